Source: an optimization exercise on an open RTL-to-GDS flow (aim: small area and a short achievable clock period). Production flows keep margins and buffers that such runs may drop.
Where RTL was checked, it was by simulation tests only, not by an equivalence proof against the original.
Runs are listed by start time; runs that overlapped did not see each other's results, and the first one shown may already differ from the original design.
Some runs may be left out. An edit can pass the tests and still lose a function that they never use.
Only the layout flow was run in run 2; the RTL was not checked for function there.
Power and IR drop assume default switching activity.

[flow/design.v]
`default_nettype none
`timescale 1ns/10ps
package isa_pkg;
  localparam int XLEN       = 32;  
  localparam int REG_ADDR_W = 5;
  localparam int NUM_REGS   = 32;
  localparam int IMM_I_W    = 12;  
  localparam int LANE_W     = 8;   
  localparam int NUM_LANES  = 4;
  typedef logic [XLEN-1:0]       word_t;
  typedef logic [REG_ADDR_W-1:0] reg_addr_t;
  typedef enum logic [6:0] {
    OPC_OP_IMM = 7'b0010011,  
    OPC_OP     = 7'b0110011,  
    OPC_LUI    = 7'b0110111,
    OPC_VECTOR = 7'b1010111
  } opcode_e;
  localparam logic [9:0] FUNCT_ADD = 10'b0000000_000;
  localparam logic [9:0] FUNCT_SUB = 10'b0100000_000;
  localparam logic [9:0] FUNCT_MUL = 10'b0000001_000;
  localparam logic [9:0] FUNCT_OR  = 10'b0000000_110;
  localparam logic [9:0] FUNCT_AND = 10'b0000000_111;
  localparam logic [9:0] VFUNCT_VADD = 10'b000000_1_001;
  localparam logic [9:0] VFUNCT_VSUB = 10'b010000_1_000;
  localparam logic [9:0] VFUNCT_VDOT = 10'b000000_1_110;
endpackage
`default_nettype wire
`default_nettype none
`timescale 1ns/10ps
package core_pkg;
  typedef enum logic {
    UNIT_SCALAR = 1'b0,
    UNIT_VECTOR = 1'b1
  } unit_e;
  typedef enum logic [2:0] {
    ALU_ADD = 3'b001,
    ALU_SUB = 3'b010,
    ALU_AND = 3'b011,
    ALU_OR  = 3'b100,
    ALU_MUL = 3'b110
  } alu_op_e;
  typedef enum logic [1:0] {
    VALU_ADD = 2'b00,
    VALU_SUB = 2'b01,
    VALU_DOT = 2'b10
  } valu_op_e;
endpackage
`default_nettype wire
`default_nettype none
`timescale 1ns/10ps
import isa_pkg::*;
import core_pkg::*;
module insn_decoder (
  input  isa_pkg::word_t     instr_i,
  input  logic      instr_valid_i,
  output isa_pkg::reg_addr_t rs1_addr_o,
  output isa_pkg::reg_addr_t rs2_addr_o,
  output isa_pkg::reg_addr_t rd_addr_o,
  output isa_pkg::word_t     imm_o,
  output logic      use_imm_o,
  output logic      reg_write_o,
  output core_pkg::unit_e     unit_o,
  output core_pkg::alu_op_e   alu_op_o,
  output core_pkg::valu_op_e  valu_op_o
);
  isa_pkg::opcode_e opcode;
  logic [9:0] funct;  
  assign opcode = isa_pkg::opcode_e'(instr_i[6:0]);
  assign funct  = {instr_i[31:25], instr_i[14:12]};
  assign rs2_addr_o = instr_i[24:20];
  assign rd_addr_o  = instr_i[11:7];
  always_comb begin
    rs1_addr_o  = instr_i[19:15];
    imm_o       = {{(XLEN-IMM_I_W){instr_i[31]}}, instr_i[31:20]};
    use_imm_o   = 1'b0;
    reg_write_o = 1'b0;
    unit_o      = UNIT_SCALAR;
    alu_op_o    = ALU_ADD;
    valu_op_o   = VALU_ADD;
    case (opcode)
      OPC_OP_IMM: begin
        use_imm_o   = 1'b1;
        reg_write_o = instr_valid_i;
      end
      OPC_LUI: begin
        rs1_addr_o  = '0;  
        imm_o       = {instr_i[31:IMM_I_W], {IMM_I_W{1'b0}}};
        use_imm_o   = 1'b1;
        reg_write_o = instr_valid_i;
      end
      OPC_OP: begin
        reg_write_o = instr_valid_i;
        case (funct)
          FUNCT_SUB: alu_op_o = ALU_SUB;
          FUNCT_MUL: alu_op_o = ALU_MUL;
          FUNCT_OR:  alu_op_o = ALU_OR;
          FUNCT_AND: alu_op_o = ALU_AND;
          default:   alu_op_o = ALU_ADD;  
        endcase
      end
      OPC_VECTOR: begin
        reg_write_o = instr_valid_i;
        unit_o      = UNIT_VECTOR;
        case (funct)
          VFUNCT_VSUB: valu_op_o = VALU_SUB;
          VFUNCT_VDOT: valu_op_o = VALU_DOT;
          default:     valu_op_o = VALU_ADD;  
        endcase
      end
      default: ;  
    endcase
  end
endmodule
`default_nettype wire
`default_nettype none
`timescale 1ns/10ps
import isa_pkg::*;
module reg_file (
  input  logic      clk_i,
  input  logic      start_i,
  input  isa_pkg::reg_addr_t rs1_addr_i,
  input  isa_pkg::reg_addr_t rs2_addr_i,
  input  isa_pkg::reg_addr_t dbg_addr_i,
  input  isa_pkg::reg_addr_t wr_addr_i,
  input  isa_pkg::word_t     wr_data_i,
  input  logic      wr_en_i,
  output isa_pkg::word_t     rs1_data_o,
  output isa_pkg::word_t     rs2_data_o,
  output isa_pkg::word_t     dbg_data_o
);
  isa_pkg::word_t regs [0:NUM_REGS-1];
  assign rs1_data_o = regs[rs1_addr_i];
  assign rs2_data_o = regs[rs2_addr_i];
  assign dbg_data_o = regs[dbg_addr_i];
  always_ff @(posedge clk_i or negedge start_i) begin
    if (!start_i) begin
      for (int i = 0; i < NUM_REGS; i++) begin
        regs[i] <= '0;
      end
    end else if (wr_en_i && (wr_addr_i != '0)) begin
      regs[wr_addr_i] <= wr_data_i;
    end
  end
endmodule
`default_nettype wire
`default_nettype none
`timescale 1ns/10ps
import isa_pkg::*;
import core_pkg::*;
module scalar_alu (
  input  isa_pkg::word_t   a_i,
  input  isa_pkg::word_t   b_i,
  input  core_pkg::alu_op_e op_i,
  output isa_pkg::word_t   y_o
);
  always_comb begin
    case (op_i)
      ALU_ADD: y_o = a_i + b_i;
      ALU_SUB: y_o = a_i - b_i;
      ALU_AND: y_o = a_i & b_i;
      ALU_OR:  y_o = a_i | b_i;
      ALU_MUL: y_o = a_i * b_i;  
      default: y_o = a_i + b_i;
    endcase
  end
endmodule
`default_nettype wire
`default_nettype none
`timescale 1ns/10ps
import isa_pkg::*;
import core_pkg::*;
module vector_alu (
  input  isa_pkg::word_t    a_i,
  input  isa_pkg::word_t    b_i,
  input  core_pkg::valu_op_e op_i,
  output isa_pkg::word_t    y_o
);
  logic signed [LANE_W-1:0] lane_a [NUM_LANES];
  logic signed [LANE_W-1:0] lane_b [NUM_LANES];
  logic signed [XLEN-1:0]   prod   [NUM_LANES];
  isa_pkg::word_t                    vsum;
  isa_pkg::word_t                    vdiff;
  logic signed [XLEN-1:0]   dot;
  for (genvar g = 0; g < NUM_LANES; g++) begin : g_lane
    assign lane_a[g] = a_i[g*LANE_W +: LANE_W];  
    assign lane_b[g] = b_i[g*LANE_W +: LANE_W];
    assign vsum[g*LANE_W +: LANE_W]  = lane_a[g] + lane_b[g];  
    assign vdiff[g*LANE_W +: LANE_W] = lane_a[g] - lane_b[g];
    assign prod[g] = $signed({{(XLEN-LANE_W){lane_a[g][LANE_W-1]}}, lane_a[g]}) *
                     $signed({{(XLEN-LANE_W){lane_b[g][LANE_W-1]}}, lane_b[g]});
  end
  always_comb begin
    dot = '0;
    for (int i = 0; i < NUM_LANES; i++) begin
      dot = dot + prod[i];
    end
  end
  always_comb begin
    case (op_i)
      VALU_ADD: y_o = vsum;
      VALU_SUB: y_o = vdiff;
      VALU_DOT: y_o = dot;
      default:  y_o = vsum;
    endcase
  end
endmodule
`default_nettype wire
`default_nettype none
`timescale 1ns/10ps
import isa_pkg::*;
import core_pkg::*;
module exec_stage (
  input  logic      clk_i,
  input  logic      start_i,
  input  logic      valid_i,
  input  isa_pkg::reg_addr_t rs1_addr_i,
  input  isa_pkg::reg_addr_t rs2_addr_i,
  input  isa_pkg::reg_addr_t rd_addr_i,
  input  isa_pkg::word_t     rs1_data_i,
  input  isa_pkg::word_t     rs2_data_i,
  input  isa_pkg::word_t     imm_i,
  input  logic      use_imm_i,
  input  core_pkg::unit_e     unit_i,
  input  core_pkg::alu_op_e   alu_op_i,
  input  core_pkg::valu_op_e  valu_op_i,
  output logic      wb_valid_o,
  output isa_pkg::reg_addr_t wb_addr_o,
  output isa_pkg::word_t     wb_data_o
);
  logic      fwd_rs1, fwd_rs2;
  isa_pkg::word_t     rs1_fwd, rs2_fwd;
  logic      valid_q;
  isa_pkg::reg_addr_t rd_q;
  isa_pkg::word_t     rs1_q, rs2_q, imm_q;
  logic      use_imm_q;
  core_pkg::unit_e     unit_q;
  core_pkg::alu_op_e   alu_op_q;
  core_pkg::valu_op_e  valu_op_q;
  isa_pkg::word_t     op_b;
  isa_pkg::word_t     scalar_res, vector_res;
  assign fwd_rs1 = wb_valid_o && (wb_addr_o != '0) && (wb_addr_o == rs1_addr_i);
  assign fwd_rs2 = wb_valid_o && (wb_addr_o != '0) && (wb_addr_o == rs2_addr_i);
  assign rs1_fwd = fwd_rs1 ? wb_data_o : rs1_data_i;
  assign rs2_fwd = fwd_rs2 ? wb_data_o : rs2_data_i;
  always_ff @(posedge clk_i or negedge start_i) begin
    if (!start_i) begin
      valid_q <= 1'b0;
    end else begin
      valid_q <= valid_i;
    end
  end
  always_ff @(posedge clk_i) begin
    rd_q      <= rd_addr_i;
    rs1_q     <= rs1_fwd;
    rs2_q     <= rs2_fwd;
    imm_q     <= imm_i;
    use_imm_q <= use_imm_i;
    unit_q    <= unit_i;
    alu_op_q  <= alu_op_i;
    valu_op_q <= valu_op_i;
  end
  assign op_b = use_imm_q ? imm_q : rs2_q;  
  scalar_alu u_scalar_alu (
    .a_i  (rs1_q),
    .b_i  (op_b),
    .op_i (alu_op_q),
    .y_o  (scalar_res)
  );
  vector_alu u_vector_alu (
    .a_i  (rs1_q),
    .b_i  (op_b),
    .op_i (valu_op_q),
    .y_o  (vector_res)
  );
  assign wb_valid_o = valid_q;
  assign wb_addr_o  = rd_q;
  assign wb_data_o  = (unit_q == UNIT_VECTOR) ? vector_res : scalar_res;
endmodule
`default_nettype wire
`default_nettype none
`timescale 1ns/10ps
import isa_pkg::*;
import core_pkg::*;
module core_top (
  input  logic      clk_i,
  input  logic      start_i,        
  input  isa_pkg::word_t     instr_i,
  input  logic      instr_valid_i,
  input  isa_pkg::reg_addr_t dbg_addr_i,
  output logic      wb_valid_o,
  output isa_pkg::reg_addr_t wb_addr_o,
  output isa_pkg::word_t     wb_data_o,
  output isa_pkg::word_t     dbg_data_o
);
  isa_pkg::reg_addr_t rs1_addr, rs2_addr, rd_addr;
  isa_pkg::word_t     rs1_data, rs2_data, imm;
  logic      use_imm, reg_write;
  core_pkg::unit_e     unit;
  core_pkg::alu_op_e   alu_op;
  core_pkg::valu_op_e  valu_op;
  insn_decoder u_decoder (
    .instr_i       (instr_i),
    .instr_valid_i (instr_valid_i),
    .rs1_addr_o    (rs1_addr),
    .rs2_addr_o    (rs2_addr),
    .rd_addr_o     (rd_addr),
    .imm_o         (imm),
    .use_imm_o     (use_imm),
    .reg_write_o   (reg_write),
    .unit_o        (unit),
    .alu_op_o      (alu_op),
    .valu_op_o     (valu_op)
  );
  reg_file u_reg_file (
    .clk_i      (clk_i),
    .start_i    (start_i),
    .rs1_addr_i (rs1_addr),
    .rs2_addr_i (rs2_addr),
    .dbg_addr_i (dbg_addr_i),
    .wr_addr_i  (wb_addr_o),
    .wr_data_i  (wb_data_o),
    .wr_en_i    (wb_valid_o),
    .rs1_data_o (rs1_data),
    .rs2_data_o (rs2_data),
    .dbg_data_o (dbg_data_o)
  );
  exec_stage u_exec_stage (
    .clk_i      (clk_i),
    .start_i    (start_i),
    .valid_i    (reg_write),
    .rs1_addr_i (rs1_addr),
    .rs2_addr_i (rs2_addr),
    .rd_addr_i  (rd_addr),
    .rs1_data_i (rs1_data),
    .rs2_data_i (rs2_data),
    .imm_i      (imm),
    .use_imm_i  (use_imm),
    .unit_i     (unit),
    .alu_op_i   (alu_op),
    .valu_op_i  (valu_op),
    .wb_valid_o (wb_valid_o),
    .wb_addr_o  (wb_addr_o),
    .wb_data_o  (wb_data_o)
  );
endmodule
`default_nettype wire
[flow/run.sh]
#!/bin/bash
# synth_recipe.tcl (not shown) runs the flow's synth.tcl, then flattens the netlist and writes it again
# the make line also repeats each setting of config.mk as NAME=value (left out here)
make -C /OpenROAD-flow-scripts/flow DESIGN_CONFIG=/design/flow/config.mk WORK_HOME=/design/flow/orfs CLKGATE_MAP_FILE= SYNTH_SCRIPT=/design/flow/synth_recipe.tcl finish
[flow/config.mk]
export PLATFORM = sky130hd
export DESIGN_NAME = core_top
export DESIGN_NICKNAME = core_top
export VERILOG_FILES = /design/flow/design.v
export SDC_FILE = /design/flow/constraint.sdc
export NUM_CORES = 4
export LEC_CHECK = 0
export CAP_MARGIN = 40
export CELL_PAD_IN_SITES_DETAIL_PLACEMENT = 2
export CELL_PAD_IN_SITES_GLOBAL_PLACEMENT = 2
export CORE_MARGIN = 2
export CORE_UTILIZATION = 30
export PLACE_DENSITY = 0.5
export SLEW_MARGIN = 40
[flow/constraint.sdc]
create_clock -name core_clock -period 15.0 [get_ports {clk_i}]
set_input_delay 3.0000 -clock core_clock [delete_from_list [all_inputs] [get_ports {clk_i}]]
set_output_delay 3.0000 -clock core_clock [all_outputs]
set_load 0.01 [all_outputs]
==> impl_metrics.tcl, run 1 <==
set metrics [dict create \
    fin_nets 10900 \
    crit_fanout 22 \
    regToRegSetupSlack_ns 4.08 \
    wl_per_cell_um 46.6 \
    ir_worst_vdd_mv 0.0806 \
    tightest_slew_ns 1.08 \
    drv_cap 0 \
    die_w_um 548 \
    synth_top_area_share_pct 28.9 \
    syn-instance-count 10000 \
    power.leakage_nw 44.1 \
    critPathLaunchType "flop" \
    io_buffer_count 109 \
    yosysSeqAreaShare_pct 31.3 \
    cts_resized 0 \
    critPathCaptureType "output port" \
    cts_made_buffers 148 \
    row_count 199 \
    die_h_um 548 \
    ys.flop_type "dfrtp_1" \
    final_common_cell "nand2_1" \
    clockBufferDepth 4 \
    cpPeakStageDelay_ns 0.64 \
    cts_tree "done" \
    power_w 0.00840 \
    avgSynthCellArea_sq_um 8.84 \
    cpMostUsedCell "inv_1" \
    cts_root_buf "clkbuf_16" \
    clk_latency_ns 0.86 \
    clock.fmax_mhz 70.1 \
    syn-cell-area_sq_um 88800 \
    viasPerCell 6.65 \
    criticalPathCategory "reg2out" \
    ios 110 \
    yosysUniqueCellTypes 99 \
    track_usage_pct 42.4 \
    area_growth_pct 14.3 \
    grt_max_degree 139 \
    setup_viol 0 \
    async_flop_share_pct 90.5 \
    syn_nets 11100 \
    min_path_type "reg2reg" \
    drv_slew 0 \
    cellPowerDensity_nw_per_um2 82.8 \
    yosysTopAreaCell "dfrtp_1" \
    arrival_ns 11.27 \
    start_util_pct 30.2 \
    min_period_over_period_pct 95.1 \
    cts_sinks 1133 \
    slowest_stage "a211o_1" \
    antenna_found_initial 78 \
    cts_hold_buf 0 \
    dr_total_vias 92700 \
    ys_ff_latch 1133 \
    grt_overflow 0 \
    postLayoutCoreUtil_pct 34.5 \
    cts_htree_levels 4 \
    finalHoldViolations 0 \
    nFillCells 32300 \
    yosys_warnings 9 \
    required_ns 12.00 \
    final_cell_mix "nand2_1, o21ai_0, dfrtp_1" \
    ant_nets 0 \
    first_global_vias 95500 \
    period_minus_slack_ns 14.27 \
    drtIter0Drc 12300 \
    status "finished clean" \
    finalClockSkew_ns 0.0505 \
    relSlewSlack_pct 27.5 \
    die_area_sq_um 300000 \
    tns_ns 0 \
    grt_setup_unrepaired "false" \
    critical_path.top_delay_family "adder cells" \
    path_buf_inv 11 \
    yosys-top-cells-area "dfrtp_1, fa_1, nand2_1, o21ai_0, a22oi_1" \
    gp_congestion 0.942 \
    wl_um 649000 \
    coreArea_sq_um 294000 \
    grt_pass1_wl_um 869000 \
    dp_hpwl_um 431000 \
    drive_gt1_share_pct 9.24 \
    drc 0 \
    cts.clk_slew.worst_paths_ns 0.06 \
    post-cts-setup-buffers 0 \
    drt_pre_antenna_iters 7 \
    synth_edf_count 0 \
]
## final timing paths
path	from	end	cells after the start
worst max register to register	u_exec_stage.use_imm_q	u_exec_stage.rs2_q[29]	32
worst min-delay path	u_reg_file.regs[0][13]	u_reg_file.regs[0][13]	0
worst min register to register	u_reg_file.regs[0][13]	u_reg_file.regs[0][13]	0
max in group asynchronous	start_i	u_reg_file.regs[9][16]	5
worst max-delay path	u_exec_stage.use_imm_q	wb_data_o[21]	31
min in group asynchronous	start_i	u_reg_file.regs[18][1]	1
## kinds of logic after synthesis
logic type               count (synthesis)  share of synthesized area [%]
adder cells (fa/ha/maj)                984                           19.4
buffers and inverters                 1797                           7.74
AO/OA/AOI/OAI                         3157                           24.6
XOR/XNOR                               266                           2.64
multiplexers                            51                          0.712
flip-flops                            1133                           31.3
AND/OR/NAND/NOR                       2657                           13.5
## flip-flops by register name (all words and copies together) (netlist names)
signal                  flops
u_exec_stage.rd_q           5
u_exec_stage.rs2_q         32
u_exec_stage.unit_q         1
u_exec_stage.use_imm_q      1
u_reg_file.regs          1024
u_exec_stage.valid_q        1
u_exec_stage.imm_q         32
u_exec_stage.rs1_q         32
u_exec_stage.valu_op_q      2
u_exec_stage.alu_op_q       3
## cell type report
type / count / area (sq um) / share of cell area (%)
inverters: 971 / 3650 / 3.59
clock buffers: 211 / 4220 / 4.16
clock inverters: 42 / 523 / 0.516
flip-flops and latches: 1133 / 27800 / 27.4
well taps: 3919 / 4900 / 4.83
repair buffers: 511 / 4700 / 4.64
diodes: 44 / 110 / 0.109
multi-input cells: 7115 / 55500 / 54.7
## per-layer routing
metal | up-vias | track usage (%) | wire (um)
met5 | - | 0 | 355
met4 | 52 | 28.4 | 52100
met3 | 2170 | 11.9 | 61100
met2 | 6314 | 65.6 | 287000
met1 | 49200 | 51.3 | 249000
li1 | 34900 | - | -
## cell usage after synthesis (all sizes together) (61+ instances only)
master  count
a21o       71
a21oi     233
a221oi    433
a22o      425
a22oi     629
and2      261
buf        65
clkbuf    761
dfrtp    1025
dfxtp     108
fa        660
ha        324
inv       965
nand2    1502
nand3     135
nand4     220
nor2      308
o21ai    1105
o32a       61
xnor2     203
xor2       62
## metrics by stage
| stage | hold WS, ns | cells | cell area [sq um] | setup WS (ns) |
|---|---|---|---|---|
| final | 0.446 | 13900 | 101000 | 0.733 |
| after global placement | 0.419 | 13600 | 95700 | 1.39 |
| after global routing | 0.455 | 13900 | 101000 | 0.375 |
| after CTS | 0.446 | 13900 | 101000 | 0.597 |
| after detailed placement | 0.433 | 13600 | 96400 | 1.50 |
| after floorplan | 0.468 | 10000 | 88800 | 3.64 |
## power by group
group	leakage, nW	switching, W	total [W]	internal, W
combinational	26.6	0.00109	0.00146	0.000365
sequential	15.2	0.000110	0.00322	0.00311
clock	2.32	0.00157	0.00371	0.00214
total	44.1	0.00277	0.00840	0.00562
==> run 2: too many edits to list; what changed since run 1 <==
flow/design.v: 346 -> 1791 lines; modules unchanged: 0
  insn_decoder: edited, 61 -> 55 lines
  reg_file: edited, 27 -> 39 lines
  scalar_alu: edited, 17 -> 1473 lines, shown in part
  vector_alu: edited, 35 -> 24 lines
  exec_stage: edited, 67 -> 68 lines
  core_top: edited, 62 -> 74 lines
  code outside the modules changed too, not shown
==> module insn_decoder as of run 2 <==
module insn_decoder (
  input  isa_pkg::word_t     instr_i,
  input  logic               instr_valid_i,
  output isa_pkg::reg_addr_t rs1_addr_o,
  output isa_pkg::reg_addr_t rs2_addr_o,
  output isa_pkg::reg_addr_t rd_addr_o,
  output isa_pkg::word_t     imm_o,       
  output logic               use_imm_o,
  output logic               reg_write_o,
  output logic               c_mul_o,     
  output logic               c_dot_o,     
  output logic               c_row0_o,    
  output logic               t00_o, t01_o, t10_o, t11_o,  
  output logic               cin0_o,      
  output logic               vsub_o,      
  output logic               vmode_o      
);
  logic is_opimm, is_lui, is_op, is_vec;
  logic [9:0] funct;
  logic op_sub, op_mul, op_or, op_and, op_add;
  logic v_sub, v_dot, v_add;
  logic add_like, sub_like;
  assign is_opimm = (instr_i[6:0] == OPC_OP_IMM);
  assign is_lui   = (instr_i[6:0] == OPC_LUI);
  assign is_op    = (instr_i[6:0] == OPC_OP);
  assign is_vec   = (instr_i[6:0] == OPC_VECTOR);
  assign funct    = {instr_i[31:25], instr_i[14:12]};
  assign op_sub = is_op & (funct == FUNCT_SUB);
  assign op_mul = is_op & (funct == FUNCT_MUL);
  assign op_or  = is_op & (funct == FUNCT_OR);
  assign op_and = is_op & (funct == FUNCT_AND);
  assign op_add = (is_op & ~op_sub & ~op_mul & ~op_or & ~op_and) | is_opimm;
  assign v_sub  = is_vec & (funct == VFUNCT_VSUB);
  assign v_dot  = is_vec & (funct == VFUNCT_VDOT);
  assign v_add  = is_vec & ~v_sub & ~v_dot;
  assign add_like = op_add | v_add | is_lui;   
  assign sub_like = op_sub | v_sub;            
  assign rs1_addr_o  = instr_i[19:15];
  assign rs2_addr_o  = instr_i[24:20];
  assign rd_addr_o   = instr_i[11:7];
  assign imm_o       = is_lui ? {instr_i[31:12], 12'h000}
                              : {{(XLEN-IMM_I_W){instr_i[31]}}, instr_i[31:20]};
  assign use_imm_o   = is_opimm | is_lui;
  assign reg_write_o = instr_valid_i & (is_opimm | is_lui | is_op | is_vec);
  assign c_mul_o  = op_mul;
  assign c_dot_o  = v_dot;
  assign c_row0_o = op_add | op_sub | v_add | v_sub;  
  assign t00_o    = sub_like;
  assign t01_o    = add_like | op_or;
  assign t10_o    = sub_like | op_or;
  assign t11_o    = add_like | op_and | op_or;
  assign cin0_o   = sub_like;
  assign vsub_o   = v_sub;
  assign vmode_o  = v_add | v_sub;
endmodule
==> module reg_file as of run 2 <==
module reg_file (
  input  logic      clk_i,
  input  logic      start_i,
  input  isa_pkg::reg_addr_t rs1_addr_i,
  input  isa_pkg::reg_addr_t rs2_addr_i,
  input  isa_pkg::reg_addr_t dbg_addr_i,
  input  isa_pkg::reg_addr_t wr_addr_i,
  input  isa_pkg::word_t     wr_data_i,
  input  logic      wr_en_i,
  output isa_pkg::word_t     rs1_data_o,
  output isa_pkg::word_t     rs2_data_o,
  output isa_pkg::word_t     dbg_data_o
);
  isa_pkg::word_t regs [1:NUM_REGS-1];
  logic [NUM_REGS-1:1] vld;
  function automatic isa_pkg::word_t rd(input isa_pkg::reg_addr_t addr);
    rd = '0;
    for (int i = 1; i < NUM_REGS; i++) begin
      if (addr == i[REG_ADDR_W-1:0] && vld[i]) rd = regs[i];
    end
  endfunction
  assign rs1_data_o = rd(rs1_addr_i);
  assign rs2_data_o = rd(rs2_addr_i);
  assign dbg_data_o = rd(dbg_addr_i);
  always_ff @(posedge clk_i) begin
    for (int i = 1; i < NUM_REGS; i++) begin
      if (wr_en_i && wr_addr_i == i[REG_ADDR_W-1:0]) regs[i] <= wr_data_i;
    end
  end
  always_ff @(posedge clk_i or negedge start_i) begin
    if (!start_i) begin
      vld <= '0;
    end else begin
      for (int i = 1; i < NUM_REGS; i++) begin
        if (wr_en_i && wr_addr_i == i[REG_ADDR_W-1:0]) vld[i] <= 1'b1;
      end
    end
  end
endmodule
==> module scalar_alu, changes in run 2, first 55 of 1488 lines <==
@@ -1,17 +1,1473 @@
 module scalar_alu (
-  input  isa_pkg::word_t   a_i,
-  input  isa_pkg::word_t   b_i,
-  input  core_pkg::alu_op_e op_i,
-  output isa_pkg::word_t   y_o
+  input  wire [31:0] a,
+  input  wire [31:0] b,
+  input  wire [31:0] opb,
+  input  wire        c_mul,       
+  input  wire        c_dot,       
+  input  wire        c_row0,      
+  input  wire        t00, t01, t10, t11,  
+  input  wire        cin0,        
+  input  wire        vsub,        
+  input  wire        vmode,       
+  output wire [63:0] rows_o
 );
-  always_comb begin
-    case (op_i)
-      ALU_ADD: y_o = a_i + b_i;
-      ALU_SUB: y_o = a_i - b_i;
-      ALU_AND: y_o = a_i & b_i;
-      ALU_OR:  y_o = a_i | b_i;
-      ALU_MUL: y_o = a_i * b_i;  
-      default: y_o = a_i + b_i;
-    endcase
-  end
+  wire c_mul_dot = c_mul | c_dot;
+  wire m1 = c_dot ? a[7] : a[8];
+  wire m2 = c_dot ? a[7] : a[9];
+  wire m3 = c_dot ? a[7] : a[10];
+  wire m4 = c_dot ? a[7] : a[11];
+  wire m5 = c_dot ? a[7] : a[12];
+  wire m6 = c_dot ? a[7] : a[13];
+  wire m7 = c_dot ? a[7] : a[14];
+  wire m8 = c_dot ? a[7] : a[15];
+  wire m9 = c_dot ? a[7] : a[16];
+  wire m10 = c_dot ? a[7] : a[17];
+  wire m11 = c_dot ? a[7] : a[18];
+  wire m12 = c_dot ? a[7] : a[19];
+  wire m13 = c_dot ? a[7] : a[20];
+  wire m14 = c_dot ? a[7] : a[21];
+  wire m15 = c_dot ? a[7] : a[22];
+  wire m16 = c_dot ? a[7] : a[23];
+  wire m17 = c_dot ? a[7] : a[24];
+  wire m18 = c_dot ? a[7] : a[25];
+  wire m19 = c_dot ? a[7] : a[26];
+  wire m20 = c_dot ? a[7] : a[27];
+  wire m21 = c_dot ? a[7] : a[28];
+  wire m22 = c_dot ? a[7] : a[29];
+  wire m23 = c_dot ? a[7] : a[30];
+  wire m24 = c_dot ? a[7] : a[31];
+  wire bo25 = b[0] ^ 1'b0;
+  wire bt26 = (b[1] & ~b[0] & ~1'b0) | (~b[1] & b[0] & 1'b0);
==> module vector_alu as of run 2 <==
module vector_alu (
  input  logic [NROWS*XLEN-1:0] rows_i,
  input  logic                  vmode_i,
  output isa_pkg::word_t        y_o
);
  isa_pkg::word_t s, c;
  logic [XLEN+2:0] sum;
  if (NROWS == 3) begin : g_csa
    isa_pkg::word_t r0, r1, r2, cy;
    assign r0 = rows_i[XLEN-1:0];
    assign r1 = rows_i[2*XLEN-1:XLEN];
    assign r2 = rows_i[3*XLEN-1:2*XLEN];
    assign s  = r0 ^ r1 ^ r2;
    assign cy = (r0 & r1) | (r0 & r2) | (r1 & r2);
    assign c  = {cy[30:24], cy[23] & ~vmode_i, cy[22:16], cy[15] & ~vmode_i,
                 cy[14:8], cy[7] & ~vmode_i, cy[6:0], 1'b0};
  end else begin : g_two
    assign s = rows_i[XLEN-1:0];
    assign c = rows_i[2*XLEN-1:XLEN];
  end
  assign sum = {s[31:24], ~vmode_i, s[23:16], ~vmode_i, s[15:8], ~vmode_i, s[7:0]}
             + {c[31:24], 1'b0,     c[23:16], 1'b0,     c[15:8], 1'b0,     c[7:0]};
  assign y_o = {sum[34:27], sum[25:18], sum[16:9], sum[7:0]};
endmodule
==> module exec_stage as of run 2 <==
module exec_stage (
  input  logic               clk_i,
  input  logic               start_i,
  input  logic               valid_i,
  input  isa_pkg::reg_addr_t rs1_addr_i,
  input  isa_pkg::reg_addr_t rs2_addr_i,
  input  isa_pkg::reg_addr_t rd_addr_i,
  input  isa_pkg::word_t     rs1_data_i,
  input  isa_pkg::word_t     rs2_data_i,
  input  isa_pkg::word_t     imm_i,
  input  logic               use_imm_i,
  input  logic               c_mul_i,
  input  logic               c_dot_i,
  input  logic               c_row0_i,
  input  logic               t00_i, t01_i, t10_i, t11_i,
  input  logic               cin0_i,
  input  logic               vsub_i,
  input  logic               vmode_i,
  output logic               wb_valid_o,
  output isa_pkg::reg_addr_t wb_addr_o,
  output isa_pkg::word_t     wb_data_o
);
  logic               fwd_rs1, fwd_rs2;
  isa_pkg::word_t     a, b, opb;
  logic [NROWS*XLEN-1:0] rows, rows_q;
  logic               valid_q, vmode_q;
  isa_pkg::reg_addr_t rd_q;
  assign fwd_rs1 = wb_valid_o && (wb_addr_o != '0) && (wb_addr_o == rs1_addr_i);
  assign fwd_rs2 = wb_valid_o && (wb_addr_o != '0) && (wb_addr_o == rs2_addr_i);
  assign a   = fwd_rs1 ? wb_data_o : rs1_data_i;
  assign b   = fwd_rs2 ? wb_data_o : rs2_data_i;
  assign opb = use_imm_i ? imm_i : b;
  scalar_alu u_issue (
    .a      (a),
    .b      (b),
    .opb    (opb),
    .c_mul  (c_mul_i),
    .c_dot  (c_dot_i),
    .c_row0 (c_row0_i),
    .t00    (t00_i),
    .t01    (t01_i),
    .t10    (t10_i),
    .t11    (t11_i),
    .cin0   (cin0_i),
    .vsub   (vsub_i),
    .vmode  (vmode_i),
    .rows_o (rows)
  );
  always_ff @(posedge clk_i or negedge start_i) begin
    if (!start_i) begin
      valid_q <= 1'b0;
    end else begin
      valid_q <= valid_i;
    end
  end
  always_ff @(posedge clk_i) begin
    rd_q    <= rd_addr_i;
    rows_q  <= rows;
    vmode_q <= vmode_i;
  end
  vector_alu u_wb (
    .rows_i  (rows_q),
    .vmode_i (vmode_q),
    .y_o     (wb_data_o)
  );
  assign wb_valid_o = valid_q;
  assign wb_addr_o  = rd_q;
endmodule
==> module core_top as of run 2 <==
module core_top (
  input  logic      clk_i,
  input  logic      start_i,        
  input  isa_pkg::word_t     instr_i,
  input  logic      instr_valid_i,
  input  isa_pkg::reg_addr_t dbg_addr_i,
  output logic      wb_valid_o,
  output isa_pkg::reg_addr_t wb_addr_o,
  output isa_pkg::word_t     wb_data_o,
  output isa_pkg::word_t     dbg_data_o
);
  isa_pkg::reg_addr_t rs1_addr, rs2_addr, rd_addr;
  isa_pkg::word_t     rs1_data, rs2_data, imm;
  logic use_imm, reg_write;
  logic c_mul, c_dot, c_row0, t00, t01, t10, t11, cin0, vsub, vmode;
  insn_decoder u_decoder (
    .instr_i       (instr_i),
    .instr_valid_i (instr_valid_i),
    .rs1_addr_o    (rs1_addr),
    .rs2_addr_o    (rs2_addr),
    .rd_addr_o     (rd_addr),
    .imm_o         (imm),
    .use_imm_o     (use_imm),
    .reg_write_o   (reg_write),
    .c_mul_o       (c_mul),
    .c_dot_o       (c_dot),
    .c_row0_o      (c_row0),
    .t00_o         (t00),
    .t01_o         (t01),
    .t10_o         (t10),
    .t11_o         (t11),
    .cin0_o        (cin0),
    .vsub_o        (vsub),
    .vmode_o       (vmode)
  );
  reg_file u_reg_file (
    .clk_i      (clk_i),
    .start_i    (start_i),
    .rs1_addr_i (rs1_addr),
    .rs2_addr_i (rs2_addr),
    .dbg_addr_i (dbg_addr_i),
    .wr_addr_i  (wb_addr_o),
    .wr_data_i  (wb_data_o),
    .wr_en_i    (wb_valid_o),
    .rs1_data_o (rs1_data),
    .rs2_data_o (rs2_data),
    .dbg_data_o (dbg_data_o)
  );
  exec_stage u_exec_stage (
    .clk_i      (clk_i),
    .start_i    (start_i),
    .valid_i    (reg_write),
    .rs1_addr_i (rs1_addr),
    .rs2_addr_i (rs2_addr),
    .rd_addr_i  (rd_addr),
    .rs1_data_i (rs1_data),
    .rs2_data_i (rs2_data),
    .imm_i      (imm),
    .use_imm_i  (use_imm),
    .c_mul_i    (c_mul),
    .c_dot_i    (c_dot),
    .c_row0_i   (c_row0),
    .t00_i      (t00),
    .t01_i      (t01),
    .t10_i      (t10),
    .t11_i      (t11),
    .cin0_i     (cin0),
    .vsub_i     (vsub),
    .vmode_i    (vmode),
    .wb_valid_o (wb_valid_o),
    .wb_addr_o  (wb_addr_o),
    .wb_data_o  (wb_data_o)
  );
endmodule
==> run 2 against run 1 <==
Against the previous run: still clean on timing, DRC and antenna; clock-buffer cell count down 41; global-route usage grew 2.5 points; cell count down 23%; critical path depth grew 4; sequential cell count down 39; combinational power is 77% lower; worst hold slack better by 0.12 ns; power is 13% lower; clock skew is 0.028 ns higher; synthesized area shrank 17%; register-to-register slack got worse by 0.42 ns; critical path type is now in2reg; largest cell class unchanged; largest power group unchanged.
==> impl_metrics.tcl, run 2 <==
set metrics [dict create \
    yosysSeqAreaShare_pct 43.3 \
    cpPeakStageDelay_ns 0.79 \
    yosysTopAreaCell "edfxtp_1" \
    drt_pre_antenna_iters 13 \
    top_register "u_reg_file.regs" \
    gp_congestion 1.03 \
    setup_viol 0 \
    clock.fmax_mhz 73.2 \
    die_area_sq_um 250000 \
    cts_htree_levels 4 \
    largest_reg_flops 992 \
    slowest_stage "clkdlybuf4s50_1" \
    drv_slew 0 \
    crit_fanout 16 \
    syn_nets 7668 \
    ys.flop_type "edfxtp_1" \
    internal-power_w 0.00541 \
    min_period_over_period_pct 91.1 \
    yosysUniqueCellTypes 103 \
    cts_hold_buf 0 \
    power_switching_w 0.00186 \
    p_clk_share_pct 49.8 \
    power_w 0.00726 \
    die_h_um 500 \
    grt_setup_unrepaired "false" \
    dr_total_vias 77900 \
    p_sw_share_pct 25.5 \
    largestRegisters "u_reg_file.regs: 992 flops, u_exec_stage.rows_q: 64 flops, u_reg_file.vld: 31 flops" \
    critPathLaunchType "input port" \
    synth_edf_count 992 \
    layout_setup_ws_ns 1.34 \
    area_growth_pct 18.4 \
    antenna_found_initial 53 \
    required_ns 15.70 \
    cts_sinks 1094 \
    status "finished clean" \
    finalHoldViolations 0 \
    yosysMostFrequentCell "edfxtp_1" \
    wl_um 579000 \
    ios 110 \
    min_path_type "reg2reg" \
    track_usage_pct 44.9 \
    ys_ff_latch 1094 \
    dp_hpwl_um 421000 \
    cts.clk_slew.worst_paths_ns 0.06 \
    async_flop_share_pct 2.93 \
    row_count 182 \
    arrival_ns 14.36 \
    finalClockSkew_ns 0.0789 \
    start_util_pct 30.1 \
    grt_overflow 0 \
    tightest_slew_ns 0.984 \
    avgSynthCellArea_sq_um 10.3 \
    wl_per_cell_um 53.7 \
    criticalPathCategory "in2reg" \
    ir_worst_vdd_mv 0.114 \
    grt_pass1_wl_um 752000 \
    grt_max_degree 108 \
    first_global_vias 75800 \
    viasPerCell 7.22 \
    final_cell_mix "edfxtp_1, a22oi_1, buf_4" \
    syn-instance-count 7189 \
    ant_nets 0 \
    tns_ns 0 \
    die_w_um 500 \
    drive_gt1_share_pct 15.1 \
    whs_ns 0.567 \
    power.leakage_nw 29.5 \
    clockBufferDepth 3 \
    nFillCells 26100 \
    relSlewSlack_pct 34.4 \
    yosys-top-cells-area "edfxtp_1, fa_1, a22oi_1, xnor2_1, o22ai_1" \
    yosys_warnings 3 \
    place_ws_ns 0.916 \
    drc 0 \
    cts_made_buffers 142 \
    seq_power_share_pct 45.5 \
    fin_nets 7903 \
    critPathCaptureType "flop" \
    final_common_cell "edfxtp_1" \
    drtIter0Drc 15200 \
    postLayoutCoreUtil_pct 35.7 \
    cpMostUsedCell "xnor2_1" \
    cellPowerDensity_nw_per_um2 83.0 \
    cts_tree "done" \
    drv_cap 0 \
    coreArea_sq_um 245000 \
    cts_root_buf "clkbuf_16" \
    period_minus_slack_ns 13.66 \
    cts_resized 0 \
    combPwrFrac_pct 4.7 \
    synth_top_area_share_pct 40.3 \
    io_buffer_count 109 \
    syn-cell-area_sq_um 73900 \
    yosys-top-cells-count "edfxtp_1, a22oi_1, nor2_1" \
    clk_latency_ns 0.86 \
    post-cts-setup-buffers 0 \
]
==> run 2: changes by cell type after synthesis, sizes merged, moves of 250 or more <==
cell / delta
nand2: -1069
dfrtp: -993
edfxtp: +992
clkbuf: -351
fa: -295
o21ai: -843
ha: -250
a221oi: -284
inv: -558
o22ai: +344
a22o: -334
==> run 2: cell type report <==
cell class                 count  area [sq um]  share of cell area [%]
antenna                       30          75.1                  0.0858
clock buffer                 170          3770                    4.31
clock inverter                88          1010                    1.16
inverter                     410          1540                    1.76
multi-input combinational   5071         39100                    44.7
sequential                  1094         32000                    36.6
tap                         3220          4030                    4.60
timing repair buffer         705          6010                    6.87
==> run 2: metrics by stage <==
step	std cells	cell area [sq um]
final	10800	87500
after global routing	10800	87400
after CTS	10800	87300
after detailed placement	10500	82500
after global placement	10500	82100
after floorplan	7189	73900
==> run 2: routing by layer <==
layer | GRT usage (%) | share of wire (%) | vias up
li1 | - | - | 28100
met4 | 26.3 | 7.2 | 14
met2 | 60.7 | 39 | 6761
met5 | 0.0193 | 0.016 | -
met3 | 13.4 | 13 | 1664
met1 | 62.8 | 41 | 41400
==> run 2: logic make-up (layout without fill, tap and decap cells) <==
family / Yosys count / count (layout) / synth area share, %
buffers and inverters: 1024 / 1373 / 5.49
muxes: 20 / 20 / 0.286
DFF: 1094 / 1094 / 43.3
AOI/OAI and AO/OA: 2471 / 2471 / 23.5
adders and majority gates: 439 / 439 / 11.1
xor gates and xnor gates: 398 / 398 / 4.84
other: 0 / 30 / 0
and+or+nand+nor: 1743 / 1743 / 11.5
==> run 2: power groups by stage <==
stage	combinational, W	sequential (W)	clock, W
floorplan	0.000136	0.00336	0
global placement	0.000321	0.00337	0
detailed placement	0.000326	0.00337	0
CTS	0.000327	0.00330	0.00364
global route	0.000345	0.00330	0.00373
finish	0.000343	0.00330	0.00362
==> run 2: critical path, delay by kind of cell <==
kind,cells,cell delay (ns)
compound gates,9,2.98
xor+xnor,13,2.80
fa+ha+maj,5,2.46
buf+inv,4,1.73
simple gates,4,1.33
==> run 2: path summary, 6_finish.rpt <==
check | startpoint | to | depth (start not counted) | slack, ns
hold / removal | u_reg_file.vld[4] | u_reg_file.vld[4] | 1 | 0.57
setup reg to reg | u_exec_stage.rows_q[18] | u_exec_stage.rows_q[63] | 37 | 3.66
max in group asynchronous | start_i | u_reg_file.vld[30] | 2 | 12.17
min in group asynchronous | start_i | u_reg_file.vld[2] | 2 | 2.24
setup / recovery | instr_i[24] | u_exec_stage.rows_q[63] | 35 | 1.34
hold reg to reg | u_reg_file.vld[4] | u_reg_file.vld[4] | 1 | 0.57
## Run 3: large edit since run 2, in outline
flow/design.v: 1791 -> 4219 lines; modules unchanged: 1
  rf_aoi222: new, 3 lines
  rf_aoi22: new, 3 lines
  rf_nand2: new, 3 lines
  rf_nand3: new, 3 lines
  rf_and4: new, 3 lines
  rf_and3: new, 3 lines
  rf_rdbit: new, 17 lines
  rf_rdbit_fwd: new, 19 lines
  rf_rdport: new, 18 lines
  rf_rdport_fwd: new, 23 lines
  reg_file: edited, 39 -> 44 lines
  alu_oai22: new, 3 lines
  alu_nor2: new, 3 lines
  alu_xor2: new, 3 lines
  alu_xnor2: new, 3 lines
  alu_nand2: new, 3 lines
  alu_or2: new, 3 lines
  alu_inv: new, 3 lines
  alu_aoi21: new, 3 lines
  alu_oai21: new, 3 lines
  alu_xor3: new, 3 lines
  alu_fa: new, 4 lines
  alu_ha: new, 4 lines
  scalar_alu: edited, 1473 -> 2654 lines, shown in part
  vector_alu: edited, 24 -> 1134 lines, not shown
  exec_stage: edited, 68 -> 65 lines
  core_top: edited, 74 -> 74 lines
  code outside the modules changed too, not shown
==> module rf_aoi222 as of run 3 <==
module rf_aoi222 (input logic a1, a2, b1, b2, c1, c2, output logic y);
  assign y = ~((a1 & a2) | (b1 & b2) | (c1 & c2));
endmodule
==> module rf_aoi22 as of run 3 <==
module rf_aoi22 (input logic a1, a2, b1, b2, output logic y);
  assign y = ~((a1 & a2) | (b1 & b2));
endmodule
==> module rf_nand2 as of run 3 <==
module rf_nand2 (input logic a, b, output logic y);
  assign y = ~(a & b);
endmodule
==> module rf_nand3 as of run 3 <==
module rf_nand3 (input logic a, b, c, output logic y);
  assign y = ~(a & b & c);
endmodule
==> module rf_and4 as of run 3 <==
module rf_and4 (input logic a, b, c, d, output logic y);
  assign y = a & b & c & d;
endmodule
==> module rf_and3 as of run 3 <==
module rf_and3 (input logic a, b, c, output logic y);
  assign y = a & b & c;
endmodule
==> module rf_rdbit as of run 3 <==
module rf_rdbit (
  input  logic [31:1] sel,
  input  logic [31:1] d,
  output logic        y
);
  logic [10:0] t;
  logic [2:0]  u;
  for (genvar k = 0; k < 10; k++) begin : g_aoi
    rf_aoi222 u_a (.a1(sel[3*k+1]), .a2(d[3*k+1]), .b1(sel[3*k+2]), .b2(d[3*k+2]),
                   .c1(sel[3*k+3]), .c2(d[3*k+3]), .y(t[k]));
  end
  rf_nand2 u_n31 (.a(sel[31]), .b(d[31]), .y(t[10]));
  rf_and4  u_n0 (.a(t[0]), .b(t[1]), .c(t[2]), .d(t[3]), .y(u[0]));
  rf_and4  u_n1 (.a(t[4]), .b(t[5]), .c(t[6]), .d(t[7]), .y(u[1]));
  rf_and3  u_n2 (.a(t[8]), .b(t[9]), .c(t[10]), .y(u[2]));
  rf_nand3 u_o  (.a(u[0]), .b(u[1]), .c(u[2]), .y(y));
endmodule
==> module rf_rdbit_fwd as of run 3 <==
module rf_rdbit_fwd (
  input  logic [31:1] sel,
  input  logic [31:1] d,
  input  logic        fsel,
  input  logic        fd,
  output logic        y
);
  logic [10:0] t;
  logic [2:0]  u;
  for (genvar k = 0; k < 10; k++) begin : g_aoi
    rf_aoi222 u_a (.a1(sel[3*k+1]), .a2(d[3*k+1]), .b1(sel[3*k+2]), .b2(d[3*k+2]),
                   .c1(sel[3*k+3]), .c2(d[3*k+3]), .y(t[k]));
  end
  rf_aoi22 u_a31 (.a1(sel[31]), .a2(d[31]), .b1(fsel), .b2(fd), .y(t[10]));
  rf_and4  u_n0 (.a(t[0]), .b(t[1]), .c(t[2]), .d(t[3]), .y(u[0]));
  rf_and4  u_n1 (.a(t[4]), .b(t[5]), .c(t[6]), .d(t[7]), .y(u[1]));
  rf_and3  u_n2 (.a(t[8]), .b(t[9]), .c(t[10]), .y(u[2]));
  rf_nand3 u_o  (.a(u[0]), .b(u[1]), .c(u[2]), .y(y));
endmodule
==> module rf_rdport as of run 3 <==
module rf_rdport (
  input  isa_pkg::reg_addr_t addr,
  input  logic [31:1]        vld,
  input  logic [(NUM_REGS-1)*XLEN-1:0] regs,  
  output isa_pkg::word_t     y
);
  logic [31:1] sel;
  for (genvar i = 1; i < NUM_REGS; i++) begin : g_sel
    assign sel[i] = (addr == i) & vld[i];
  end
  for (genvar b = 0; b < XLEN; b++) begin : g_bit
    logic [31:1] d;
    for (genvar i = 1; i < NUM_REGS; i++) begin : g_d
      assign d[i] = regs[(i-1)*XLEN+b];
    end
    rf_rdbit u_bit (.sel(sel), .d(d), .y(y[b]));
  end
endmodule
==> module rf_rdport_fwd as of run 3 <==
module rf_rdport_fwd (
  input  isa_pkg::reg_addr_t addr,
  input  logic [31:1]        vld,   
  input  logic [31:1]        wen,   
  input  logic [(NUM_REGS-1)*XLEN-1:0] regs,  
  input  isa_pkg::word_t     fwd_data,
  output isa_pkg::word_t     y
);
  logic [31:1] dec, sel;
  logic        fsel;
  for (genvar i = 1; i < NUM_REGS; i++) begin : g_sel
    assign dec[i] = (addr == i);
    assign sel[i] = dec[i] & vld[i] & ~wen[i];
  end
  assign fsel = |(dec & wen);
  for (genvar b = 0; b < XLEN; b++) begin : g_bit
    logic [31:1] d;
    for (genvar i = 1; i < NUM_REGS; i++) begin : g_d
      assign d[i] = regs[(i-1)*XLEN+b];
    end
    rf_rdbit_fwd u_bit (.sel(sel), .d(d), .fsel(fsel), .fd(fwd_data[b]), .y(y[b]));
  end
endmodule
==> module reg_file as of run 3 <==
module reg_file (
  input  logic      clk_i,
  input  logic      start_i,
  input  isa_pkg::reg_addr_t rs1_addr_i,
  input  isa_pkg::reg_addr_t rs2_addr_i,
  input  isa_pkg::reg_addr_t dbg_addr_i,
  input  isa_pkg::reg_addr_t wr_addr_i,
  input  isa_pkg::word_t     wr_data_i,
  input  isa_pkg::word_t     fwd_data_i,  
  input  logic      wr_en_i,
  output isa_pkg::word_t     rs1_data_o,
  output isa_pkg::word_t     rs2_data_o,
  output isa_pkg::word_t     dbg_data_o
);
  isa_pkg::word_t regs [1:NUM_REGS-1];
  logic [NUM_REGS-1:1] vld;
  logic [(NUM_REGS-1)*XLEN-1:0] regs_flat;
  logic [NUM_REGS-1:1] wen;
  for (genvar i = 1; i < NUM_REGS; i++) begin : g_wen
    assign wen[i] = wr_en_i && (wr_addr_i == i);
  end
  for (genvar i = 1; i < NUM_REGS; i++) begin : g_flat
    assign regs_flat[(i-1)*XLEN +: XLEN] = regs[i];
  end
  rf_rdport_fwd u_rd1 (.addr(rs1_addr_i), .vld(vld), .wen(wen), .regs(regs_flat),
                       .fwd_data(fwd_data_i), .y(rs1_data_o));
  rf_rdport_fwd u_rd2 (.addr(rs2_addr_i), .vld(vld), .wen(wen), .regs(regs_flat),
                       .fwd_data(fwd_data_i), .y(rs2_data_o));
  rf_rdport u_rdd (.addr(dbg_addr_i), .vld(vld), .regs(regs_flat), .y(dbg_data_o));
  always_ff @(posedge clk_i) begin
    for (int i = 1; i < NUM_REGS; i++) begin
      if (wen[i]) regs[i] <= wr_data_i;
    end
  end
  always_ff @(posedge clk_i or negedge start_i) begin
    if (!start_i) begin
      vld <= '0;
    end else begin
      for (int i = 1; i < NUM_REGS; i++) begin
        if (wen[i]) vld[i] <= 1'b1;
      end
    end
  end
endmodule
==> module alu_oai22 as of run 3 <==
module alu_oai22 (input wire a1, a2, b1, b2, output wire y);
  assign y = ~((a1 | a2) & (b1 | b2));
endmodule
==> module alu_nor2 as of run 3 <==
module alu_nor2 (input wire a, b, output wire y);
  assign y = ~(a | b);
endmodule
==> module alu_xor2 as of run 3 <==
module alu_xor2 (input wire a, b, output wire y);
  assign y = a ^ b;
endmodule
==> module alu_xnor2 as of run 3 <==
module alu_xnor2 (input wire a, b, output wire y);
  assign y = ~(a ^ b);
endmodule
==> module alu_nand2 as of run 3 <==
module alu_nand2 (input wire a, b, output wire y);
  assign y = ~(a & b);
endmodule
==> module alu_or2 as of run 3 <==
module alu_or2 (input wire a, b, output wire y);
  assign y = a | b;
endmodule
==> module alu_inv as of run 3 <==
module alu_inv (input wire a, output wire y);
  assign y = ~a;
endmodule
==> module alu_aoi21 as of run 3 <==
module alu_aoi21 (input wire a1, a2, b, output wire y);
  assign y = ~((a1 & a2) | b);
endmodule
==> module alu_oai21 as of run 3 <==
module alu_oai21 (input wire a1, a2, b, output wire y);
  assign y = ~((a1 | a2) & b);
endmodule
==> module alu_xor3 as of run 3 <==
module alu_xor3 (input wire a, b, c, output wire y);
  assign y = a ^ b ^ c;
endmodule
==> module alu_fa as of run 3 <==
module alu_fa (input wire a, b, ci, output wire s, co);
  assign s  = a ^ b ^ ci;
  assign co = (a & b) | (a & ci) | (b & ci);
endmodule
==> module alu_ha as of run 3 <==
module alu_ha (input wire a, b, output wire s, co);
  assign s  = a ^ b;
  assign co = a & b;
endmodule
==> module scalar_alu as of run 3, first 65 of 2654 lines <==
module scalar_alu (
  input  wire [31:0] a,
  input  wire [31:0] b,
  input  wire [31:0] opb,
  input  wire        c_mul,       
  input  wire        c_dot,       
  input  wire        c_row0,      
  input  wire        t00, t01, t10, t11,  
  input  wire        cin0,        
  input  wire        vsub,        
  input  wire        vmode,       
  output wire [191:0] rows_o   
);
  wire c_mul_dot = c_mul | c_dot;
  wire [31:0] an = ~a;
  wire m1 = c_dot ? a[7] : a[8];
  wire m2 = c_dot ? a[7] : a[9];
  wire m3 = c_dot ? a[7] : a[10];
  wire m4 = c_dot ? a[7] : a[11];
  wire m5 = c_dot ? a[7] : a[12];
  wire m6 = c_dot ? a[7] : a[13];
  wire m7 = c_dot ? a[7] : a[14];
  wire m8 = c_dot ? a[7] : a[15];
  wire m9 = c_dot ? a[7] : a[16];
  wire m10 = c_dot ? a[7] : a[17];
  wire m11 = c_dot ? a[7] : a[18];
  wire m12 = c_dot ? a[7] : a[19];
  wire m13 = c_dot ? a[7] : a[20];
  wire m14 = c_dot ? a[7] : a[21];
  wire m15 = c_dot ? a[7] : a[22];
  wire m16 = c_dot ? a[7] : a[23];
  wire m17 = c_dot ? a[7] : a[24];
  wire m18 = c_dot ? a[7] : a[25];
  wire m19 = c_dot ? a[7] : a[26];
  wire m20 = c_dot ? a[7] : a[27];
  wire m21 = c_dot ? a[7] : a[28];
  wire m22 = c_dot ? a[7] : a[29];
  wire m23 = c_dot ? a[7] : a[30];
  wire m24 = c_dot ? a[7] : a[31];
  wire mn25 = ~a[0];
  wire mn26 = ~a[1];
  wire mn27 = ~a[2];
  wire mn28 = ~a[3];
  wire mn29 = ~a[4];
  wire mn30 = ~a[5];
  wire mn31 = ~a[6];
  wire mn32 = ~a[7];
  wire mn33 = ~m1;
  wire mn34 = ~m2;
  wire mn35 = ~m3;
  wire mn36 = ~m4;
  wire mn37 = ~m5;
  wire mn38 = ~m6;
  wire mn39 = ~m7;
  wire mn40 = ~m8;
  wire mn41 = ~m9;
  wire mn42 = ~m10;
  wire mn43 = ~m11;
  wire mn44 = ~m12;
  wire mn45 = ~m13;
  wire mn46 = ~m14;
  wire mn47 = ~m15;
  wire mn48 = ~m16;
  wire mn49 = ~m17;
  wire mn50 = ~m18;
==> module exec_stage as of run 3 <==
module exec_stage (
  input  logic               clk_i,
  input  logic               start_i,
  input  logic               valid_i,
  input  isa_pkg::reg_addr_t rd_addr_i,
  input  isa_pkg::word_t     rs1_data_i,
  input  isa_pkg::word_t     rs2_data_i,
  input  isa_pkg::word_t     imm_i,
  input  logic               use_imm_i,
  input  logic               c_mul_i,
  input  logic               c_dot_i,
  input  logic               c_row0_i,
  input  logic               t00_i, t01_i, t10_i, t11_i,
  input  logic               cin0_i,
  input  logic               vsub_i,
  input  logic               vmode_i,
  output logic               wb_valid_o,
  output isa_pkg::reg_addr_t wb_addr_o,
  output isa_pkg::word_t     wb_data_o,
  output isa_pkg::word_t     wr_data_o   
);
  isa_pkg::word_t     a, b, opb;
  logic [NB-1:0]      rows, rows_q;
  logic               valid_q, vmode_q;
  isa_pkg::reg_addr_t rd_q;
  assign a   = rs1_data_i;
  assign b   = rs2_data_i;
  assign opb = use_imm_i ? imm_i : b;
  scalar_alu u_issue (
    .a      (a),
    .b      (b),
    .opb    (opb),
    .c_mul  (c_mul_i),
    .c_dot  (c_dot_i),
    .c_row0 (c_row0_i),
    .t00    (t00_i),
    .t01    (t01_i),
    .t10    (t10_i),
    .t11    (t11_i),
    .cin0   (cin0_i),
    .vsub   (vsub_i),
    .vmode  (vmode_i),
    .rows_o (rows)
  );
  always_ff @(posedge clk_i or negedge start_i) begin
    if (!start_i) begin
      valid_q <= 1'b0;
    end else begin
      valid_q <= valid_i;
    end
  end
  always_ff @(posedge clk_i) begin
    rd_q    <= rd_addr_i;
    rows_q  <= rows;
    vmode_q <= vmode_i;
  end
  vector_alu u_wb (
    .rows_i  (rows_q),
    .vmode_i (vmode_q),
    .y_o     (wb_data_o),
    .y_wr_o  (wr_data_o)
  );
  assign wb_valid_o = valid_q;
  assign wb_addr_o  = rd_q;
endmodule
==> module core_top, changes in run 3 <==
@@ -10,7 +10,7 @@
   output isa_pkg::word_t     dbg_data_o
 );
   isa_pkg::reg_addr_t rs1_addr, rs2_addr, rd_addr;
-  isa_pkg::word_t     rs1_data, rs2_data, imm;
+  isa_pkg::word_t     rs1_data, rs2_data, imm, wr_data;
   logic use_imm, reg_write;
   logic c_mul, c_dot, c_row0, t00, t01, t10, t11, cin0, vsub, vmode;
   insn_decoder u_decoder (
@@ -40,7 +40,8 @@
     .rs2_addr_i (rs2_addr),
     .dbg_addr_i (dbg_addr_i),
     .wr_addr_i  (wb_addr_o),
-    .wr_data_i  (wb_data_o),
+    .wr_data_i  (wr_data),
+    .fwd_data_i (wb_data_o),
     .wr_en_i    (wb_valid_o),
     .rs1_data_o (rs1_data),
     .rs2_data_o (rs2_data),
@@ -50,8 +51,6 @@
     .clk_i      (clk_i),
     .start_i    (start_i),
     .valid_i    (reg_write),
-    .rs1_addr_i (rs1_addr),
-    .rs2_addr_i (rs2_addr),
     .rd_addr_i  (rd_addr),
     .rs1_data_i (rs1_data),
     .rs2_data_i (rs2_data),
@@ -69,6 +68,7 @@
     .vmode_i    (vmode),
     .wb_valid_o (wb_valid_o),
     .wb_addr_o  (wb_addr_o),
-    .wb_data_o  (wb_data_o)
+    .wb_data_o  (wb_data_o),
+    .wr_data_o  (wr_data)
   );
 endmodule
removed: flow/run.sh
==> flow/flow/run.sh (new file) <==
#!/bin/bash
# Layout flow: the standard ORFS flow (standard.sh, standard synthesis
# included) with three placement/repair knobs changed:
#  - ports are buffered with buf_4 instead of the delay cell buffer_ports
#    picks by default,
#  - repair may resize across cell footprints,
#  - repair_timing aims for SETUP_MARGIN ns of setup slack at the design's
#    clock period (the SDC is unchanged).
# The full make output goes to flow_make.log in the work folder; ORFS's own
# per-step logs are under orfs/logs.
set -euo pipefail
SETUP_MARGIN=${SETUP_MARGIN:-6.5}
bash standard.sh \
  "BUFFER_PORTS_ARGS=-buffer_cell sky130_fd_sc_hd__buf_4" \
  MATCH_CELL_FOOTPRINT=0 \
  SETUP_SLACK_MARGIN=$SETUP_MARGIN \
  finish > flow_make.log 2>&1
==> flow/standard.sh (new file) <==
#!/bin/bash
# synth_recipe.tcl (not shown) runs the flow's synth.tcl, then flattens the netlist and writes it again
# the make line also repeats each setting of config.mk as NAME=value (left out here)
make -C /OpenROAD-flow-scripts/flow DESIGN_CONFIG=/design/flow/config.mk WORK_HOME=/design/flow/orfs CLKGATE_MAP_FILE= SYNTH_SCRIPT=/design/flow/synth_recipe.tcl "${@:-finish}"
==> flow/config.mk (replaced) <==
export PLATFORM = sky130hd
export DESIGN_NAME = core_top
export DESIGN_NICKNAME = core_top
export VERILOG_FILES = /design/flow/design.v
export SDC_FILE = /design/flow/constraint.sdc
export NUM_CORES = 4
export LEC_CHECK = 0
export CAP_MARGIN = 30
export CELL_PAD_IN_SITES_DETAIL_PLACEMENT = 2
export CELL_PAD_IN_SITES_GLOBAL_PLACEMENT = 2
export CORE_MARGIN = 2
export CORE_UTILIZATION = 40
export CTS_BUF_LIST = sky130_fd_sc_hd__clkbuf_16
export CTS_CLUSTER_DIAMETER = 100
export CTS_CLUSTER_SIZE = 24
export PLACE_DENSITY = 0.55
export SETUP_SLACK_MARGIN = 5
export SLEW_MARGIN = 30
export SYNTH_HIERARCHICAL = 1
==> run 3 against run 2 <==
Against the previous run: still clean on timing, DRC and antenna; sequential cell count grew 128; clock skew decreased by 0.026 ns; clock power fell by about 40%; power is 17% lower; cell count fell by 29%; global-route usage is 2.9 points lower; first-iteration DRC count is 16% lower; critical path depth decreased by 27; sequential power increased by 9.7%; largest cell class unchanged.
==> impl_metrics.tcl, run 3 <==
set metrics [dict create \
    async_flop_share_pct 2.62 \
    wl_per_cell_um 50.9 \
    nFillCells 17100 \
    setup_viol 0 \
    die_w_um 426 \
    final_cell_mix "edfxtp_1, a222oi_1, xor2_1" \
    cpMostUsedCell "buf_4" \
    drc 0 \
    grt_pass1_wl_um 527000 \
    io_buffer_count 109 \
    ys.flop_type "edfxtp_1" \
    finalHoldViolations 0 \
    coreArea_sq_um 178000 \
    cp_num_cells 8 \
    drive_gt1_share_pct 22.4 \
    holdPathStages 1 \
    clockBufferDepth 3 \
    first_global_vias 62200 \
    fin_nets 5734 \
    dp.cells 7589 \
    yosysMostFrequentCell "edfxtp_1" \
    synth_edf_count 992 \
    area_growth_pct 11.5 \
    critPathLaunchType "input port" \
    slowest_stage "a222oi_1" \
    syn-cell-area_sq_um 71400 \
    path_cells "buf_4 > nor2b_1 > and3_2 > buf_4 > a222oi_1 > and4_1 > nand3_1 > buf_4" \
    power.leakage_nw 26.3 \
    gp_congestion 0.939 \
    tightest_slew_ns 1.06 \
    cpPeakStageDelay_ns 0.48 \
    start_util_pct 40.1 \
    die_area_sq_um 182000 \
    viasPerCell 7.89 \
    status "finished clean" \
    largest_reg_flops 992 \
    critical_path.top_delay_family "simple AND/OR/NAND/NOR gates" \
    clock.fmax_mhz 116 \
    ys_ff_latch 1222 \
    required_ns 12.00 \
    path_buf_inv 3 \
    min_path_type "reg2reg" \
    reg2reg_depth 20 \
    largestRegisters "u_reg_file.regs: 992 flops, u_exec_stage.rows_q: 192 flops, u_reg_file.vld: 31 flops" \
    antenna_found_initial 15 \
    dr_total_vias 60800 \
    cts_hold_buf 0 \
    arrival_ns 5.59 \
    cts_tree "done" \
    syn_nets 5667 \
    grt_overflow 0 \
    drtIter0Drc 12800 \
    yosysUniqueCellTypes 77 \
    cts.clk_slew.worst_paths_ns 0.10 \
    drv_slew 0 \
    wl_um 393000 \
    row_count 155 \
    cts_sinks 1222 \
    top_register "u_reg_file.regs" \
    ant_nets 0 \
    drt_pre_antenna_iters 13 \
    yosys_warnings 9 \
    track_usage_pct 42.1 \
    critPathCaptureType "output port" \
    cts_root_buf "clkbuf_16" \
    ir_worst_vdd_mv 0.114 \
    cts_htree_levels 3 \
    syn-instance-count 5243 \
    grt_setup_unrepaired "false" \
    finalNonFillerCells 7708 \
    yosys-top-cells-count "edfxtp_1, a222oi_1, xor2_1" \
    finalClockSkew_ns 0.0533 \
    synth_top_area_share_pct 41.7 \
    criticalPathCategory "in2out" \
    clk_latency_ns 0.79 \
    cellPowerDensity_nw_per_um2 75.7 \
    final_common_cell "edfxtp_1" \
    cts_made_buffers 66 \
    die_h_um 426 \
    tns_ns 0 \
    ios 110 \
    relSlewSlack_pct 29.2 \
    dp_hpwl_um 249000 \
    min_period_over_period_pct 57.3 \
    yosysSeqAreaShare_pct 48.4 \
    drv_cap 0 \
    grt_max_degree 45 \
    avgSynthCellArea_sq_um 13.6 \
    yosysTopAreaCell "edfxtp_1" \
    period_minus_slack_ns 8.59 \
    yosys-top-cells-area "edfxtp_1, a222oi_1, fa_1, dfxtp_1, xor2_1" \
    crit_fanout 24 \
]
## run 3: cell types whose count changed after synthesis, moves of 128 or more
cell,before,now
xor2_1,135,404
a221oi_1,147,2
buf_4,6,273
a22oi_1,585,4
clkbuf_1,410,34
a21oi_1,409,32
o21ai_0,240,32
xnor2_1,256,73
nor2_1,477,142
inv_1,402,51
and4_1,18,192
nand2_1,433,157
a222oi_1,132,960
dfxtp_1,70,198
## run 3: power by group
group	leakage (nW)	internal, W	total [W]	switching (W)
clock network	1.04	0.000886	0.00217	0.00129
registers	9.04	0.00361	0.00362	0.00000776
logic	16.2	0.0000602	0.000226	0.000166
total	26.3	0.00456	0.00602	0.00146
## run 3: final timing paths
kind	from	to	slack, ns
min reg2reg	u_reg_file.vld[29]	u_reg_file.vld[29]	0.55
min in group asynchronous	start_i	u_exec_stage.valid_q	2.18
max	dbg_addr_i[0]	dbg_data_o[7]	6.41
max reg2reg	u_exec_stage.valid_q	u_exec_stage.rows_q[51]	6.52
max in group asynchronous	start_i	u_reg_file.vld[15]	12.46
min	u_reg_file.vld[29]	u_reg_file.vld[29]	0.55
## run 3: timing repair
item                                    4_1_cts  5_1_grt
pin swaps                                     1        1
setup buffers                                 2        5
hold endpoints to repair                      0        0
resized for setup                            31       10
endpoints found under the setup margin       30       15
## run 3: area by class of cell
type                            count  area (sq um)  area share (%)
Multi-Input combinational cell   3615         37100            46.6
Antenna cell                        6          15.0          0.0189
Tap cell                         2355          2950            3.70
Inverter                           52           213           0.267
Sequential cell                  1222         34600            43.4
Timing Repair Buffer              353          2680            3.37
Clock inverter                     38           409           0.514
Clock buffer                       67          1680            2.11
## run 3: logic make-up after synthesis
kind of cell,synth area share (%)
muxes,1.83
buffers and inverters,3.84
adders and majority gates,10.4
AOI/OAI and AO/OA,20.2
xor gates and xnor gates,6.35
DFF,48.4
and+or+nand+nor,8.95
## run 3: layer usage
metal	track usage, %	share of wire, %	vias to the layer above
li1	-	-	22700
met4	23.7	6.8	16
met2	66.0	45	4718
met1	52.4	36	32200
met3	11.3	12	1181
met5	0.847	0.072	-
## run 3: modules after synthesis (local to each module, per instance), excerpt
module	cells	flip-flops and latches
scalar_alu	501	0
rf_aoi222	1	0
alu_xor2	1	0
alu_aoi21	1	0
alu_or2	1	0
rf_nand2	1	0
## run 3: through the flow
stage	util, %	hold slack (ns)	setup slack [ns]	total power (W)	cell area [sq um]
after floorplan	-	0.463	3.55	0.00380	73400
after CTS	44.6	0.537	6.37	0.00604	79400
after global placement	43.3	0.512	6.14	0.00391	77000
final	44.7	0.553	6.41	0.00602	79600
after detailed placement	43.4	0.508	6.06	0.00392	77100
after global routing	44.7	0.572	6.50	0.00614	79500
==> run 4: changes to the inputs <==
==> flow/run.sh (new file) <==
#!/bin/bash
# synth_recipe.tcl (not shown) runs the flow's synth.tcl, then flattens the netlist and writes it again
# the make line also repeats each setting of config.mk as NAME=value (left out here)
make -C /OpenROAD-flow-scripts/flow DESIGN_CONFIG=/design/flow/config.mk WORK_HOME=/design/flow/orfs CLKGATE_MAP_FILE= SYNTH_SCRIPT=/design/flow/synth_recipe.tcl finish
==> flow/config.mk (replaced) <==
export PLATFORM = sky130hd
export DESIGN_NAME = core_top
export DESIGN_NICKNAME = core_top
export VERILOG_FILES = /design/flow/design.v
export SDC_FILE = /design/flow/constraint.sdc
export NUM_CORES = 4
export LEC_CHECK = 0
export CAP_MARGIN = 40
export CELL_PAD_IN_SITES_DETAIL_PLACEMENT = 2
export CELL_PAD_IN_SITES_GLOBAL_PLACEMENT = 2
export CORE_MARGIN = 2
export CORE_UTILIZATION = 35
export CTS_BUF_LIST = sky130_fd_sc_hd__clkbuf_16
export CTS_CLUSTER_DIAMETER = 100
export CTS_CLUSTER_SIZE = 24
export PLACE_DENSITY = 0.5
export SETUP_SLACK_MARGIN = 5
export SLEW_MARGIN = 40
export SYNTH_HIERARCHICAL = 1
removed: flow/flow/run.sh
removed: flow/standard.sh
==> run 4 against run 3 <==
Against the previous run: still clean; utilization is 4.9 points lower; clock power up 14%; power up 5.0%; cell area grew 1.3%; non-clock buffer count shrank 4; setup slack lost 1.3 ns; critical path type unchanged; largest power group unchanged.
==> impl_metrics.tcl, run 4 <==
set metrics [dict create \
    first_global_vias 61500 \
    post-cts-setup-buffers 0 \
    die_w_um 456 \
    yosysSeqAreaShare_pct 48.4 \
    drtIter0Drc 11000 \
    holdPathStages 1 \
    largestRegisters "u_reg_file.regs: 992 flops, u_exec_stage.rows_q: 192 flops, u_reg_file.vld: 31 flops" \
    cts_sinks 1222 \
    relSlewSlack_pct 37.2 \
    yosysTopAreaCell "edfxtp_1" \
    setup_viol 0 \
    io_buffer_count 109 \
    whs_ns 0.559 \
    status "finished clean" \
    ys.flop_type "edfxtp_1" \
    drt_pre_antenna_iters 13 \
    dp.cells 7906 \
    largest_reg_flops 992 \
    ys_ff_latch 1222 \
    synth_edf_count 992 \
    min_path_type "reg2reg" \
    cts_tree "done" \
    tns_ns 0 \
    top_register "u_reg_file.regs" \
    cts_made_buffers 76 \
    die_h_um 456 \
    die_area_sq_um 208000 \
    r2r-end "u_exec_stage.rows_q[149]" \
    critPathCaptureType "output port" \
    drv_cap 0 \
    fin_nets 5740 \
    finalHoldViolations 0 \
    ios 110 \
    grt_max_degree 46 \
    drive_gt1_share_pct 19.9 \
    syn-instance-count 5243 \
    postLayoutCoreUtil_pct 39.8 \
    antenna_found_initial 19 \
    ir_worst_vdd_mv 0.0967 \
    crit_end "dbg_data_o[16]" \
    drv_slew 0 \
    final_common_cell "edfxtp_1" \
    worstHoldStart "u_reg_file.vld[15]" \
    viasPerCell 7.37 \
    wl_um 393000 \
    cellPowerDensity_nw_per_um2 78.4 \
    async_flop_share_pct 2.62 \
    regToRegSetupSlack_ns 6.38 \
    nFillCells 20200 \
    clock.fmax_mhz 101 \
    grt_pass1_wl_um 530000 \
    cts_htree_levels 3 \
    critPathLaunchType "input port" \
    clk_latency_ns 0.80 \
    criticalPathCategory "in2out" \
    cts_root_buf "clkbuf_16" \
    finalClockSkew_ns 0.0679 \
    min_period_over_period_pct 65.8 \
    grt_overflow 0 \
    coreArea_sq_um 202000 \
    ant_nets 0 \
    start_util_pct 35.3 \
    dr_total_vias 59300 \
    wl_per_cell_um 48.9 \
    cts.clk_slew.worst_paths_ns 0.08 \
    drc 0 \
    syn_nets 5667 \
    final_cell_mix "edfxtp_1, a222oi_1, xor2_1" \
    required_ns 12.00 \
    track_usage_pct 36.7 \
    cts_hold_buf 0 \
    yosys-top-cells-area "edfxtp_1, a222oi_1, fa_1, dfxtp_1, xor2_1" \
    reg2reg_depth 20 \
    grt_setup_unrepaired "false" \
    tightest_slew_ns 0.939 \
    finalNonFillerCells 8049 \
    gp_congestion 0.922 \
    yosysUniqueCellTypes 77 \
    clockBufferDepth 3 \
    crit_fanout 32 \
    area_growth_pct 12.9 \
    power.leakage_nw 26.2 \
    startpoint "dbg_addr_i[2]" \
    period_minus_slack_ns 9.86 \
    dp_hpwl_um 249000 \
    timing.rr.start "u_exec_stage.rows_q[42]" \
    yosysMostFrequentCell "edfxtp_1" \
    row_count 165 \
    yosys-top-cells-count "edfxtp_1, a222oi_1, xor2_1" \
    arrival_ns 6.86 \
    synth_top_area_share_pct 41.7 \
    yosys_warnings 9 \
    cts_resized 0 \
    avgSynthCellArea_sq_um 13.6 \
    syn-cell-area_sq_um 71400 \
]
## run 4: cell counts after synthesis
Identical to the previous run, type by type.
## run 4: per-stage QoR
step	cell area, sq um	total power (W)	worst slack (ns)
floorplan	73300	0.00380	3.54
CTS	80500	0.00636	5.39
finish	80600	0.00632	5.14
global route	80600	0.00647	5.26
global placement	77500	0.00392	5.30
detailed placement	77900	0.00393	5.19
## run 4: metal layers
| layer | track usage, % | wire length, um |
|---|---|---|
| met5 | 0 | 40 |
| met1 | 46.0 | 149000 |
| met4 | 18.3 | 21900 |
| met3 | 8.36 | 39100 |
| met2 | 59.5 | 183000 |
## run 4: worst min path at each step
stage | to
after floorplan | u_reg_file.vld[10]
after global placement | u_reg_file.vld[16]
after detailed placement | u_reg_file.vld[15]
after CTS | u_reg_file.vld[15]
after global routing | u_reg_file.vld[29]
final | u_reg_file.vld[15]
## run 4: cells by family after synthesis
family	count (synthesis)	share of synthesized area (%)
mux	74	1.83
simple gates	1017	8.95
flops	1222	48.4
buf+inv	406	3.84
xor+xnor	492	6.35
fa+ha+maj	384	10.4
compound gates	1648	20.2
## run 4: layout make-up
class / count / area, sq um / area share [%]
clock buffers: 78 / 1950 / 2.42
well taps: 2672 / 3340 / 4.15
clock inverters: 52 / 672 / 0.834
flip-flops and latches: 1222 / 34600 / 42.9
inverters: 52 / 210 / 0.261
repair buffers: 349 / 2990 / 3.71
multi-input cells: 3615 / 36800 / 45.7
diodes: 9 / 22.5 / 0.0279
## run 4: power breakdown
part	switching (W)	internal [W]	total, W
combinational	0.000171	0.0000649	0.000236
sequential	0.00000611	0.00361	0.00362
clock	0.00142	0.00104	0.00247
total	0.00160	0.00472	0.00632
## run 4: per-module statistics from Yosys (local to each module, per instance), a selection
module | flip-flops and latches | area, sq um | copies in the design
alu_nand2 | 0 | 3.75 | 73
alu_ha | 0 | 12.5 | 20
alu_oai21 | 0 | 5.00 | 72
alu_aoi21 | 0 | 8.76 | 52
alu_oai22 | 0 | 6.26 | 352
alu_xor2 | 0 | 8.76 | 403
rf_rdport_fwd | 0 | 769 | 2
rf_rdport | 0 | 318 | 1
rf_nand3 | 0 | 5.00 | 96
rf_nand2 | 0 | 3.75 | 32
rf_aoi22 | 0 | 12.5 | 64
## run 4: critical path: stages
cell and delay, ns:
clkdlybuf4s50_1 0.69, nor3b_2 0.55, and3_2 0.28, buf_4 0.63, a222oi_1 0.21, and4_1 0.33
nand3_1 0.46, clkdlybuf4s50_1 0.65
==> run 5: changes to the inputs <==
==> flow/flow/run.sh (new file) <==
#!/bin/bash
# Layout flow: the standard ORFS flow (standard.sh, standard synthesis
# included) with three placement/repair knobs changed:
#  - ports are buffered with buf_4 instead of the delay cell buffer_ports
#    picks by default,
#  - repair may resize across cell footprints,
#  - repair_timing aims for SETUP_MARGIN ns of setup slack at the design's
#    clock period (the SDC is unchanged).
# The full make output goes to flow_make.log in the work folder; ORFS's own
# per-step logs are under orfs/logs.
set -euo pipefail
SETUP_MARGIN=${SETUP_MARGIN:-6.5}
bash standard.sh \
  "BUFFER_PORTS_ARGS=-buffer_cell sky130_fd_sc_hd__buf_4" \
  MATCH_CELL_FOOTPRINT=0 \
  SETUP_SLACK_MARGIN=$SETUP_MARGIN \
  finish > flow_make.log 2>&1
==> flow/standard.sh (new file) <==
#!/bin/bash
# synth_recipe.tcl (not shown) runs the flow's synth.tcl, then flattens the netlist and writes it again
# the make line also repeats each setting of config.mk as NAME=value (left out here)
make -C /OpenROAD-flow-scripts/flow DESIGN_CONFIG=/design/flow/config.mk WORK_HOME=/design/flow/orfs CLKGATE_MAP_FILE= SYNTH_SCRIPT=/design/flow/synth_recipe.tcl "${@:-finish}"
==> flow/config.mk (replaced) <==
export PLATFORM = sky130hd
export DESIGN_NAME = core_top
export DESIGN_NICKNAME = core_top
export VERILOG_FILES = /design/flow/design.v
export SDC_FILE = /design/flow/constraint.sdc
export NUM_CORES = 4
export LEC_CHECK = 0
export CAP_MARGIN = 30
export CELL_PAD_IN_SITES_DETAIL_PLACEMENT = 2
export CELL_PAD_IN_SITES_GLOBAL_PLACEMENT = 2
export CORE_MARGIN = 2
export CORE_UTILIZATION = 45
export CTS_BUF_LIST = sky130_fd_sc_hd__clkbuf_16
export CTS_CLUSTER_DIAMETER = 100
export CTS_CLUSTER_SIZE = 24
export PLACE_DENSITY = 0.6
export SETUP_SLACK_MARGIN = 5
export SLEW_MARGIN = 30
export SYNTH_HIERARCHICAL = 1
removed: flow/run.sh
==> run 5 against run 4 <==
Against the previous run: critical path type unchanged; worst hold slack better by 0.081 ns; setup slack better by 1.2 ns; routed wire length is 2.7% lower; still clean on timing, DRC and antenna; via count is 5.0% higher; sequential power hardly changed.
==> impl_metrics.tcl, run 5 <==
set metrics [dict create \
    status "finished clean" \
    dp_hpwl_um 239000 \
    critPathCaptureType "output port" \
    ir_worst_vdd_mv 0.104 \
    fin_nets 5714 \
    required_ns 12.00 \
    clk_latency_ns 0.76 \
    start_util_pct 45.2 \
    synth_top_area_share_pct 41.7 \
    grt_pass1_wl_um 521000 \
    row_count 146 \
    area_growth_pct 10.6 \
    min_path_type "reg2reg" \
    async_flop_share_pct 2.62 \
    gp_congestion 0.920 \
    criticalPathCategory "in2out" \
    drtIter0Drc 14700 \
    synth_comb_area_leader "compound AO/OA/AOI/OAI gates" \
    yosysTopAreaCell "edfxtp_1" \
    final_cell_mix "edfxtp_1, a222oi_1, xor2_1" \
    critPathLaunchType "input port" \
    min_period_over_period_pct 57.5 \
    ff_latch_area_sq_um 34600 \
    wl_per_cell_um 51.7 \
    drt_pre_antenna_iters 14 \
    synth_edf_count 992 \
    die_area_sq_um 162000 \
    power.leakage_nw 26.1 \
    drive_gt1_share_pct 21.8 \
    period_minus_slack_ns 8.63 \
    synthXorXnorAreaFrac_pct 6.35 \
    drv_slew 0 \
    synthAdderAreaFrac_pct 10.4 \
    io_buffer_count 109 \
    grt_overflow 0 \
    die_h_um 402 \
    ant_nets 0 \
    largestRegisters "u_reg_file.regs: 992 flops, u_exec_stage.rows_q: 192 flops, u_reg_file.vld: 31 flops" \
    grt_setup_unrepaired "true" \
    cts_htree_levels 3 \
    top_register "u_reg_file.regs" \
    cts_root_buf "clkbuf_16" \
    die_w_um 402 \
    nFillCells 14700 \
    synthSimpleGateAreaFrac_pct 8.95 \
    cts_hold_buf 0 \
    syn_nets 5667 \
    power_w 0.00596 \
    finalClockSkew_ns 0.0547 \
    synth_compound_area_share_pct 20.2 \
    relSlewSlack_pct 27.9 \
    whs_ns 0.640 \
    yosysSeqAreaShare_pct 48.4 \
    first_global_vias 63800 \
    layout_setup_ws_ns 6.37 \
    cpMostUsedCell "buf_4" \
    timing.rr.start "u_exec_stage.rows_q[30]" \
    yosysMostFrequentCell "edfxtp_1" \
    postLayoutCoreUtil_pct 49.9 \
    cpPeakStageDelay_ns 0.54 \
    final_common_cell "edfxtp_1" \
    coreArea_sq_um 158000 \
    path_cells "buf_4 > and3b_2 > and3_2 > buf_4 > a222oi_1 > and4_1 > nand3_1 > buf_4" \
    cts_tree "done" \
    drv_cap 0 \
    crit_fanout 32 \
    clockBufferDepth 3 \
    tightest_slew_ns 1.08 \
    largest_reg_flops 992 \
    syn-cell-area_sq_um 71400 \
    ys.flop_type "edfxtp_1" \
    arrival_ns 5.63 \
    ios 110 \
    synthMuxAreaShare_pct 1.83 \
    yosys-top-cells-count "edfxtp_1, a222oi_1, xor2_1" \
    finalHoldViolations 0 \
    cellPowerDensity_nw_per_um2 75.5 \
    place_ws_ns 6.08 \
    dr_total_vias 62200 \
    yosysUniqueCellTypes 77 \
    cts_made_buffers 66 \
    avgSynthCellArea_sq_um 13.6 \
    antenna_found_initial 24 \
    clock.fmax_mhz 116 \
    grt_max_degree 46 \
    tns_ns 0 \
    setup_viol 0 \
    yosys_warnings 9 \
    startpoint "dbg_addr_i[2]" \
    multi_input_area_sq_um 37000 \
    drc 0 \
    track_usage_pct 46.0 \
    syn-instance-count 5243 \
    yosys-top-cells-area "edfxtp_1, a222oi_1, fa_1, dfxtp_1, xor2_1" \
    slowest_stage "and4_1" \
    ys_ff_latch 1222 \
    cts_sinks 1222 \
    viasPerCell 8.40 \
    cts.clk_slew.worst_paths_ns 0.09 \
    worstHoldStart "u_reg_file.vld[26]" \
    wl_um 383000 \
]
-- run 5: changes by cell type in the layout (fill, tap and decap cells not counted), sizes merged --
cell and change:
clkdlybuf4s50 -109, diode +5, buf +93, clkbuf -12
clkinv -12, inv -5, bufinv -1, clkinvlp -1
-- run 5: modules after synthesis (local to each module, per instance), excerpt --
module	cells	flip-flops and latches	area, sq um
vector_alu	77	0	607
rf_rdport	47	0	318
rf_aoi222	1	0	10.0
rf_nand3	1	0	5.00
alu_nand2	1	0	3.75
insn_decoder	109	0	736
alu_oai21	1	0	5.00
exec_stage	235	199	4530
alu_inv	1	0	3.75
alu_oai22	1	0	6.26
alu_ha	1	0	12.5
rf_and4	1	0	8.76
reg_file	1112	1023	31100
alu_or2	1	0	6.26
rf_rdport_fwd	108	0	769
rf_and3	1	0	6.26
-- run 5: routing by layer --
layer / GRT usage, % / routed length [um] / vias up / share of wire [%]
met2: 70.8 / 170000 / 5906 / 44
li1: - / - / 22600 / -
met5: 0 / 263 / - / 0.069
met1: 55.9 / 130000 / 32100 / 34
met4: 27.5 / 28100 / 38 / 7.4
met3: 15.7 / 54600 / 1564 / 14
-- run 5: cells by family after synthesis --
logic type               Yosys count
AO/OA/AOI/OAI                   1648
flip-flops                      1222
AND/OR/NAND/NOR                 1017
XOR/XNOR                         492
buffers and inverters            406
adder cells (fa/ha/maj)          384
multiplexers                      74
-- run 5: area by class of cell --
| class | count | share of cell area, % |
|---|---|---|
| multi-input cells | 3615 | 46.9 |
| clock inverters | 33 | 0.468 |
| diodes | 14 | 0.0444 |
| flip-flops and latches | 1222 | 43.8 |
| well taps | 2072 | 3.29 |
| inverters | 52 | 0.270 |
| clock buffers | 66 | 2.09 |
| repair buffers | 333 | 3.20 |
-- run 5: through the flow --
stage          cells  instance area [sq um]
6_report        7407                  78900
5_1_grt         7394                  78900
4_1_cts         7392                  78800
3_5_place_dp    7293                  76600
3_3_place_gp    7293                  76600
2_1_floorplan   5243                  73400
-- run 5: final timing paths --
| kind | end | slack [ns] | cells after the start |
|---|---|---|---|
| worst max register to register | u_exec_stage.rows_q[53] | 6.56 | 22 |
| min in group asynchronous | u_exec_stage.valid_q | 2.18 | 1 |
| worst max-delay path | dbg_data_o[23] | 6.37 | 8 |
| worst min-delay path | u_reg_file.vld[26] | 0.64 | 1 |
| max in group asynchronous | u_reg_file.vld[21] | 12.46 | 1 |
| worst min register to register | u_reg_file.vld[26] | 0.64 | 1 |
-- run 5: repair_timing --
action,4_1_cts,5_1_grt
endpoints found under the setup margin,22,22
resized for setup,16,18
pin swaps,0,1
setup buffers,0,1
hold endpoints to repair,0,0
-- run 5: report_power, final --
part / switching [W] / internal (W) / leakage (nW)
registers: 0.00000931 / 0.00361 / 9.04
clock network: 0.00127 / 0.000843 / 1.02
logic: 0.000165 / 0.0000600 / 16.1
-- run 5: critical path, delay by kind of cell --
kind / cells / cell delay [ns]
buffers and inverters: 3 / 0.77
and+or+nand+nor: 4 / 1.29
AOI/OAI and AO/OA: 1 / 0.52
==> run 6: changes to the inputs <==
--- a/flow/design.v
+++ b/flow/design.v
@@ -65,7 +65,8 @@
   assign op_mul = is_op & (funct == FUNCT_MUL);
   assign op_or  = is_op & (funct == FUNCT_OR);
   assign op_and = is_op & (funct == FUNCT_AND);
-  assign op_add = (is_op & ~op_sub & ~op_mul & ~op_or & ~op_and) | is_opimm;
+  assign op_add = (is_op & ~op_sub & ~op_mul & ~op_or & ~op_and) | is_opimm
+                | ~(is_opimm | is_lui | is_op | is_vec);
   assign v_sub  = is_vec & (funct == VFUNCT_VSUB);
   assign v_dot  = is_vec & (funct == VFUNCT_VDOT);
   assign v_add  = is_vec & ~v_sub & ~v_dot;
==> run 6 against run 5 <==
Against the previous run: clock skew grew 0.0094 ns; utilization is 0.10 points higher; synthesized cell count decreased by 0.23%; highest routed layer unchanged; sequential share of layout area about the same; sequential power is 3% higher; synthesized area shrank 0.13%; clock-buffer cell count down 5; routed wire length decreased by 0.76%; cell area about the same; critical path depth did not move.
==> impl_metrics.tcl, run 6 <==
set metrics [dict create \
    antenna_found_initial 31 \
    cts_root_buf "clkbuf_16" \
    drc 0 \
    syn-instance-count 5231 \
    ir_worst_vdd_mv 0.108 \
    drive_gt1_share_pct 22.2 \
    synth_comb_area_leader "compound AO/OA/AOI/OAI gates" \
    ant_nets 0 \
    multi_input_area_sq_um 37100 \
    timing.rr.start "u_exec_stage.rows_q[36]" \
    synthAdderAreaFrac_pct 10.4 \
    grt_pass1_wl_um 516000 \
    setup_viol 0 \
    dp_hpwl_um 241000 \
    period_minus_slack_ns 8.60 \
    dr_total_vias 61900 \
    die_area_sq_um 162000 \
    yosys-top-cells-area "edfxtp_1, a222oi_1, fa_1, dfxtp_1, xor2_1" \
    area_growth_pct 10.8 \
    status "finished clean" \
    drtIter0Drc 14500 \
    gp_congestion 0.947 \
    start_util_pct 45.2 \
    cts_hold_buf 0 \
    track_usage_pct 45.7 \
    yosysTopAreaCell "edfxtp_1" \
    finalHoldViolations 0 \
    dr_wl_met2_um 167000 \
    startpoint "dbg_addr_i[2]" \
    die_w_um 402 \
    critPathCaptureType "output port" \
    top_layer "met5" \
    yosysMostFrequentCell "edfxtp_1" \
    clk_latency_ns 0.80 \
    yosysSeqAreaShare_pct 48.5 \
    nFillCells 14800 \
    wl_met1_um 128000 \
    ios 110 \
    worstHoldStart "u_reg_file.vld[30]" \
    synthXorXnorAreaFrac_pct 6.36 \
    clockBufferDepth 3 \
    min_path_type "reg2reg" \
    grt_max_degree 42 \
    synth_compound_area_share_pct 20.2 \
    criticalPathCategory "in2out" \
    largestRegisters "u_reg_file.regs: 992 flops, u_exec_stage.rows_q: 192 flops, u_reg_file.vld: 31 flops" \
    final_cell_mix "edfxtp_1, a222oi_1, xor2_1" \
    synthSimpleGateAreaFrac_pct 8.88 \
    required_ns 12.00 \
    tightest_slew_ns 1.17 \
    drv_cap 0 \
    critPathLaunchType "input port" \
    ys.flop_type "edfxtp_1" \
    finalClockSkew_ns 0.0641 \
    wl_per_cell_um 51.2 \
    cts_tree "done" \
    fin_nets 5710 \
    arrival_ns 5.60 \
    row_count 146 \
    synth_edf_count 992 \
    drv_slew 0 \
    largest_reg_flops 992 \
    ys_ff_latch 1222 \
    drt_pre_antenna_iters 14 \
    synth_top_area_share_pct 41.8 \
    ff_latch_area_sq_um 34600 \
    cts_htree_levels 2 \
    viasPerCell 8.35 \
    grt_overflow 0 \
    relSlewSlack_pct 21.9 \
    yosys-top-cells-count "edfxtp_1, a222oi_1, xor2_1" \
    cts_sinks 1222 \
    final_common_cell "edfxtp_1" \
    cellPowerDensity_nw_per_um2 79.6 \
    syn_nets 5655 \
    avgSynthCellArea_sq_um 13.6 \
    min_period_over_period_pct 57.3 \
    top_register "u_reg_file.regs" \
    first_global_vias 62800 \
    yosysUniqueCellTypes 74 \
    wl_um 380000 \
    die_h_um 402 \
    syn-cell-area_sq_um 71300 \
    power.leakage_nw 27.7 \
    yosys_warnings 9 \
    wl_met3_um 55000 \
    clock.fmax_mhz 116 \
    cts.clk_slew.worst_paths_ns 0.10 \
    tns_ns 0 \
    dp.cells 7281 \
    coreArea_sq_um 158000 \
    synthMuxAreaShare_pct 1.85 \
    cts_made_buffers 61 \
    io_buffer_count 109 \
    async_flop_share_pct 2.62 \
    finalNonFillerCells 7412 \
    crit_fanout 32 \
    grt_setup_unrepaired "true" \
]
[run 6: worst max-delay path, cell delays in order]
cell and delay (ns):
buf_4 0.16, nor3b_4 0.41, and3_2 0.26, buf_4 0.67, a222oi_1 0.26, and3_1 0.32, nand3_1 0.27, buf_4 0.19
[run 6: repair_timing]
item,4_1_cts,5_1_grt
gates resized for setup,42,24
cloned,1,0
setup buffers,3,10
setup endpoints to repair,39,42
pin swaps,4,6
[run 6: metal layers]
metal	track usage, %	vias up
met4	29.7	30
met2	69.2	5695
li1	-	22600
met1	55.9	32100
met5	0	-
met3	15.2	1454
[run 6: cells by family after synthesis]
family | Yosys count
buffers and inverters | 402
AND/OR/NAND/NOR | 1011
XOR/XNOR | 492
AO/OA/AOI/OAI | 1645
multiplexers | 75
flip-flops | 1222
adder cells (fa/ha/maj) | 384
[run 6: path summary, 6_finish.rpt]
kind | endpoint | slack, ns | cells past startpoint
max | dbg_data_o[21] | 6.40 | 8
min in group asynchronous | u_reg_file.vld[9] | 2.15 | 1
min | u_reg_file.vld[30] | 0.56 | 1
max in group asynchronous | u_reg_file.vld[13] | 12.46 | 1
min reg2reg | u_reg_file.vld[30] | 0.56 | 1
max reg2reg | u_exec_stage.rows_q[53] | 6.68 | 22
[run 6: power by group]
part,internal [W],total [W],switching [W]
Clock,0.000763,0.00199,0.00122
Sequential,0.00371,0.00373,0.0000130
Combinational,0.000153,0.000570,0.000416
[run 6: final cells by class]
cell class	count	share of cell area (%)
antenna	17	0.0539
sequential	1222	43.8
inverter	50	0.260
multi-input combinational	3608	47.0
clock inverter	39	0.382
clock buffer	61	1.93
timing repair buffer	343	3.36
tap	2072	3.28
[run 6: Yosys stat by module, one instance, submodules excluded, excerpt]
module / cell area (sq um) / times used / flip-flops and latches
exec_stage: 4530 / 1 / 199
insn_decoder: 642 / 1 / 0
rf_rdport: 318 / 1 / 0
alu_xor3: 23.8 / 15 / 0
alu_fa: 20.0 / 349 / 0
rf_aoi22: 12.5 / 64 / 0
rf_aoi222: 10.0 / 960 / 0
alu_xnor2: 8.76 / 72 / 0
alu_or2: 6.26 / 6 / 0
alu_oai22: 6.26 / 352 / 0
rf_nand3: 5.00 / 96 / 0
alu_oai21: 5.00 / 72 / 0
alu_nor2: 3.75 / 80 / 0
rf_nand2: 3.75 / 32 / 0
[run 6: metrics by stage]
stage / cell area [sq um] / hold WS [ns] / setup slack, ns / utilization, % / total power [W]
after CTS: 78700 / 0.555 / 6.34 / 49.8 / 0.00626
after global placement: 76500 / 0.509 / 5.76 / 48.5 / 0.00432
after detailed placement: 76600 / 0.517 / 5.58 / 48.5 / 0.00433
after floorplan: 73300 / 0.463 / 3.55 / - / 0.00409
final: 79000 / 0.558 / 6.40 / 50.0 / 0.00628
after global routing: 78900 / 0.578 / 6.48 / 50.0 / 0.00639

-- separate check: timing with driven ports --
How much do the figures lean on ideal ports? The routed layouts below were timed once more, with nothing changed but the port constraints.
Step 1 assumes that a clkbuf_16 drives the clock port and a buf_2 every other input.
Step 2, shift: input delay + t, output delay - t, t = (earliest + latest rising clock arrival at the registers) / 2. This alone moves slack from input paths to output paths.
Slacks: ideal ports / drivers / drivers and shift; pairs: ideal ports / drivers.
| run | t, ns | setup slack, ns | worst register clock-pin slew, ns |
|---|---|---|---|
| run 1 | 0.926 | 0.733 / 0.638 / 1.564 | 0.07 / 0.07 |
| run 2 | 0.926 | 1.339 / 1.412 / 0.485 | 0.07 / 0.07 |
| run 3 | 0.853 | 6.411 / 6.308 / 5.745 | 0.11 / 0.11 |
| run 4 | 0.857 | 5.136 / 5.098 / 4.998 | 0.11 / 0.11 |
| run 5 | 0.826 | 6.372 / 6.344 / 5.687 | 0.11 / 0.11 |
| run 6 | 0.865 | 6.399 / 6.296 / 5.666 | 0.12 / 0.12 |
After both steps every run listed still meets setup and hold. For run 2, which loses most, drivers alone change the setup slack by +0.073 ns; drivers and shift together by -0.854 ns.
